This design comes from an exercise in tuning for a short achievable clock period and few clock cycles on the open sky130 flow, not from production work.
Where RTL was checked, it was by simulation tests only, not by an equivalence proof against the original.
Order is by start time. A run may have started before the one above it ended, and the first run may already hold edits.
Some runs may be left out. An edit can pass the tests and still lose a function that they never use.
The RTL of runs 1 and 2 was laid out without a check of its function.
Power figures rest on the tool's default switching activity, not on a simulated workload.

**design/flow/run.sh**
```bash
#!/bin/bash
# synth_recipe.tcl (not shown) runs the flow's synth.tcl, then flattens the netlist and writes it again
# the make line also repeats each setting of config.mk as NAME=value (left out here)
make -C /OpenROAD-flow-scripts/flow DESIGN_CONFIG=/design/flow/config.mk WORK_HOME=/design/flow/orfs CLKGATE_MAP_FILE= SYNTH_SCRIPT=/design/flow/synth_recipe.tcl finish
```
**design/flow/config.mk**
```make
export PLATFORM = sky130hd
export DESIGN_NAME = dcache_top
export DESIGN_NICKNAME = dcache_top
export VERILOG_FILES = /design/flow/design.v
export SDC_FILE = /design/flow/constraint.sdc
export NUM_CORES = 4
export LEC_CHECK = 0
export CAP_MARGIN = 20
export CORE_MARGIN = 2
export CORE_UTILIZATION = 40
export SLEW_MARGIN = 20
```
**design/flow/constraint.sdc**
```tcl
create_clock -name core_clock -period 9.0 [get_ports {CLK}]
set_input_delay 1.8000 -clock core_clock [delete_from_list [all_inputs] [get_ports {CLK}]]
set_output_delay 1.8000 -clock core_clock [all_outputs]
set_load 0.01 [all_outputs]
```
**design/flow/design.v**
```verilog
`timescale 1ns/1ns
`default_nettype none
package dcache_pkg;
    typedef logic [32-1:0] word_t;
    typedef struct packed {
        logic [26-1:0] tag;
        logic [3-1:0] idx;
        logic                     blkoff;
        logic [1:0]               bytoff;
    } dcache_addr_t;
    typedef struct packed {
        logic                               valid;
        logic                               dirty;
        logic [26-1:0]           tag;
        logic [2*32-1:0] data;
    } dcache_frame_t;
    typedef struct packed {
        logic  dmemREN;
        logic  dmemWEN;
        logic  datomic;
        logic  halt;
        word_t dmemaddr;
        word_t dmemstore;
    } cpu_req_t;
    typedef struct packed {
        logic  dhit;
        word_t dmemload;
        logic  flushed;
    } cpu_rsp_t;
    typedef struct packed {
        logic  dREN;
        logic  dWEN;
        word_t daddr;
        word_t dstore;
    } mem_req_t;
    typedef struct packed {
        logic  dwait;
        word_t dload;
    } mem_rsp_t;
    typedef struct packed {
        logic  fill_word;
        logic  fill_done;
        logic  write_word;
        logic  clean;
        logic  touch;
        logic  way;
        logic  fill_pos;
        word_t data;
    } frame_upd_t;
endpackage
`default_nettype wire
`timescale 1ns/1ns
`default_nettype none
module dcache_frames
(
    input  logic                            CLK,
    input  logic                            nRST,
    input  dcache_pkg::dcache_addr_t                    lookup_addr,
    input  dcache_pkg::frame_upd_t                      upd,
    input  logic [3-1:0]        flush_idx,
    input  logic                            flush_way,
    input  logic                            flush_word,
    output logic                            hit,
    output logic                            hit_way,
    output dcache_pkg::word_t                           hit_data,
    output logic                            victim_way,
    output logic                            victim_dirty,
    output logic [26-1:0]        victim_tag,
    output logic [2*32-1:0] victim_data,
    output dcache_pkg::dcache_frame_t                   flush_frame
);
    logic [2*8-1:0]          valid;
    logic [2*8-1:0]          dirty;
    logic [26-1:0]                      tags  [0:2*8-1];
    logic [2*32-1:0] datas [0:2*8-1];
    logic [8-1:0] mru;
    logic [2-1:0]  way_match;
    logic [3-1:0] idx;
    logic [3:0]   slot0;
    logic [3:0]   slot1;
    logic [3:0]   hit_slot;
    logic [3:0]   victim_slot;
    logic [3:0]   flush_slot;
    logic [3:0]   upd_slot;
    logic [3:0]   clean_slot;
    logic [2*32-1:0] hit_block;
    assign idx         = lookup_addr.idx;
    assign slot0       = {1'b0, idx};
    assign slot1       = {1'b1, idx};
    assign hit_slot    = {hit_way, idx};
    assign victim_slot = {victim_way, idx};
    assign flush_slot  = {flush_way, flush_idx};
    assign upd_slot    = {upd.way, idx};
    assign clean_slot  = {upd.way, flush_idx};
    assign way_match[0] = valid[slot0] && (tags[slot0] == lookup_addr.tag);
    assign way_match[1] = valid[slot1] && (tags[slot1] == lookup_addr.tag);
    assign hit       = |way_match;
    assign hit_way   = way_match[1];
    assign hit_block = datas[hit_slot];
    assign hit_data  = hit_block[lookup_addr.blkoff*32 +: 32];
    always_comb
    begin
        if (!valid[slot0])
        begin
            victim_way = 1'b0;
        end
        else if (!valid[slot1])
        begin
            victim_way = 1'b1;
        end
        else
        begin
            victim_way = ~mru[idx];
        end
    end
    assign victim_dirty = valid[victim_slot] && dirty[victim_slot];
    assign victim_tag   = tags[victim_slot];
    assign victim_data  = datas[victim_slot];
    assign flush_frame.valid = valid[flush_slot];
    assign flush_frame.dirty = dirty[flush_slot];
    assign flush_frame.tag   = tags[flush_slot];
    assign flush_frame.data  = datas[flush_slot];
    always_ff @(posedge CLK, negedge nRST)
    begin
        if (!nRST)
        begin
            valid <= '0;
            dirty <= '0;
            mru   <= '0;
        end
        else
        begin
            if (upd.fill_done)
            begin
                valid[upd_slot] <= 1'b1;
                dirty[upd_slot] <= 1'b0;
            end
            if (upd.write_word)
            begin
                dirty[upd_slot] <= 1'b1;
            end
            if (upd.clean && flush_word)
            begin
                dirty[clean_slot] <= 1'b0;
            end
            if (upd.touch)
            begin
                mru[idx] <= upd.way;
            end
        end
    end
    always_ff @(posedge CLK)
    begin
        if (upd.fill_word)
        begin
            datas[upd_slot][upd.fill_pos*32 +: 32] <= upd.data;
        end
        if (upd.fill_done)
        begin
            tags[upd_slot] <= lookup_addr.tag;
        end
        if (upd.write_word)
        begin
            datas[upd_slot][lookup_addr.blkoff*32 +: 32] <= upd.data;
        end
    end
endmodule
`default_nettype wire
`timescale 1ns/1ns
`default_nettype none
module dcache_ctrl
(
    input  logic                            CLK,
    input  logic                            nRST,
    input  dcache_pkg::cpu_req_t                        req,
    input  dcache_pkg::mem_rsp_t                        mem_rsp,
    input  logic                            hit,
    input  logic                            hit_way,
    input  logic                            victim_way,
    input  logic                            victim_dirty,
    input  logic [26-1:0]        victim_tag,
    input  logic [2*32-1:0] victim_data,
    input  dcache_pkg::dcache_frame_t                   flush_frame,
    input  logic                            sc_fail,
    output dcache_pkg::mem_req_t                        mem_req,
    output dcache_pkg::frame_upd_t                      upd,
    output logic [3-1:0]        flush_idx,
    output logic                            flush_way,
    output logic                            flush_word,
    output logic                            dhit,
    output logic                            flushed,
    output logic                            write_commit
);
    typedef enum logic [2:0]
    {
        IDLE, WBACK, FILL, WRITE, DONE, FLUSH, FLUSHED
    } state_t;
    state_t state, next_state;
    dcache_pkg::dcache_addr_t addr;
    logic         blk_cnt;
    logic [3+1:0] walk_cnt;
    logic         blk_step;
    logic         walk_step;
    logic         slot_dirty;
    logic         sc_drop;
    assign addr = req.dmemaddr;
    assign {flush_way, flush_idx, flush_word} = walk_cnt;
    assign slot_dirty = flush_frame.valid && flush_frame.dirty;
    assign sc_drop    = req.datomic && req.dmemWEN && sc_fail;
    assign blk_step   = ((state == WBACK) || (state == FILL)) && !mem_rsp.dwait;
    assign walk_step  = (state == FLUSH) && (!slot_dirty || !mem_rsp.dwait);
    assign flushed    = (state == FLUSHED);
    always_ff @(posedge CLK, negedge nRST)
    begin
        if (!nRST)
        begin
            state    <= IDLE;
            blk_cnt  <= 1'b0;
            walk_cnt <= '0;
        end
        else
        begin
            state <= next_state;
            if (blk_step)
            begin
                blk_cnt <= ~blk_cnt;
            end
            if (walk_step)
            begin
                walk_cnt <= walk_cnt + 1'b1;
            end
        end
    end
    always_comb
    begin
        next_state = state;
        unique case (state)
            IDLE:
            begin
                if (req.halt)
                begin
                    next_state = FLUSH;
                end
                else if ((req.dmemREN || req.dmemWEN) && !sc_drop)
                begin
                    if (!hit)
                    begin
                        next_state = victim_dirty ? WBACK : FILL;
                    end
                    else if (req.dmemWEN)
                    begin
                        next_state = WRITE;
                    end
                end
            end
            WBACK:
            begin
                if (blk_step && blk_cnt)
                begin
                    next_state = FILL;
                end
            end
            FILL:
            begin
                if (blk_step && blk_cnt)
                begin
                    next_state = req.dmemWEN ? WRITE : IDLE;
                end
            end
            WRITE:   next_state = DONE;
            DONE:    next_state = IDLE;
            FLUSH:
            begin
                if (walk_step && (&walk_cnt))
                begin
                    next_state = FLUSHED;
                end
            end
            FLUSHED: next_state = FLUSHED;
            default: next_state = IDLE;
        endcase
    end
    always_comb
    begin
        mem_req       = '0;
        mem_req.daddr = {addr.tag, addr.idx, 1'b0, 2'b00};
        upd           = '0;
        dhit          = 1'b0;
        write_commit  = 1'b0;
        unique case (state)
            IDLE:
            begin
                if (!req.halt && sc_drop)
                begin
                    dhit = 1'b1;
                end
                else if (!req.halt && req.dmemREN && hit)
                begin
                    dhit     = 1'b1;
                    upd.touch = 1'b1;
                    upd.way   = hit_way;
                end
            end
            WBACK:
            begin
                mem_req.dWEN   = 1'b1;
                mem_req.daddr  = {victim_tag, addr.idx, blk_cnt, 2'b00};
                mem_req.dstore = victim_data[blk_cnt*32 +: 32];
            end
            FILL:
            begin
                mem_req.dREN  = 1'b1;
                mem_req.daddr = {addr.tag, addr.idx, blk_cnt, 2'b00};
                if (!mem_rsp.dwait)
                begin
                    upd.fill_word = 1'b1;
                    upd.fill_done = blk_cnt;
                    upd.way       = victim_way;
                    upd.fill_pos  = blk_cnt;
                    upd.data      = mem_rsp.dload;
                end
            end
            WRITE:
            begin
                upd.write_word = 1'b1;
                upd.touch      = 1'b1;
                upd.way        = hit_way;
                upd.data       = req.dmemstore;
            end
            DONE:
            begin
                dhit         = 1'b1;
                write_commit = 1'b1;
            end
            FLUSH:
            begin
                if (slot_dirty)
                begin
                    mem_req.dWEN   = 1'b1;
                    mem_req.daddr  = {flush_frame.tag, flush_idx, flush_word, 2'b00};
                    mem_req.dstore = flush_frame.data[flush_word*32 +: 32];
                    if (!mem_rsp.dwait)
                    begin
                        upd.clean = 1'b1;
                        upd.way   = flush_way;
                    end
                end
            end
            default:
            begin
            end
        endcase
    end
endmodule
`default_nettype wire
`timescale 1ns/1ns
`default_nettype none
module dcache_link
(
    input  logic     CLK,
    input  logic     nRST,
    input  dcache_pkg::cpu_req_t req,
    input  logic     write_commit,
    output logic     sc_ok,
    output logic     sc_fail
);
    dcache_pkg::word_t link_addr;
    logic  link_valid;
    logic  ll_req;
    assign ll_req = req.datomic && req.dmemREN;
    assign sc_ok   = link_valid && (req.dmemaddr == link_addr);
    assign sc_fail = req.datomic && req.dmemWEN && !sc_ok;
    always_ff @(posedge CLK, negedge nRST)
    begin
        if (!nRST)
        begin
            link_valid <= 1'b0;
        end
        else if (ll_req)
        begin
            link_valid <= 1'b1;
        end
        else if (write_commit && sc_ok)
        begin
            link_valid <= 1'b0;
        end
    end
    always_ff @(posedge CLK)
    begin
        if (ll_req)
        begin
            link_addr <= req.dmemaddr;
        end
    end
endmodule
`default_nettype wire
`timescale 1ns/1ns
`default_nettype none
module dcache
(
    input  logic     CLK,
    input  logic     nRST,
    input  dcache_pkg::cpu_req_t req,
    output dcache_pkg::cpu_rsp_t rsp,
    output dcache_pkg::mem_req_t mem_req,
    input  dcache_pkg::mem_rsp_t mem_rsp
);
    dcache_pkg::frame_upd_t                      upd;
    logic                            hit;
    logic                            hit_way;
    dcache_pkg::word_t                           hit_data;
    logic                            victim_way;
    logic                            victim_dirty;
    logic [26-1:0]        victim_tag;
    logic [2*32-1:0] victim_data;
    dcache_pkg::dcache_frame_t                   flush_frame;
    logic [3-1:0]        flush_idx;
    logic                            flush_way;
    logic                            flush_word;
    logic                            sc_ok;
    logic                            sc_fail;
    logic                            write_commit;
    dcache_frames i_frames
    (
        .CLK          (CLK),
        .nRST         (nRST),
        .lookup_addr  (req.dmemaddr),
        .upd          (upd),
        .flush_idx    (flush_idx),
        .flush_way    (flush_way),
        .flush_word   (flush_word),
        .hit          (hit),
        .hit_way      (hit_way),
        .hit_data     (hit_data),
        .victim_way   (victim_way),
        .victim_dirty (victim_dirty),
        .victim_tag   (victim_tag),
        .victim_data  (victim_data),
        .flush_frame  (flush_frame)
    );
    dcache_ctrl i_ctrl
    (
        .CLK          (CLK),
        .nRST         (nRST),
        .req          (req),
        .mem_rsp      (mem_rsp),
        .hit          (hit),
        .hit_way      (hit_way),
        .victim_way   (victim_way),
        .victim_dirty (victim_dirty),
        .victim_tag   (victim_tag),
        .victim_data  (victim_data),
        .flush_frame  (flush_frame),
        .sc_fail      (sc_fail),
        .mem_req      (mem_req),
        .upd          (upd),
        .flush_idx    (flush_idx),
        .flush_way    (flush_way),
        .flush_word   (flush_word),
        .dhit         (rsp.dhit),
        .flushed      (rsp.flushed),
        .write_commit (write_commit)
    );
    dcache_link i_link
    (
        .CLK          (CLK),
        .nRST         (nRST),
        .req          (req),
        .write_commit (write_commit),
        .sc_ok        (sc_ok),
        .sc_fail      (sc_fail)
    );
    assign rsp.dmemload = (req.datomic && req.dmemWEN) ? {{(32-1){1'b0}}, sc_ok} : hit_data;
endmodule
`default_nettype wire
`timescale 1ns/1ns
`default_nettype none
module dcache_top
(
    input  logic        CLK,
    input  logic        nRST,
    input  logic        dmemREN,
    input  logic        dmemWEN,
    input  logic        datomic,
    input  logic        halt,
    input  logic [31:0] dmemaddr,
    input  logic [31:0] dmemstore,
    output logic        dhit,
    output logic [31:0] dmemload,
    output logic        flushed,
    output logic        dREN,
    output logic        dWEN,
    output logic [31:0] daddr,
    output logic [31:0] dstore,
    input  logic        dwait,
    input  logic [31:0] dload
);
    dcache_pkg::cpu_req_t req;
    dcache_pkg::cpu_rsp_t rsp;
    dcache_pkg::mem_req_t mem_req;
    dcache_pkg::mem_rsp_t mem_rsp;
    assign req.dmemREN = dmemREN;
    assign req.dmemWEN = dmemWEN;
    assign req.datomic = datomic;
    assign req.halt = halt;
    assign req.dmemaddr = dmemaddr;
    assign req.dmemstore = dmemstore;
    assign dhit = rsp.dhit;
    assign dmemload = rsp.dmemload;
    assign flushed = rsp.flushed;
    assign dREN = mem_req.dREN;
    assign dWEN = mem_req.dWEN;
    assign daddr = mem_req.daddr;
    assign dstore = mem_req.dstore;
    assign mem_rsp.dwait = dwait;
    assign mem_rsp.dload = dload;
    dcache i_dcache (.CLK(CLK), .nRST(nRST), .req(req), .rsp(rsp), .mem_req(mem_req), .mem_rsp(mem_rsp));
endmodule
`default_nettype wire
```
==> results.toml, run 1 <==
[outcome]
status = "complete, no violations"

[timing]
setup_ws_ps = 641.1
setup_viol = 0
drv_slew = 0
worstMarginPinSlew_ps = 1169
hold_viol_final = 0
post-route-period-util_pct = 92.88
fin_crit_ps = 8359
grt_setup_unrepaired = "false"
max-slew-margin-rel_pct = 22.10
skew_ps = 71.15
max_freq_mhz = 119.6
finalSetupTns_ps = 0

[critical_path]
cp-start-kind = "input pin"
worst_ep_required_time_ps = 7200
crit_fanout = 59
end_kind = "output port"
cp_top_family = "buffers and inverters"
crit_type = "input pin to output port"
worst_path_largest_cell_delay_ps = 660
path_cells = "buf_8, buf_4, mux2_2, o22ai_1, nor3_1, nor4b_1, nand4_1, nor4_2, buf_12, mux4_2, nor2_1, clkdlybuf4s50_1"
arrival_ps = 6560
path_buf_inv = 4
crit_slowest_cell = "clkdlybuf4s50_1"

[finish]
drive_gt1_share_pct = 32.38
syn_to_final_growth_pct = 15.63
utilization_pct = 46.57
finalNonFillerCells = 6695
layout_common_cells = "1472 x edfxtp_1, 841 x mux4_2, 258 x mux2i_1"
ff_latch_area_sq_mm = 0.04548
n_fill_cell = 15220
nets = 4207
n_antenna_cell = 0
final_common_cell = "edfxtp_1"
multi_input_area_sq_mm = 0.02744

[synthesis]
ys_types = 77
ys_async_sr_fraction_pct = 3.285
netlist_top_cells_area = "edfxtp_1 60%, mux4_2 26%, mux2i_1 3.5%, dfrtp_1 1.7%, nor2_1 1.1%"
yosys_warnings = 3
synth_edf_count = 1472
yosys.area.top_type = "edfxtp_1"
yosysSeqAreaShare_pct = 61.58
syn_area_sq_mm = 0.07381
synth-seq-cells = 1522
netlist.area_leader.share_pct = 59.88
synth_cells = 3837
synth-main-ff-cell = "edfxtp_1"
synth.avg_cell_area_sq_um = 19.24

[floorplanning]
die_y_microns = 433.6
core_area_sq_mm = 0.1833
num_io_pins = 203
initial_core_util_pct = 40.27
die_w_microns = 433.6
rows = 157
dieArea_sq_mm = 0.1880

[clocking]
cts.reportedPaths.clkPinSlew_ps = 60
cts_root_buf = "clkbuf_16"
cts_hold_buf = 0
cts_buffer_depth = 3
cts_resized = 0
cts_max_level = 4
numCtsBuffers = 167
cts_tree = "built"
clock_sinks = 1522
clk_latency_ps = 830
cts_setup_buffers = 0

[worst_hold_path]
hold_class = "flip-flop to flip-flop"

[drt]
via_per_inst = 6.374
drtIter0Drc = 5571
wl_microns = 231900
wire_per_inst_microns = 34.64
vias = 42675
drc = 0
first_pass_iters = 5
antenna_left = 0

[placement]
place_congestion = 0.8618
place_inst = 6387
io_buffers = 200
post-place-ws_ps = 724.0
dp_hpwl_microns = 137600

[global_routing]
grt.overflow.total = 0
antenna_found_initial = 2
grt_pass1_wl_microns = 328300
grt_max_degree = 108
grt_pass1_vias = 43702
track_usage_pct = 24.73

[pwr]
p_per_area_mw_per_mm2 = 242.0
finalPower_mw = 20.65
irDropWorstVdd_uv = 294.3
leakage_nw = 26.57

[run]
drv_cap = 0
## path summary, 6_finish.rpt
check	depth (start not counted)	end	slack (ps)	start
max	12	dmemload[24]	640	dmemaddr[4]
min	1	i_dcache.i_link.link_valid	490	i_dcache.i_link.link_valid
max reg2reg	11	i_dcache.i_frames.datas[12][38]	3620	i_dcache.i_frames.tags[11][18]
min reg2reg	1	i_dcache.i_link.link_valid	490	i_dcache.i_link.link_valid
max in group asynchronous	2	i_dcache.i_ctrl.walk_cnt[1]	7380	nRST
min in group asynchronous	2	i_dcache.i_link.link_valid	1090	nRST
## cell families (layout without fill, tap and decap cells)
kind of cell	Yosys count	after routing	share of synthesized area, %
flip-flops	1522	1522	61.58
buffers and inverters	312	705	1.807
multiplexers	1128	1128	29.64
AND/OR/NAND/NOR	484	484	2.968
AO/OA/AOI/OAI	296	296	2.817
XOR/XNOR	82	82	0.9832
other	1	2	0.005080
adder cells (fa/ha/maj)	12	12	0.2034
## power breakdown
| group | leakage, nW | internal [mW] | switching (mW) |
|---|---|---|---|
| clock | 2.70 | 4.01 | 2.96 |
| combinational | 10.0 | 2.46 | 2.94 |
| sequential | 13.8 | 7.96 | 0.328 |
## synth_stat cells (13+ instances only)
master / number
a22oi_1: 59
and2_1: 15
dfrtp_1: 50
clkbuf_1: 138
buf_1: 69
nor2_1: 213
o21ai_0: 60
mux2i_1: 258
inv_1: 22
nand3_1: 21
nand2_1: 125
mux4_2: 841
o21bai_1: 13
a21oi_1: 28
xor2_1: 46
o22a_1: 24
mux2_2: 27
o22ai_1: 27
buf_2: 67
xnor2_1: 35
nor3_1: 16
edfxtp_1: 1472
nor4_1: 19
## sequential cells by signal (all words and copies together) (netlist names)
register and count:
i_dcache.i_ctrl.walk_cnt 5, i_dcache.i_frames.valid 16, i_dcache.i_frames.dirty 16, i_dcache.i_frames.mru 8
i_dcache.i_ctrl.state 3, i_dcache.i_ctrl.blk_cnt 1, i_dcache.i_link.link_valid 1, i_dcache.i_frames.datas 1024
i_dcache.i_link.link_addr 32, i_dcache.i_frames.tags 416
## routing by layer
| layer | global-route usage [%] | up-vias | wire (microns) |
|---|---|---|---|
| li1 | - | 16920 | - |
| met1 | 33.38 | 23175 | 91470 |
| met2 | 40.54 | 2157 | 113800 |
| met3 | 4.271 | 421 | 18080 |
| met4 | 8.648 | 2 | 8531 |
| met5 | 0 | - | 8 |
## area by class of cell
cell class,count,share of cell area [%]
Tap cell,2464,3.612
Multi-Input combinational cell,2004,32.15
Clock inverter,98,1.325
Sequential cell,1522,53.28
Timing Repair Buffer,374,4.329
Clock buffer,210,5.194
Inverter,23,0.1099
## worst reg2reg max path, stage by stage, from the launching register on
cell and delay [ps]:
edfxtp_1 390, mux4_2 470, nand2_1 110, a21oi_1 110
nor4b_1 630, nand4_1 210, or4_1 560, buf_4 250
o21ai_4 570, nand2_1 650, nor2_4 720, buf_12 350
## per-stage QoR
stage,hold slack (ps),instance area [sq um]
floorplan,450.5,73820
global placement,461.2,79760
detailed placement,471.3,79790
CTS,486.2,85350
global route,512.7,85350
finish,493.5,85350
==> inputs of run 2 (changes only) <==
==> design/flow/design.v (replaced) <==
`timescale 1ns/1ns
`default_nettype none
package dcache_pkg;
    typedef logic [32-1:0] word_t;
    typedef struct packed {
        logic [26-1:0] tag;
        logic [3-1:0] idx;
        logic                     blkoff;
        logic [1:0]               bytoff;
    } dcache_addr_t;
    typedef struct packed {
        logic                               valid;
        logic                               dirty;
        logic [26-1:0]           tag;
        logic [2*32-1:0] data;
    } dcache_frame_t;
    typedef struct packed {
        logic  dmemREN;
        logic  dmemWEN;
        logic  datomic;
        logic  halt;
        word_t dmemaddr;
        word_t dmemstore;
    } cpu_req_t;
    typedef struct packed {
        logic  dhit;
        word_t dmemload;
        logic  flushed;
    } cpu_rsp_t;
    typedef struct packed {
        logic  dREN;
        logic  dWEN;
        word_t daddr;
        word_t dstore;
    } mem_req_t;
    typedef struct packed {
        logic  dwait;
        word_t dload;
    } mem_rsp_t;
    typedef struct packed {
        logic  fill_word;
        logic  fill_done;
        logic  write_word;
        logic  clean;
        logic  touch;
        logic  way;
        logic  fill_pos;
        word_t data;
    } frame_upd_t;
endpackage
`default_nettype wire
`timescale 1ns/1ns
`default_nettype none
module dcache_top
(
    input  logic        CLK,
    input  logic        nRST,
    input  logic        dmemREN,
    input  logic        dmemWEN,
    input  logic        datomic,
    input  logic        halt,
    input  logic [31:0] dmemaddr,
    input  logic [31:0] dmemstore,
    output logic        dhit,
    output logic [31:0] dmemload,
    output logic        flushed,
    output logic        dREN,
    output logic        dWEN,
    output logic [31:0] daddr,
    output logic [31:0] dstore,
    input  logic        dwait,
    input  logic [31:0] dload
);
    logic [15:0]        valid;
    logic [15:0]        dirty;
    logic [7:0]         mru;
    logic [15:0][25:0]  tags;
    logic [15:0][31:0]  data0;
    logic [15:0][31:0]  data1;
    logic               link_valid;
    logic [31:0]        link_addr;
    logic        resp;       
    logic        mem;        
    logic        fl;         
    logic [1:0]  ph;         
    logic        wpend;      
    logic        touch;      
    logic [3:0]  rslot;      
    logic        roff;       
    logic [25:0] rtag;       
    logic        rwrite;     
    logic        rsc;        
    logic [3:0]  fslot;      
    logic        fword;      
    logic        dhit_q;
    logic [31:0] dmemload_q;
    logic        flushed_q;
    logic        dren_q;
    logic        dwen_q;
    logic [31:0] daddr_q;
    logic [31:0] dstore_q;
    assign dhit     = dhit_q;
    assign dmemload = dmemload_q;
    assign flushed  = flushed_q;
    assign dREN     = dren_q;
    assign dWEN     = dwen_q;
    assign daddr    = daddr_q;
    assign dstore   = dstore_q;
    logic        idle;
    logic        req;
    logic [2:0]  idx;
    logic [25:0] tag;
    logic        off;
    logic [15:0] eq;
    logic        m0, m1, hit;
    logic [31:0] hword;
    logic        v0, v1;
    logic        vway;
    logic [3:0]  vslot;
    logic        vdirty;
    logic        link_match;
    logic        sc, ll, scfail;
    logic        beat;
    assign idle = !resp && !mem && !fl && !flushed_q;
    assign req  = dmemREN || dmemWEN;
    assign idx  = dmemaddr[5:3];
    assign tag  = dmemaddr[31:6];
    assign off  = dmemaddr[2];
    always_comb
    begin
        for (int s = 0; s < 16; s++)
        begin
            eq[s] = valid[s] && (tags[s] == tag);
        end
    end
    assign m0    = eq[{1'b0, idx}];
    assign m1    = eq[{1'b1, idx}];
    assign hit   = m0 || m1;
    assign hword = m1 ? (off ? data1[{1'b1, idx}] : data0[{1'b1, idx}])
                      : (off ? data1[{1'b0, idx}] : data0[{1'b0, idx}]);
    assign v0     = valid[{1'b0, idx}];
    assign v1     = valid[{1'b1, idx}];
    assign vway   = !v0 ? 1'b0 : (!v1 ? 1'b1 : ~mru[idx]);
    assign vslot  = {vway, idx};
    assign vdirty = valid[vslot] && dirty[vslot];
    assign link_match = link_valid && (dmemaddr == link_addr);
    assign sc         = datomic && dmemWEN;
    assign ll         = datomic && dmemREN;
    assign scfail     = sc && !link_match;
    assign beat = (dren_q || dwen_q) && !dwait;
    logic [15:0] dv;
    logic [15:0] dv_next;
    logic        f_any, f_any_next;
    logic [3:0]  f_first, f_first_next;
    assign dv = valid & dirty;
    always_comb
    begin
        dv_next = dv;
        dv_next[fslot] = 1'b0;
        f_any = |dv;
        f_any_next = |dv_next;
        f_first = '0;
        for (int s = 15; s >= 0; s--)
        begin
            if (dv[s]) f_first = s;
        end
        f_first_next = '0;
        for (int s = 15; s >= 0; s--)
        begin
            if (dv_next[s]) f_first_next = s;
        end
    end
    always_ff @(posedge CLK, negedge nRST)
    begin
        if (!nRST)
        begin
            valid      <= '0;
            dirty      <= '0;
            mru        <= '0;
            link_valid <= 1'b0;
            resp       <= 1'b0;
            mem        <= 1'b0;
            fl         <= 1'b0;
            ph         <= '0;
            wpend      <= 1'b0;
            touch      <= 1'b0;
            fword      <= 1'b0;
            dhit_q     <= 1'b0;
            flushed_q  <= 1'b0;
            dren_q     <= 1'b0;
            dwen_q     <= 1'b0;
        end
        else
        begin
            if (idle && halt)
            begin
                fword <= 1'b0;
                if (f_any)
                begin
                    fl     <= 1'b1;
                    dwen_q <= 1'b1;
                end
                else
                begin
                    flushed_q <= 1'b1;
                end
            end
            else if (idle && req)
            begin
                if (ll)
                begin
                    link_valid <= 1'b1;
                end
                else if (dmemWEN && link_match)
                begin
                    link_valid <= 1'b0;
                end
                if (scfail || hit)
                begin
                    resp   <= 1'b1;
                    dhit_q <= 1'b1;
                    wpend  <= dmemWEN && !scfail;
                    touch  <= !scfail;
                end
                else
                begin
                    mem    <= 1'b1;
                    ph     <= vdirty ? 2'd0 : 2'd2;
                    dwen_q <= vdirty;
                    dren_q <= !vdirty;
                end
            end
            if (resp)
            begin
                resp   <= 1'b0;
                dhit_q <= 1'b0;
                wpend  <= 1'b0;
                touch  <= 1'b0;
                if (wpend)
                begin
                    dirty[rslot] <= 1'b1;
                end
                if (touch)
                begin
                    mru[rslot[2:0]] <= rslot[3];
                end
            end
            if (mem && beat)
            begin
                ph <= ph + 2'd1;
                if (ph == 2'd1)
                begin
                    dwen_q <= 1'b0;
                    dren_q <= 1'b1;
                end
                if (ph == 2'd3)
                begin
                    dren_q       <= 1'b0;
                    mem          <= 1'b0;
                    resp         <= 1'b1;
                    dhit_q       <= 1'b1;
                    valid[rslot] <= 1'b1;
                    dirty[rslot] <= rwrite;
                    mru[rslot[2:0]] <= rslot[3];
                end
            end
            if (fl && beat)
            begin
                fword <= ~fword;
                if (fword)
                begin
                    dirty[fslot] <= 1'b0;
                    if (!f_any_next)
                    begin
                        dwen_q    <= 1'b0;
                        fl        <= 1'b0;
                        flushed_q <= 1'b1;
                    end
                end
            end
        end
    end
    always_ff @(posedge CLK)
    begin
        if (idle && halt)
        begin
            fslot    <= f_first;
            daddr_q  <= {tags[f_first], f_first[2:0], 3'b000};
            dstore_q <= data0[f_first];
        end
        else if (idle && req)
        begin
            if (ll)
            begin
                link_addr <= dmemaddr;
            end
            rslot      <= hit ? {m1, idx} : vslot;
            roff       <= off;
            rtag       <= tag;
            rwrite     <= dmemWEN && !scfail;
            rsc        <= sc;
            dmemload_q <= sc ? {31'd0, link_match} : hword;
            daddr_q    <= vdirty ? {tags[vslot], idx, 3'b000} : {tag, idx, 3'b000};
            dstore_q   <= data0[vslot];
        end
        if (resp && wpend)
        begin
            if (roff)
                data1[rslot] <= dmemstore;
            else
                data0[rslot] <= dmemstore;
        end
        if (mem && beat)
        begin
            unique case (ph)
                2'd0:
                begin
                    daddr_q[2] <= 1'b1;
                    dstore_q   <= data1[rslot];
                end
                2'd1:
                begin
                    daddr_q <= {rtag, rslot[2:0], 3'b000};
                end
                2'd2:
                begin
                    daddr_q[2]   <= 1'b1;
                    data0[rslot] <= (rwrite && !roff) ? dmemstore : dload;
                end
                2'd3:
                begin
                    data1[rslot] <= (rwrite && roff) ? dmemstore : dload;
                    tags[rslot]  <= rtag;
                    dmemload_q   <= rsc ? 32'd1 : (roff ? dload : data0[rslot]);
                end
            endcase
        end
        if (fl && beat)
        begin
            if (!fword)
            begin
                daddr_q[2] <= 1'b1;
                dstore_q   <= data1[fslot];
            end
            else
            begin
                fslot    <= f_first_next;
                daddr_q  <= {tags[f_first_next], f_first_next[2:0], 3'b000};
                dstore_q <= data0[f_first_next];
            end
        end
    end
endmodule
`default_nettype wire
--- a/design/flow/config.mk
+++ b/design/flow/config.mk
@@ -5,7 +5,10 @@
 export SDC_FILE = /design/flow/constraint.sdc
 export NUM_CORES = 4
 export LEC_CHECK = 0
+export ABC_CLOCK_PERIOD_IN_PS = 3000
 export CAP_MARGIN = 20
 export CORE_MARGIN = 2
 export CORE_UTILIZATION = 40
+export SETUP_SLACK_MARGIN = 5
 export SLEW_MARGIN = 20
+export TNS_END_PERCENT = 100
==> run 2 against run 1 <==
Compared with the run above: the run now fails in 5_1_grt; synthesized cell count rose to 3.1 times the previous value; area after synthesis increased by 58%.
==> results.toml, run 2 <==
[outcome]
status = "stopped before the end"
stop_stage = "5_1_grt"
error = "[ERROR GRT-0232] Routing congestion too high. Check the congestion heatmap in the GUI."

[synthesis]
netlist_top_cells_area = "dfxtp_1 19%, mux4_2 18%, edfxtp_1 12%, a32oi_1 6.4%, nand2_1 6.1%"
yosys.area.top_type = "dfxtp_1"
synth-seq-cells = 1658
synth.avg_cell_area_sq_um = 9.638
netlist.area_leader.share_pct = 19.32
yosys.area_share.simple_pct = 11.91
ys_types = 89
synth-main-ff-cell = "dfxtp_1"
yosysMostFrequentCell = "nand2_1"
muxShareOfSynthArea_pct = 23.50
ys_async_sr_fraction_pct = 3.197
synth_edf_count = 481
yosysSeqAreaShare_pct = 32.86
synth_comb_area_leader = "multiplexers"
yosys_warnings = 1
synth_compound_area_share_pct = 22.38
synth-adder-area-share_pct = 0.3825
yosys-top-cells-count = "1890 x nand2_1, 1124 x dfxtp_1, 1046 x clkbuf_1"
synth_cells = 12083
syn_area_sq_mm = 0.1165
synth-xor-area-share_pct = 3.489

[clocking]
cts_root_buf = "clkbuf_16"
cts_hold_buf = 0
clock_sinks = 1658
numCtsBuffers = 204
cts_buffer_depth = 4
cts_max_level = 4

[global_routing]
track_usage_pct = 63.26
grt.overflow.total = 2
grt_max_degree = 142

[floorplanning]
die_y_microns = 543.6
num_io_pins = 203
rows = 198
initial_core_util_pct = 40.11
die_w_microns = 543.6

[placement]
place_inst = 15344
dp_hpwl_microns = 527900
io_buffers = 202
place_congestion = 1.139
run 2: cell types whose count changed after synthesis, sizes merged, moves of 237 or more:
| cell | delta |
|---|---|
| a21oi | +250 |
| a32oi | +853 |
| clkbuf | +908 |
| dfxtp | +1124 |
| edfxtp | -991 |
| mux2i | +237 |
| nand2 | +1766 |
| nand3 | +407 |
| o21ai | +383 |
| o22ai | +848 |
| xor2 | +282 |
run 2: power groups by stage:
stage                     sequential (mW)  combinational (mW)  clock (mW)
after CTS                            7.70                1.22        8.67
after floorplan                      7.85               0.604           0
after detailed placement             7.86                1.10           0
after global placement               7.86                1.09           0
run 2: worst min-delay path by stage:
stage	to	depth (start not counted)
3_5_place_dp	daddr_q[0]	1
4_1_cts	daddr_q[0]	1
2_1_floorplan	link_valid	1
3_3_place_gp	data1[283]	1
run 2: cell families after synthesis:
kind of cell | count (synthesis)
AO/OA/AOI/OAI | 3591
AND/OR/NAND/NOR | 3216
flip-flops | 1658
buffers and inverters | 1565
multiplexers | 1554
XOR/XNOR | 464
adder cells (fa/ha/maj) | 35
run 2: timing repair:
action,in CTS
pin swaps,346
setup endpoints to repair,1653
setup buffers,466
resized for setup,1566
cloned,77
run 2: layer usage:
| metal | GRT overflow | GRT usage (%) |
|---|---|---|
| met3 | 0 | 45.59 |
| met4 | 0 | 66.77 |
| met1 | 2 | 63.33 |
| met5 | 0 | 20.83 |
| met2 | 0 | 79.33 |
run 2: through the flow:
| step | power (mW) | cell area [sq um] | setup slack [ps] |
|---|---|---|---|
| after floorplan | 8.457 | 118000 | 3473 |
| after detailed placement | 8.960 | 124500 | 2444 |
| after global placement | 8.950 | 124300 | 2023 |
| after CTS | 17.59 | 144300 | 4634 |
==> inputs of run 3 (changes only) <==
==> design/flow/design.v (replaced) <==
`timescale 1ns/1ns
`default_nettype none
package dcache_pkg;
    typedef logic [32-1:0] word_t;
    typedef struct packed {
        logic [26-1:0] tag;
        logic [3-1:0] idx;
        logic                     blkoff;
        logic [1:0]               bytoff;
    } dcache_addr_t;
    typedef struct packed {
        logic                               valid;
        logic                               dirty;
        logic [26-1:0]           tag;
        logic [2*32-1:0] data;
    } dcache_frame_t;
    typedef struct packed {
        logic  dmemREN;
        logic  dmemWEN;
        logic  datomic;
        logic  halt;
        word_t dmemaddr;
        word_t dmemstore;
    } cpu_req_t;
    typedef struct packed {
        logic  dhit;
        word_t dmemload;
        logic  flushed;
    } cpu_rsp_t;
    typedef struct packed {
        logic  dREN;
        logic  dWEN;
        word_t daddr;
        word_t dstore;
    } mem_req_t;
    typedef struct packed {
        logic  dwait;
        word_t dload;
    } mem_rsp_t;
    typedef struct packed {
        logic  fill_word;
        logic  fill_done;
        logic  write_word;
        logic  clean;
        logic  touch;
        logic  way;
        logic  fill_pos;
        word_t data;
    } frame_upd_t;
endpackage
`default_nettype wire
`timescale 1ns/1ns
`default_nettype none
module dcache_top
(
    input  logic        CLK,
    input  logic        nRST,
    input  logic        dmemREN,
    input  logic        dmemWEN,
    input  logic        datomic,
    input  logic        halt,
    input  logic [31:0] dmemaddr,
    input  logic [31:0] dmemstore,
    output logic        dhit,
    output logic [31:0] dmemload,
    output logic        flushed,
    output logic        dREN,
    output logic        dWEN,
    output logic [31:0] daddr,
    output logic [31:0] dstore,
    input  logic        dwait,
    input  logic [31:0] dload
);
    logic [15:0]        valid;
    logic [15:0]        dirty;
    logic [7:0]         mru;
    logic [15:0][25:0]  tags;
    logic [15:0][31:0]  data0;
    logic [15:0][31:0]  data1;
    logic               link_valid;
    logic [31:0]        link_addr;
    logic        lkq;        
    logic        hitq;       
    logic        scfq;       
    logic        vdq;        
    logic        resp;       
    logic        mem;        
    logic        fl;         
    logic        fprep;      
    logic [1:0]  ph;         
    logic        rdq;        
    logic        wrq;        
    logic        p_wr;       
    logic        p_fill;     
    logic        pword;
    logic [31:0] pdata;
    logic [3:0]  rslot;      
    logic        roff;       
    logic [25:0] rtag;       
    logic        rwrite;     
    logic        rsc;        
    logic [3:0]  fslot;      
    logic        fword;      
    logic        flushed_q;
    logic [3:0]  xslot;
    logic [31:0] ld0_q, ld1_q;
    logic        ldsel_q;
    logic [31:0] daddr_q, daddr_i;
    logic [31:0] dstore_q, dstore_i;
    logic miss2;         
    assign miss2    = lkq && !hitq && !scfq;
    assign dhit     = resp || (lkq && (hitq || scfq));
    assign dREN     = rdq || (miss2 && !vdq);
    assign dWEN     = wrq || (miss2 && vdq);
    assign dmemload = ldsel_q ? ld1_q : ld0_q;
    assign flushed  = flushed_q;
    assign daddr    = daddr_q;
    assign dstore   = dstore_q;
    logic [7:0]        s_vway;       
    logic [7:0]        s_vdirty;     
    logic [7:0][25:0]  s_vtag;       
    logic [7:0][31:0]  s_vdata0;     
    logic [7:0][25:0]  s_dtag;       
    always_comb
    begin
        for (int s = 0; s < 8; s++)
        begin
            s_vway[s]   = !valid[s] ? 1'b0 : (!valid[s + 8] ? 1'b1 : ~mru[s]);
            s_vdirty[s] = s_vway[s] ? (valid[s + 8] && dirty[s + 8]) : (valid[s] && dirty[s]);
            s_vtag[s]   = s_vway[s] ? tags[s + 8] : tags[s];
            s_vdata0[s] = s_vway[s] ? data0[s + 8] : data0[s];
            s_dtag[s]   = s_vdirty[s] ? s_vtag[s] : dmemaddr[31:6];
        end
    end
    logic        idle;
    logic        req;
    logic        lk;
    logic [2:0]  idx;
    logic [25:0] tag;
    logic        off;
    logic [7:0]  idx_dec;
    logic [15:0] eq;
    logic        m0, m1, hit;
    logic [31:0] w0, w1;
    logic        vway, vdirty;
    logic [25:0] dtag;
    logic [31:0] vdata0;
    logic        link_match;
    logic        sc, ll, scfail;
    assign idle = !lkq && !resp && !mem && !fl && !flushed_q;
    assign req  = dmemREN || dmemWEN;
    assign lk   = idle && req && !halt;
    assign idx  = dmemaddr[5:3];
    assign tag  = dmemaddr[31:6];
    assign off  = dmemaddr[2];
    always_comb
    begin
        m0 = 1'b0;
        m1 = 1'b0;
        w0 = '0;
        w1 = '0;
        vway = 1'b0;
        vdirty = 1'b0;
        dtag = '0;
        vdata0 = '0;
        for (int s = 0; s < 16; s++)
        begin
            eq[s] = valid[s] && (tags[s] == tag);
        end
        for (int s = 0; s < 8; s++)
        begin
            idx_dec[s] = (idx == s);
            m0     = m0     | (idx_dec[s] & eq[s]);
            m1     = m1     | (idx_dec[s] & eq[s + 8]);
            w0     = w0     | ({32{idx_dec[s]}} & (off ? data1[s] : data0[s]));
            w1     = w1     | ({32{idx_dec[s]}} & (off ? data1[s + 8] : data0[s + 8]));
            vway   = vway   | (idx_dec[s] & s_vway[s]);
            vdirty = vdirty | (idx_dec[s] & s_vdirty[s]);
            dtag   = dtag   | ({26{idx_dec[s]}} & s_dtag[s]);
            vdata0 = vdata0 | ({32{idx_dec[s]}} & s_vdata0[s]);
        end
    end
    assign hit = m0 || m1;
    assign link_match = link_valid && (dmemaddr == link_addr);
    assign sc         = datomic && dmemWEN;
    assign ll         = datomic && dmemREN;
    assign scfail     = sc && !link_match;
    logic rd_cur, wr_cur, beat, mem_cur, mb, fin, fb;
    assign rd_cur  = rdq || (miss2 && !vdq);
    assign wr_cur  = wrq || (miss2 && vdq);
    assign beat    = (rd_cur || wr_cur) && !dwait;
    assign mem_cur = mem || miss2;
    assign mb      = mem_cur && beat;
    assign fin     = mb && (ph == 2'd3);       
    assign fb      = fl && beat;
    logic [15:0] rslot_dec, fslot_dec, xslot_dec;
    logic [31:0] xdata0, xdata1;
    logic [25:0] xtag;
    logic [15:0] nx_dv;
    logic        nx_any;
    logic [15:0] nx_hot;
    logic [3:0]  nx_slot;
    logic        fdone;
    always_comb
    begin
        xdata0 = '0;
        xdata1 = '0;
        xtag   = '0;
        for (int s = 0; s < 16; s++)
        begin
            rslot_dec[s] = (rslot == s);
            fslot_dec[s] = (fslot == s);
            xslot_dec[s] = (xslot == s);
            xdata0 = xdata0 | ({32{xslot_dec[s]}} & data0[s]);
            xdata1 = xdata1 | ({32{xslot_dec[s]}} & data1[s]);
            xtag   = xtag   | ({26{xslot_dec[s]}} & tags[s]);
        end
        nx_dv   = valid & dirty & ~((fl && !fprep) ? fslot_dec : 16'h0);
        nx_any  = |nx_dv;
        nx_slot = '0;
        for (int s = 0; s < 16; s++)
        begin
            nx_hot[s] = nx_dv[s] && !(|(nx_dv & ((16'd1 << s) - 16'd1)));
            nx_slot   = nx_slot | ({4{nx_hot[s]}} & s);
        end
    end
    assign fdone = (fprep || (fb && fword)) && !nx_any;
    logic [1:0][31:0] daddr_d, dstore_d;
    always_comb
    begin
        for (int k = 0; k < 2; k++)
        begin
            daddr_d[k]  = k ? daddr_q  : daddr_i;
            dstore_d[k] = k ? dstore_q : dstore_i;
            if (lk)
            begin
                daddr_d[k]  = {dtag, idx, 3'b000};
                dstore_d[k] = vdata0;
            end
            if (mb)
            begin
                daddr_d[k]  = (ph == 2'd1) ? {rtag, rslot[2:0], 3'b000} : {daddr_i[31:3], 3'b100};
                dstore_d[k] = xdata1;
            end
            if ((fprep || (fb && fword)) && nx_any)
            begin
                daddr_d[k]  = {xtag, xslot[2:0], 3'b000};
                dstore_d[k] = xdata0;
            end
            if (fb && !fword)
            begin
                daddr_d[k]  = {daddr_i[31:3], 3'b100};
                dstore_d[k] = xdata1;
            end
        end
    end
    always_ff @(posedge CLK, negedge nRST)
    begin
        if (!nRST)
        begin
            valid      <= '0;
            dirty      <= '0;
            mru        <= '0;
            link_valid <= 1'b0;
            lkq        <= 1'b0;
            resp       <= 1'b0;
            mem        <= 1'b0;
            fl         <= 1'b0;
            fprep      <= 1'b0;
            ph         <= '0;
            rdq        <= 1'b0;
            wrq        <= 1'b0;
            p_wr       <= 1'b0;
            p_fill     <= 1'b0;
            fword      <= 1'b0;
            flushed_q  <= 1'b0;
        end
        else
        begin
            lkq  <= lk;
            resp <= fin;
            mem  <= mem_cur && !fin;
            rdq  <= (rd_cur && !fin) || (mb && (ph == 2'd1));
            wrq  <= (wr_cur && !(mb && (ph == 2'd1)) && !(fb && fword && !nx_any)) || (fprep && nx_any);
            flushed_q <= flushed_q || fdone;
            p_wr   <= mb && ph[1];
            p_fill <= fin;
            if (p_fill)
            begin
                valid[rslot] <= 1'b1;
                dirty[rslot] <= rwrite;
                mru[rslot[2:0]] <= rslot[3];
            end
            if (lkq && hitq && !scfq)
            begin
                mru[rslot[2:0]] <= rslot[3];
                if (rwrite)
                begin
                    dirty[rslot] <= 1'b1;
                end
            end
            if (lk)
            begin
                ph <= vdirty ? 2'd0 : 2'd2;
                if (ll)
                begin
                    link_valid <= 1'b1;
                end
                else if (dmemWEN && link_match)
                begin
                    link_valid <= 1'b0;
                end
            end
            else if (mb)
            begin
                ph <= ph + 2'd1;
            end
            if (idle && halt)
            begin
                fl    <= 1'b1;
                fprep <= 1'b1;
            end
            if (fprep)
            begin
                fprep <= 1'b0;
                fword <= 1'b0;
            end
            if (fb)
            begin
                fword <= ~fword;
                if (fword)
                begin
                    dirty[fslot] <= 1'b0;
                end
            end
            if (fdone)
            begin
                fl <= 1'b0;
            end
        end
    end
    always_ff @(posedge CLK)
    begin
        daddr_q  <= daddr_d[0];
        daddr_i  <= daddr_d[1];
        dstore_q <= dstore_d[0];
        dstore_i <= dstore_d[1];
        for (int s = 0; s < 16; s++)
        begin
            if (rslot_dec[s])
            begin
                if ((p_wr && !pword) || (lkq && hitq && rwrite && !roff))
                    data0[s] <= pdata;
                if ((p_wr && pword) || (lkq && hitq && rwrite && roff))
                    data1[s] <= pdata;
                if (p_fill)
                    tags[s] <= rtag;
            end
        end
        if (lk)
        begin
            if (ll)
            begin
                link_addr <= dmemaddr;
            end
            hitq    <= hit;
            scfq    <= scfail;
            vdq     <= vdirty;
            rslot   <= {hit ? m1 : vway, idx};
            xslot   <= {vway, idx};
            roff    <= off;
            rtag    <= tag;
            rwrite  <= dmemWEN && !scfail;
            rsc     <= sc;
            pword   <= off;
            pdata   <= dmemstore;
            ld0_q   <= sc ? {31'd0, link_match} : w0;
            ld1_q   <= w1;
            ldsel_q <= m1 && !sc;
        end
        else
        begin
            ldsel_q <= 1'b0;
        end
        if (mb && ph[1])
        begin
            pword <= ph[0];
            pdata <= (rwrite && (ph[0] == roff)) ? dmemstore : dload;
            if ((ph[0] == roff) && !rsc)
            begin
                ld0_q <= dload;
            end
        end
        if ((idle && halt) || (fb && !fword))
        begin
            xslot <= nx_slot;
        end
        if ((fprep || (fb && fword)) && nx_any)
        begin
            fslot <= xslot;
        end
    end
endmodule
`default_nettype wire
==> design/flow/flow/run.sh (new file) <==
#!/bin/bash
# Standard ORFS layout (standard.sh), with the resizer allowed to
# change cell footprints, port buffers that start as buf_6 instead of delay
# cells, and setup repair aiming well below the 9 ns period.
set -uo pipefail
cd "$(dirname "$0")/.."
bash standard.sh \
    SETUP_SLACK_MARGIN=6.5 \
    MATCH_CELL_FOOTPRINT=0 \
    "BUFFER_PORTS_ARGS=-buffer_cell sky130_fd_sc_hd__buf_6" \
    finish > standard_flow.log 2>&1
status=$?
cp -f standard_flow.log out/ 2>/dev/null || true
exit $status
==> design/flow/standard.sh (new file) <==
#!/bin/bash
# synth_recipe.tcl (not shown) runs the flow's synth.tcl, then flattens the netlist and writes it again
# the make line also repeats each setting of config.mk as NAME=value (left out here)
make -C /OpenROAD-flow-scripts/flow DESIGN_CONFIG=/design/flow/config.mk WORK_HOME=/design/flow/orfs CLKGATE_MAP_FILE= SYNTH_SCRIPT=/design/flow/synth_recipe.tcl "${@:-finish}"
==> design/flow/config.mk (replaced) <==
export PLATFORM = sky130hd
export DESIGN_NAME = dcache_top
export DESIGN_NICKNAME = dcache_top
export VERILOG_FILES = /design/flow/design.v
export SDC_FILE = /design/flow/constraint.sdc
export NUM_CORES = 4
export LEC_CHECK = 0
export CAP_MARGIN = 20
export CORE_MARGIN = 2
export CORE_UTILIZATION = 40
export PLACE_DENSITY = 0.45
export SLEW_MARGIN = 20
export TNS_END_PERCENT = 100
removed: design/flow/run.sh
==> run 3 against run 2 <==
Compared with the run above: synthesized cell count fell by 44%; area after synthesis is 23% lower; now clean on timing, DRC and antenna.
==> results.toml, run 3 <==
[floorplanning]
initial_core_util_pct = 40.34
dieArea_sq_mm = 0.2284
die_w_microns = 478.0
core_area_sq_mm = 0.2227
rows = 173
num_io_pins = 203
die_y_microns = 478.0

[drt]
drc = 0
top_layer = "met5"
wl_met3_microns = 83170
vias = 81443
first_pass_iters = 10
antenna_left = 0
drtIter0Drc = 16497
via_per_inst = 7.542
met2_length_microns = 243600
wire_per_inst_microns = 55.13
wl_microns = 595300
met1Wirelength_microns = 201000

[global_routing]
grt.overflow.total = 0
grt_max_degree = 54
antenna_found_initial = 44
grt_pass1_wl_microns = 754000
track_usage_pct = 49.93
grt_pass1_vias = 74572

[pwr]
irDropWorstVdd_uv = 194.9
p_per_area_mw_per_mm2 = 249.8
finalPower_mw = 29.88
leakage_nw = 41.08

[timing]
setup_viol = 0
finalSetupTns_ps = 0
max-slew-margin-rel_pct = 12.90
skew_ps = 41.87
setup_ws_ps = 5002
drv_slew = 0
post-route-period-util_pct = 44.42
hold_viol_final = 0
max_freq_mhz = 250.1
worstMarginPinSlew_ps = 1301
fin_crit_ps = 3998
grt_setup_unrepaired = "true"

[placement]
post-place-ws_ps = 3690
place_congestion = 1.002
dp_hpwl_microns = 283900
io_buffers = 202

[synthesis]
synth.avg_cell_area_sq_um = 13.21
yosys.area.top_type = "edfxtp_1"
syn_area_sq_mm = 0.08985
netlist.area_leader.share_pct = 53.80
synth_edf_count = 1610
yosysMostFrequentCell = "edfxtp_1"
ys_types = 83
ys_async_sr_fraction_pct = 2.953
synth-main-ff-cell = "edfxtp_1"
yosys-top-cells-count = "1610 x edfxtp_1, 1113 x mux2i_1, 456 x o22ai_1"
synth-seq-cells = 1795
yosysSeqAreaShare_pct = 58.22
yosys_warnings = 1
netlist_top_cells_area = "edfxtp_1 54%, mux2i_1 12%, a22oi_1 3.2%, o22ai_1 3.2%, dfxtp_1 2.9%"
synth_cells = 6803

[critical_path]
crit_type = "flip-flop to output port"
arrival_ps = 2200
crit_fanout = 6
end_kind = "output port"
cp-start-kind = "flip-flop"
worst_ep_required_time_ps = 7200

[worst_hold_path]
hold_class = "flip-flop to flip-flop"

[clocking]
cts_hold_buf = 0
cts_buffer_depth = 3
clock_sinks = 1795
cts_tree = "built"
cts_max_level = 4
clk_latency_ps = 910
numCtsBuffers = 206
cts_root_buf = "clkbuf_16"
cts.reportedPaths.clkPinSlew_ps = 60

[run]
drv_cap = 0

[finish]
nets = 7718
syn_to_final_growth_pct = 33.10
drive_gt1_share_pct = 30.13
layout_common_cells = "1610 x edfxtp_1, 1111 x mux2i_1, 374 x o22ai_1"
final_common_cell = "edfxtp_1"
reg_top3 = "data0: 512 flops, data1: 512 flops, tags: 416 flops"

[outcome]
status = "complete, no violations"
[run 3: changes by cell type after synthesis, sizes merged, moves of 419 or more]
cell    previous run  this run
dfxtp           1124       132
mux2i            496      1113
a32oi            857        15
clkbuf          1046       372
nand2           1891       152
edfxtp           481      1610
o22ai            875       456
o21ai            449        30
mux4             932         0
[run 3: final timing paths]
kind | cells after the start | endpoint | slack [ps] | start
min in group asynchronous | 1 | dirty[1] | 890 | nRST
worst min register to register | 2 | dstore_q[22] | 430 | dstore_i[22]
worst max-delay path | 4 | dmemload[13] | 5000 | ldsel_q
worst max register to register | 7 | daddr_i[13] | 5520 | rdq
worst min-delay path | 2 | dstore_q[22] | 430 | dstore_i[22]
max in group asynchronous | 1 | fl | 7690 | nRST
[run 3: power breakdown]
part | internal, mW | total, mW | switching [mW]
Combinational | 4.21 | 10.4 | 6.20
Sequential | 9.96 | 10.8 | 0.855
Clock | 4.89 | 8.65 | 3.76
[run 3: layout make-up]
type                       instances  area, sq um
antenna                           42        105.1
clock buffer                     299         5861
clock inverter                    91        879.6
fill                           18499       103100
inverter                          32        195.2
multi-input combinational       4420        39840
sequential                      1795        52510
tap                             2975         3722
timing repair buffer            1141        16440
timing repair inverter             4        45.04
[run 3: logic make-up after synthesis]
| group | synth area share, % |
|---|---|
| buffers and inverters | 2.696 |
| DFF | 58.22 |
| and+or+nand+nor | 6.248 |
| muxes | 14.58 |
| adders and majority gates | 0.2089 |
| xor gates and xnor gates | 4.425 |
| AOI/OAI and AO/OA | 13.62 |
[run 3: what timing repair did]
| item | CTS | global route |
|---|---|---|
| pin swaps | 275 | 145 |
| setup buffers | 413 | 166 |
| endpoints found under the setup margin | 1853 | 878 |
| cloned | 152 | 18 |
| gates resized for setup | 1284 | 279 |
[run 3: layer usage]
metal	GRT usage, %	vias up
met4	44.51	30
met1	59.56	40941
met5	0	-
met2	70.61	8547
met3	17.86	2688
li1	-	29237
[run 3: critical path: stages, from the launching register on]
cell and delay [ps]:
dfxtp_4 420, buf_12 160, buf_12 190, mux2_4 360, buf_6 140
[run 3: stage by stage]
stage | hold WS [ps] | std cells | utilization, % | area, sq um
CTS | 432.0 | 10569 | 52.11 | 116100
global route | 445.9 | 10767 | 53.66 | 119500
floorplan | 420.6 | 6803 | - | 91770
finish | 433.8 | 10799 | 53.70 | 119600
global placement | 427.9 | 9611 | 43.32 | 96480
detailed placement | 433.0 | 9614 | 43.34 | 96540
Testbench counts for the RTL of run 3, summed over its fixed seeds: cycles 81,972.
==> inputs of run 4 (changes only) <==
--- a/design/flow/design.v
+++ b/design/flow/design.v
@@ -104,7 +104,7 @@
     logic        flushed_q;
     logic [3:0]  xslot;
     logic [31:0] ld0_q, ld1_q;
-    logic        ldsel_q;
+    logic [3:0]  ldsel_q;    
     logic [31:0] daddr_q, daddr_i;
     logic [31:0] dstore_q, dstore_i;
     logic miss2;         
@@ -112,7 +112,13 @@
     assign dhit     = resp || (lkq && (hitq || scfq));
     assign dREN     = rdq || (miss2 && !vdq);
     assign dWEN     = wrq || (miss2 && vdq);
-    assign dmemload = ldsel_q ? ld1_q : ld0_q;
+    always_comb
+    begin
+        for (int b = 0; b < 4; b++)
+        begin
+            dmemload[8*b +: 8] = ldsel_q[b] ? ld1_q[8*b +: 8] : ld0_q[8*b +: 8];
+        end
+    end
     assign flushed  = flushed_q;
     assign daddr    = daddr_q;
     assign dstore   = dstore_q;
@@ -197,7 +203,8 @@
     logic [31:0] xdata0, xdata1;
     logic [25:0] xtag;
     logic [15:0] nx_dv;
-    logic        nx_any;
+    logic        nx_any;         
+    logic        nx_any_d;
     logic [15:0] nx_hot;
     logic [3:0]  nx_slot;
     logic        fdone;
@@ -216,7 +223,7 @@
             xtag   = xtag   | ({26{xslot_dec[s]}} & tags[s]);
         end
         nx_dv   = valid & dirty & ~((fl && !fprep) ? fslot_dec : 16'h0);
-        nx_any  = |nx_dv;
+        nx_any_d = |nx_dv;
         nx_slot = '0;
         for (int s = 0; s < 16; s++)
         begin
@@ -376,11 +383,15 @@
             pdata   <= dmemstore;
             ld0_q   <= sc ? {31'd0, link_match} : w0;
             ld1_q   <= w1;
-            ldsel_q <= m1 && !sc;
         end
-        else
+        for (int b = 0; b < 4; b++)
         begin
-            ldsel_q <= 1'b0;
+            if (lk)
+                ldsel_q[b] <= m1 && !sc;
+            else if (mb)
+                ldsel_q[b] <= 1'b0;
+            else
+                ldsel_q[b] <= ldsel_q[(b + 1) % 4];
         end
         if (mb && ph[1])
         begin
@@ -391,6 +402,7 @@
                 ld0_q <= dload;
             end
         end
+        nx_any <= nx_any_d;
         if ((idle && halt) || (fb && !fword))
         begin
             xslot <= nx_slot;
--- a/design/flow/config.mk
+++ b/design/flow/config.mk
@@ -10,4 +10,4 @@
 export CORE_UTILIZATION = 40
 export PLACE_DENSITY = 0.45
 export SLEW_MARGIN = 20
-export TNS_END_PERCENT = 100
+export TNS_END_PERCENT = 10
==> run 4 against run 3 <==
Compared with the run above: area after synthesis increased by 0.36%; final cell count increased by 0.33%; non-clock buffer count decreased by 165; setup slack improved by 37 ps; design area decreased by 1.6%; largest power group unchanged; global-route usage increased by 0.97 points.
==> results.toml, run 4 <==
[synthesis]
netlist_top_cells_area = "edfxtp_1 54%, mux2i_1 12%, a22oi_1 4.3%, xnor2_1 3.9%, dfxtp_1 3.0%"
yosys.area.top_type = "edfxtp_1"
synth_cells = 6965
yosys_warnings = 1
synth.avg_cell_area_sq_um = 12.95
ys_types = 89
synth-seq-cells = 1799
yosys-top-cells-count = "1610 x edfxtp_1, 1096 x mux2i_1, 514 x a22oi_1"
yosysMostFrequentCell = "edfxtp_1"
synth-main-ff-cell = "edfxtp_1"
netlist.area_leader.share_pct = 53.61
yosysSeqAreaShare_pct = 58.10
ys_async_sr_fraction_pct = 2.946
synth_edf_count = 1610
syn_area_sq_mm = 0.09018

[critical_path]
end_kind = "output port"
crit_fanout = 5
arrival_ps = 2160
worst_path_largest_cell_delay_ps = 520
crit_slowest_cell = "edfxtp_1"
path_cells = "buf_4, nor3b_4, a21o_1, buf_6"
path_buf_inv = 2
cp_top_family = "flip-flops"
cp-start-kind = "flip-flop"
worst_ep_required_time_ps = 7200
crit_type = "flip-flop to output port"

[clocking]
clk_latency_ps = 900
clock_sinks = 1799
cts_root_buf = "clkbuf_16"
cts_tree = "built"
cts_hold_buf = 0
cts.reportedPaths.clkPinSlew_ps = 60
cts_buffer_depth = 3
cts_max_level = 4
numCtsBuffers = 199

[timing]
drv_slew = 0
max-slew-margin-rel_pct = 16.26
setup_ws_ps = 5039
post-route-period-util_pct = 44.01
hold_viol_final = 0
grt_setup_unrepaired = "true"
finalSetupTns_ps = 0
worstMarginPinSlew_ps = 1256
max_freq_mhz = 252.5
fin_crit_ps = 3961
setup_viol = 0
skew_ps = 51.97

[floorplanning]
core_area_sq_mm = 0.2245
num_io_pins = 203
die_w_microns = 478.8
rows = 174
die_y_microns = 478.8
dieArea_sq_mm = 0.2293
initial_core_util_pct = 40.17

[placement]
place_congestion = 1.093
post-place-ws_ps = 3314
dp_hpwl_microns = 320400
io_buffers = 202

[global_routing]
antenna_found_initial = 78
grt_max_degree = 65
track_usage_pct = 50.90
grt_pass1_vias = 73883
grt_pass1_wl_microns = 765000
grt.overflow.total = 0

[drt]
drtIter0Drc = 18650
via_per_inst = 7.713
drc = 0
wl_microns = 608700
met1Wirelength_microns = 221400
vias = 83565
antenna_left = 0
wire_per_inst_microns = 56.18
top_layer = "met5"
met2_length_microns = 226900
first_pass_iters = 10
wl_met3_microns = 112500

[finish]
nets = 7715
reg_top3 = "data0: 512 flops, data1: 512 flops, tags: 416 flops"
syn_to_final_growth_pct = 30.48
final_common_cell = "edfxtp_1"
utilization_pct = 52.42
drive_gt1_share_pct = 25.95
layout_common_cells = "1610 x edfxtp_1, 1092 x mux2i_1, 505 x a22oi_1"

[run]
drv_cap = 0

[pwr]
finalPower_mw = 29.49
p_per_area_mw_per_mm2 = 250.6
leakage_nw = 40.75
irDropWorstVdd_uv = 179.3

[worst_hold_path]
hold_class = "flip-flop to flip-flop"

[outcome]
status = "complete, no violations"
==> run 4: repair_timing <==
action / CTS / global route
pin swaps: 126 / 66
endpoints found under the setup margin: 1957 / 1914
gates resized for setup: 807 / 499
cloned: 138 / 14
setup buffers: 322 / 73
==> run 4: per-stage QoR <==
step	area (sq um)	hold WS, ps	cells
finish	117700	425.9	10835
global route	117500	438.0	10776
CTS	113000	426.3	10671
detailed placement	96760	409.9	9838
global placement	96720	409.1	9836
floorplan	91240	399.0	6965
==> run 4: final timing paths <==
check / to / cells after the start / startpoint / slack [ps]
hold reg to reg: dstore_q[26] / 1 / dstore_i[26] / 430
min in group asynchronous: valid[14] / 1 / nRST / 860
setup / recovery: dWEN / 4 / hitq / 5040
max in group asynchronous: mru[4] / 1 / nRST / 7710
setup reg to reg: pdata[3] / 12 / hitq / 5470
hold / removal: dstore_q[26] / 1 / dstore_i[26] / 430
==> run 4: area by class of cell <==
cell class	count	area (sq um)
repair inverters	1	11.26
fillers	18857	106800
clock inverters	109	1471
clock buffers	264	5534
repair buffers	976	13900
diodes	74	185.2
flip-flops and latches	1799	52440
inverters	40	252.7
multi-input cells	4580	40120
well taps	2992	3744
==> run 4: cell families after synthesis <==
family	count (synthesis)	share of synthesized area, %
flops	1799	58.10
compound gates	1690	13.45
mux	1271	14.36
simple gates	1135	6.643
buf+inv	602	2.832
xor+xnor	453	4.400
fa+ha+maj	15	0.2081
==> run 4: power by group <==
| group | internal (mW) | switching, mW |
|---|---|---|
| combinational | 3.59 | 6.37 |
| clock | 5.12 | 3.84 |
| sequential | 9.85 | 0.716 |
==> run 4: per-layer routing <==
layer	track usage (%)	vias to the layer above
met2	65.03	9714
met1	65.67	41984
li1	-	29359
met4	30.42	66
met5	0.6835	-
met3	28.82	2442
Testbench counts for the RTL of run 4, summed over its fixed seeds: cycles 81,972.
==> inputs of run 5 (changes only) <==
--- a/design/flow/design.v
+++ b/design/flow/design.v
@@ -83,6 +83,9 @@
     logic        hitq;       
     logic        scfq;       
     logic        vdq;        
+    logic        o_hs;       
+    logic        o_mr;       
+    logic        o_mw;       
     logic        resp;       
     logic        mem;        
     logic        fl;         
@@ -104,19 +107,19 @@
     logic        flushed_q;
     logic [3:0]  xslot;
     logic [31:0] ld0_q, ld1_q;
-    logic [3:0]  ldsel_q;    
+    logic [7:0]  ldsel_q;    
     logic [31:0] daddr_q, daddr_i;
     logic [31:0] dstore_q, dstore_i;
     logic miss2;         
     assign miss2    = lkq && !hitq && !scfq;
-    assign dhit     = resp || (lkq && (hitq || scfq));
-    assign dREN     = rdq || (miss2 && !vdq);
-    assign dWEN     = wrq || (miss2 && vdq);
+    assign dhit     = resp || o_hs;
+    assign dREN     = rdq || o_mr;
+    assign dWEN     = wrq || o_mw;
     always_comb
     begin
-        for (int b = 0; b < 4; b++)
+        for (int b = 0; b < 8; b++)
         begin
-            dmemload[8*b +: 8] = ldsel_q[b] ? ld1_q[8*b +: 8] : ld0_q[8*b +: 8];
+            dmemload[4*b +: 4] = ldsel_q[b] ? ld1_q[4*b +: 4] : ld0_q[4*b +: 4];
         end
     end
     assign flushed  = flushed_q;
@@ -233,8 +236,24 @@
     end
     assign fdone = (fprep || (fb && fword)) && !nx_any;
     logic [1:0][31:0] daddr_d, dstore_d;
+    logic [31:0] nb_addr, nb_store;      
     always_comb
     begin
+        if (mem_cur)
+        begin
+            nb_addr  = (ph == 2'd1) ? {rtag, rslot[2:0], 3'b000} : {daddr_i[31:3], 3'b100};
+            nb_store = xdata1;
+        end
+        else if (!fword)
+        begin
+            nb_addr  = {daddr_i[31:3], 3'b100};
+            nb_store = xdata1;
+        end
+        else
+        begin
+            nb_addr  = {xtag, xslot[2:0], 3'b000};
+            nb_store = xdata0;
+        end
         for (int k = 0; k < 2; k++)
         begin
             daddr_d[k]  = k ? daddr_q  : daddr_i;
@@ -244,20 +263,15 @@
                 daddr_d[k]  = {dtag, idx, 3'b000};
                 dstore_d[k] = vdata0;
             end
-            if (mb)
-            begin
-                daddr_d[k]  = (ph == 2'd1) ? {rtag, rslot[2:0], 3'b000} : {daddr_i[31:3], 3'b100};
-                dstore_d[k] = xdata1;
-            end
-            if ((fprep || (fb && fword)) && nx_any)
+            if (fprep && nx_any)
             begin
                 daddr_d[k]  = {xtag, xslot[2:0], 3'b000};
                 dstore_d[k] = xdata0;
             end
-            if (fb && !fword)
+            if (beat)
             begin
-                daddr_d[k]  = {daddr_i[31:3], 3'b100};
-                dstore_d[k] = xdata1;
+                daddr_d[k]  = nb_addr;
+                dstore_d[k] = nb_store;
             end
         end
     end
@@ -270,6 +284,9 @@
             mru        <= '0;
             link_valid <= 1'b0;
             lkq        <= 1'b0;
+            o_hs       <= 1'b0;
+            o_mr       <= 1'b0;
+            o_mw       <= 1'b0;
             resp       <= 1'b0;
             mem        <= 1'b0;
             fl         <= 1'b0;
@@ -285,6 +302,9 @@
         else
         begin
             lkq  <= lk;
+            o_hs <= lk && (hit || scfail);
+            o_mr <= lk && !hit && !scfail && !vdirty;
+            o_mw <= lk && !hit && !scfail && vdirty;
             resp <= fin;
             mem  <= mem_cur && !fin;
             rdq  <= (rd_cur && !fin) || (mb && (ph == 2'd1));
@@ -348,6 +368,9 @@
     end
     always_ff @(posedge CLK)
     begin
+        hitq <= hit;
+        scfq <= scfail;
+        vdq  <= vdirty;
         daddr_q  <= daddr_d[0];
         daddr_i  <= daddr_d[1];
         dstore_q <= dstore_d[0];
@@ -370,9 +393,6 @@
             begin
                 link_addr <= dmemaddr;
             end
-            hitq    <= hit;
-            scfq    <= scfail;
-            vdq     <= vdirty;
             rslot   <= {hit ? m1 : vway, idx};
             xslot   <= {vway, idx};
             roff    <= off;
@@ -384,14 +404,14 @@
             ld0_q   <= sc ? {31'd0, link_match} : w0;
             ld1_q   <= w1;
         end
-        for (int b = 0; b < 4; b++)
+        for (int b = 0; b < 8; b++)
         begin
             if (lk)
                 ldsel_q[b] <= m1 && !sc;
             else if (mb)
                 ldsel_q[b] <= 1'b0;
             else
-                ldsel_q[b] <= ldsel_q[(b + 1) % 4];
+                ldsel_q[b] <= ldsel_q[(b + 1) % 8];
         end
         if (mb && ph[1])
         begin
--- a/design/flow/flow/run.sh
+++ b/design/flow/flow/run.sh
@@ -10,5 +10,4 @@
     "BUFFER_PORTS_ARGS=-buffer_cell sky130_fd_sc_hd__buf_6" \
     finish > standard_flow.log 2>&1
 status=$?
-cp -f standard_flow.log out/ 2>/dev/null || true
 exit $status
==> run 5 against run 4 <==
Compared with the run above: still clean on timing, DRC and antenna; combinational power increased by 14%; sequential share of layout area decreased by 0.38 points; via count is 7.1% higher; sequential power about the same; core utilization is 0.46 points lower; flip-flop and latch count up 7; first-iteration DRC count is 8.3% higher; die area is 1.7% higher; non-clock buffer count is 87 higher; largest cell class unchanged; highest routed layer unchanged.
==> results.toml, run 5 <==
[outcome]
status = "complete, no violations"

[drt]
wl_microns = 651100
via_per_inst = 7.979
drc = 0
first_pass_iters = 14
antenna_left = 0
vias = 89532
wire_per_inst_microns = 58.02
drtIter0Drc = 20191

[floorplanning]
dieArea_sq_mm = 0.2333
core_area_sq_mm = 0.2277
initial_core_util_pct = 40.30
num_io_pins = 203
rows = 175
die_w_microns = 483.0
die_y_microns = 483.0

[clocking]
cts_buffer_depth = 3
cts_hold_buf = 0
cts_max_level = 4
cts.reportedPaths.clkPinSlew_ps = 60
cts_tree = "built"
clk_latency_ps = 920
numCtsBuffers = 206
cts_root_buf = "clkbuf_16"
clock_sinks = 1806

[timing]
worstMarginPinSlew_ps = 1417
post-route-period-util_pct = 42.39
setup_viol = 0
max_freq_mhz = 262.1
max-slew-margin-rel_pct = 5.551
drv_slew = 0
fin_crit_ps = 3816
hold_viol_final = 0
skew_ps = 29.92
grt_setup_unrepaired = "true"
finalSetupTns_ps = 0
setup_ws_ps = 5184

[global_routing]
grt_pass1_wl_microns = 818100
grt_pass1_vias = 77701
busiest_layer = "met2"
gr-usage-met3_pct = 32.28
track_usage_pct = 54.10
grt_max_degree = 120
grtUsageMet1_pct = 67.10
antenna_found_initial = 86
grt_util_met2_pct = 67.41
grt.overflow.total = 0

[finish]
syn_to_final_growth_pct = 28.95
drive_gt1_share_pct = 26.72
final_common_cell = "edfxtp_1"
nets = 8036
reg_top3 = "data0: 512 flops, data1: 512 flops, tags: 416 flops"
layout_common_cells = "1578 x edfxtp_1, 1008 x mux2i_1, 472 x o22ai_1"

[critical_path]
arrival_ps = 2020
cp-start-kind = "flip-flop"
end_kind = "output port"
crit_type = "flip-flop to output port"
worst_ep_required_time_ps = 7200
crit_fanout = 5

[placement]
place_congestion = 1.072
dp_hpwl_microns = 327200
io_buffers = 202
post-place-ws_ps = 3719

[pwr]
leakage_nw = 41.06
irDropWorstVdd_uv = 174.7
p_per_area_mw_per_mm2 = 263.3
finalPower_mw = 31.15

[synthesis]
yosysSeqAreaShare_pct = 56.92
yosys-top-cells-count = "1578 x edfxtp_1, 1010 x mux2i_1, 503 x a22oi_1"
synth.avg_cell_area_sq_um = 12.69
synth_edf_count = 1578
synth_cells = 7234
yosys.area.top_type = "edfxtp_1"
ys_async_sr_fraction_pct = 3.101
syn_area_sq_mm = 0.09177
netlist.area_leader.share_pct = 51.64
netlist_top_cells_area = "edfxtp_1 52%, mux2i_1 11%, a22oi_1 4.1%, xnor2_1 4.0%, dfxtp_1 3.8%"
yosys_warnings = 1
synth-main-ff-cell = "edfxtp_1"
yosysMostFrequentCell = "edfxtp_1"
synth-seq-cells = 1806
ys_types = 93

[run]
drv_cap = 0

[worst_hold_path]
hold_class = "flip-flop to flip-flop"
-- run 5: changes by cell type after synthesis, sizes merged, moves of 36 or more --
cell,before,now
nor4,65,105
dfxtp,136,172
nand2,246,401
o211ai,26,84
mux2i,1096,1010
mux2,174,300
buf,319,386
nand4,206,143
a22o,114,39
o22ai,426,484
-- run 5: metrics by stage --
stage | area, sq um | utilization [%] | cells | hold WS [ps]
finish | 118300 | 51.97 | 11221 | 418.3
global route | 118100 | 51.86 | 11123 | 428.8
CTS | 117500 | 51.62 | 11081 | 421.1
detailed placement | 97890 | 42.99 | 10076 | 408.8
global placement | 97860 | 42.97 | 10075 | 397.8
floorplan | 92770 | - | 7234 | 391.8
-- run 5: path summary, 6_finish.rpt --
path	start	endpoint	slack [ps]	cells after the start
max reg2reg	rslot[1]	data0[13]	5410	6
max	ldsel_q[0]	dmemload[0]	5180	2
min reg2reg	dstore_i[13]	dstore_q[13]	420	2
min	dstore_i[13]	dstore_q[13]	420	2
max in group asynchronous	nRST	resp	7670	1
min in group asynchronous	nRST	dirty[7]	860	1
-- run 5: area by class of cell --
cell class	count	area (sq um)
repair buffers	1063	15040
clock buffers	296	5879
flip-flops and latches	1806	52290
diodes	109	272.8
multi-input cells	4821	39920
well taps	3009	3765
clock inverters	97	1055
fillers	19491	109400
inverters	19	101.3
repair inverters	1	11.26
-- run 5: worst max-delay path: stages, from the launching register on --
cell and delay [ps]:
dfxtp_4 550, mux2_4 410, buf_6 150
-- run 5: cell families after synthesis --
group | after synthesis | share of synthesized area [%]
AO/OA/AOI/OAI | 1741 | 13.46
XOR/XNOR | 453 | 4.324
flip-flops | 1806 | 56.92
AND/OR/NAND/NOR | 1289 | 7.220
adder cells (fa/ha/maj) | 15 | 0.2045
buffers and inverters | 618 | 3.125
multiplexers | 1312 | 14.75
-- run 5: timing repair --
action | CTS | global route
setup endpoints to repair | 1879 | 1856
setup buffers | 451 | 26
pin swaps | 268 | 9
gates cloned | 161 | 0
resized for setup | 1112 | 59
endpoints found under the hold margin | 0 | 0
-- run 5: layer usage --
metal	wire length, microns	up-vias
met2	238200	11257
li1	-	30376
met3	121100	3202
met1	230300	44637
met4	60080	60
met5	1375	-
-- run 5: where the power goes --
part | internal, mW | total, mW | switching [mW]
sequential | 9.92 | 10.8 | 0.902
clock | 5.08 | 8.90 | 3.81
combinational | 3.99 | 11.4 | 7.44
total | 19.0 | 31.2 | 12.2
Testbench counts for the RTL of run 5, summed over its fixed seeds: cycles 81,972.

==> what the ideal ports hide <==
In the flow no input, the clock included, has a driving cell. The finished layouts below were timed again as built, in two steps.
Step 1: set_driving_cell puts a clkbuf_16 on CLK and a buf_2 on each other input, an assumption about the parent block.
Step 2 moves the port delays by t, midway between the first and last clock arrival at a register: inputs arrive t later, outputs are due t later. That takes back most of the time a late clock gives input paths.
Slacks: no drivers / after step 1 / after step 2; pairs: no drivers / after step 1.
| run | t (ns) | slack for setup (ns) | hold slack, ns | worst setup path at the end | worst register clock-pin slew, ns |
|---|---|---|---|---|---|
| run 1 | 0.884 | 0.641 / 0.594 / 0.594 | 0.494 / 0.494 / 0.494 | input to output | 0.07 / 0.07 |
| run 3 | 0.994 | 5.002 / 4.891 / 4.422 | 0.434 / 0.434 / 0.434 | input to register | 0.07 / 0.07 |
| run 4 | 0.978 | 5.039 / 4.940 / 4.399 | 0.426 / 0.426 / 0.426 | input to register | 0.07 / 0.07 |
| run 5 | 0.996 | 5.184 / 5.086 / 4.466 | 0.418 / 0.418 / 0.418 | input to register | 0.07 / 0.07 |
After both steps setup and hold are still met in every run listed. For run 5, which loses most, drivers alone change the setup slack by -0.098 ns; drivers and shift together by -0.718 ns.
